This design comes from an exercise in tuning for small area, a short achievable clock period and few clock cycles on the open sky130 flow, not from production work.
At most, simulation tests tie the RTL to the original design; equivalence was not proved.
The runs stand in the order in which they began. Some may have run side by side, so a run need not build on the results above it, and the first need not be the original design.
The series may have gaps, and a smaller design here may also do less where the tests do not look.
For runs 1 and 6, only the layout was checked, not whether the RTL still works.
No activity file was given, so power comes from the tool's default toggle rates.

===== design.v =====
`timescale 1ns / 1ps
package srt_pkg;
    localparam int ID_W      = 12;    
    localparam int WA_W      = 7;     
    localparam int NWORDS    = 128;   
    localparam int TOTAL_W   = 22;
    localparam logic [TOTAL_W-1:0] BUF_RESET = TOTAL_W'(2097152);
    localparam logic [3:0] RS_CONNECTED = 4'd0;
    localparam logic [3:0] RS_ACCEPTED  = 4'd1;
    localparam logic [3:0] RS_DUPLICATE = 4'd2;
    localparam logic [3:0] RS_CLOSED    = 4'd3;
    localparam logic [3:0] RS_RANGE     = 4'd4;
    localparam logic [3:0] RS_NOCONN    = 4'd5;
    localparam logic [3:0] RS_OVERFLOW  = 4'd6;
    localparam logic [3:0] RS_RESEND    = 4'd7;
    localparam logic [3:0] RS_ALLDONE   = 4'd8;
    localparam logic [3:0] RS_MISSING   = 4'd9;
    localparam logic [2:0] C_CONN   = 3'd0;
    localparam logic [2:0] C_NOCONN = 3'd1;
    localparam logic [2:0] C_CLOSED = 3'd2;
    localparam logic [2:0] C_RANGE  = 3'd3;
    localparam logic [2:0] C_HDR    = 3'd4;
    localparam logic [2:0] C_SCAN   = 3'd5;
endpackage
`timescale 1ns / 1ps
module srt_prefix_or #(
    parameter int N = 32
) (
    input  logic [N-1:0] i_v,
    output logic [N-1:0] o_below
);
    localparam int L = $clog2(N);
    logic [N-1:0] p [L+1];
    assign p[0] = {i_v[N-2:0], 1'b0};
    for (genvar l = 0; l < L; l++) begin : g_lvl
        for (genvar i = 0; i < N; i++) begin : g_bit
            if (i >= (1 << l)) begin : g_or
                assign p[l+1][i] = p[l][i] | p[l][i - (1 << l)];
            end else begin : g_pass
                assign p[l+1][i] = p[l][i];
            end
        end
    end
    assign o_below = p[L];
endmodule
module srt_two #(
    parameter int N = 32
) (
    input  logic [N-1:0] i_v,
    output logic         o_two
);
    localparam int L = $clog2(N);
    logic [N-1:0] a [L+1];
    logic [N-1:0] t [L+1];
    assign a[0] = i_v;
    assign t[0] = '0;
    for (genvar l = 0; l < L; l++) begin : g_lvl
        for (genvar i = 0; i < N; i++) begin : g_node
            if (i < (N >> (l + 1))) begin : g_pair
                assign a[l+1][i] = a[l][2*i] | a[l][2*i+1];
                assign t[l+1][i] = t[l][2*i] | t[l][2*i+1] | (a[l][2*i] & a[l][2*i+1]);
            end else begin : g_none
                assign a[l+1][i] = 1'b0;
                assign t[l+1][i] = 1'b0;
            end
        end
    end
    assign o_two = t[L][0];
endmodule
module srt_ffs #(
    parameter int N = 32
) (
    input  logic [N-1:0]         i_v,
    output logic [$clog2(N)-1:0] o_idx,
    output logic [$clog2(N)-1:0] o_idx_p1,
    output logic [N-1:0]         o_first,
    output logic [N-1:0]         o_below,
    output logic                 o_any,
    output logic                 o_more
);
    localparam int L = $clog2(N);
    logic [N-1:0] below;
    logic [N-1:0] first;
    srt_prefix_or #(.N(N)) u_pre (.i_v(i_v), .o_below(below));
    assign first  = i_v & ~below;
    assign o_any  = below[N-1] | i_v[N-1];
    assign o_below = below;
    srt_two #(.N(N)) u_two (.i_v(i_v), .o_two(o_more));
    for (genvar k = 0; k < L; k++) begin : g_enc
        logic [N-1:0] sel;
        for (genvar i = 0; i < N; i++) begin : g_sel
            assign sel[i] = ((i >> k) & 1) ? first[i] : 1'b0;
        end
        assign o_idx[k] = |sel;
        logic [N-1:0] sel1;
        for (genvar i = 0; i < N; i++) begin : g_sel1
            assign sel1[i] = (((i + 1) % N >> k) & 1) ? first[i] : 1'b0;
        end
        assign o_idx_p1[k] = |sel1;
    end
    assign o_first = first;
endmodule
`timescale 1ns / 1ps
module srt_dp (
    input  logic        i_clk,
    input  logic        i_clr,
    input  logic        i_set,
    input  logic [11:0] i_set_id,
    input  logic [7:0]  i_rd_hi,
    input  logic [15:0] i_rd_lo,
    output logic [31:0] o_rd_data
);
    logic [4095:0] r_bm;
    logic [127:0]  row;
    logic [31:0]   col;
    logic [31:0]   grp [8];
    always_comb begin
        row  = '0;
        col  = '0;
        row[i_set_id[11:5]] = i_set;
        col[i_set_id[4:0]]  = 1'b1;
    end
    always_ff @(posedge i_clk) begin
        for (int w = 0; w < 128; w++) begin
            for (int b = 0; b < 32; b++) begin
                r_bm[w*32+b] <= (r_bm[w*32+b] & ~i_clr) | (row[w] & col[b]);
            end
        end
    end
    always_comb begin
        o_rd_data = '0;
        for (int g = 0; g < 8; g++) begin
            grp[g] = '0;
            for (int l = 0; l < 16; l++) begin
                grp[g] = grp[g] | (r_bm[(g*16+l)*32 +: 32] & {32{i_rd_lo[l]}});
            end
            o_rd_data = o_rd_data | (grp[g] & {32{i_rd_hi[g]}});
        end
    end
endmodule
`timescale 1ns / 1ps
import srt_pkg::*;
module selective_repeat_receive_tracker #(
    parameter int MAX_PACKETS    = 4096,
    parameter int PAYLOAD_STRIDE = 9000
) (
    input  logic        i_clk,
    input  logic        i_rst_n,
    input  logic        i_in_valid,
    output logic        o_in_ready,
    input  logic [0:0]  i_in_op,
    input  logic [31:0] i_in_packet_id,
    input  logic [13:0] i_in_payload_length,
    input  logic [31:0] i_in_first_word,
    output logic        o_out_valid,
    input  logic        i_out_ready,
    output logic [3:0]  o_out_status,
    output logic [11:0] o_out_resend_id,
    output logic [25:0] o_out_payload_offset,
    output logic [11:0] o_out_missing_count,
    output logic [21:0] o_out_total_bytes,
    input  logic        i_cfg_valid,
    output logic        o_cfg_ready,
    input  logic [21:0] i_cfg_buffer_size
);
    logic        r_in_rdy;
    logic        r0_v;
    logic        r0_op;
    logic [11:0] r0_id;
    logic        r0_idz, r0_ido, r0_idhi;
    logic [13:0] r0_len;
    logic        r1_v;
    logic        r1_op;
    logic [11:0] r1_id;        
    logic        r1_idz, r1_ido, r1_idhi;
    logic [13:0] r1_len;
    logic [7:0]  r_ra_hi;      
    logic [15:0] r_ra_lo;      
    logic        r2_v;
    logic [2:0]  r2_cls;
    logic [11:0] r2_id;
    logic [15:0] r2_b;         
    logic [13:0] r2_len;       
    logic [31:0] r2_rw;
    logic        r_conn;
    logic [11:0] r_exp;
    logic [12:0] r_ptr;
    logic [6:0]  r_sw;         
    logic [7:0]  r_sn;         
    logic [31:0] r_mask;       
    logic        r_sw_eqe;     
    logic        r_sw_lte;     
    logic        r_pgte;       
    logic        r_allin;      
    logic [11:0] r_recv;
    logic [21:0] r_total;
    logic [21:0] r_buf;
    logic        r_out_v;
    logic [3:0]  r_o_status;
    logic [11:0] r_o_rid;
    logic [25:0] r_o_off;
    logic [11:0] r_o_miss;
    logic [21:0] r_o_total;
    logic        r_sk_v;
    logic [3:0]  r_sk_st;
    logic [22:0] r_sk_val;
    logic stall, r2_scan, hold1, accept, go1, r1_take, go2;
    logic x_found, handoff, keep_rw;
    assign stall   = r_sk_v;
    assign r2_scan = r2_v && (r2_cls == C_SCAN);
    assign hold1   = stall || (r2_scan && !(r1_op && x_found));
    assign accept  = i_in_valid && r_in_rdy;
    assign go1     = r1_v && !hold1;
    assign r1_take = !(r1_v && hold1);
    assign go2     = r2_v && !stall;
    logic        in_idz;
    logic [11:0] in_id;
    assign in_idz  = (i_in_packet_id == 32'd0);
    assign in_id  = !in_idz ? i_in_packet_id[11:0] :
                    (|i_in_first_word[31:12]) ? 12'hFFF : i_in_first_word[11:0];
    logic [2:0]  s1_cls;
    logic        s1_conn;
    logic        s2_set, s2_clr;
    logic [31:0] rd_data;
    logic [31:0] rd_word;
    always_comb begin
        if (!r1_op && r1_idz)              s1_cls = C_CONN;
        else if (!r_conn)                  s1_cls = C_NOCONN;
        else if (r1_op)                    s1_cls = C_SCAN;
        else if (r1_ido)                   s1_cls = C_CLOSED;
        else if (r1_idhi || r1_id > r_exp) s1_cls = C_RANGE;
        else                               s1_cls = C_HDR;
    end
    assign s1_conn = go1 && !r1_op && r1_idz;
    assign s2_set  = go2 && (r2_cls == C_HDR);
    assign s2_clr  = go2 && (r2_cls == C_CONN);
    srt_dp u_bm (
        .i_clk     (i_clk),
        .i_clr     (s2_clr),
        .i_set     (s2_set),
        .i_set_id  (r2_id),
        .i_rd_hi   (r_ra_hi),
        .i_rd_lo   (r_ra_lo),
        .o_rd_data (rd_data)
    );
    always_comb begin
        rd_word = rd_data;
        if (s2_clr) begin
            rd_word = '0;
        end else if (s2_set && r_ra_hi[r2_id[11:9]] && r_ra_lo[r2_id[8:5]]) begin
            rd_word[r2_id[4:0]] = 1'b1;
        end
    end
    logic        dup;
    logic [22:0] sum;
    logic [23:0] room;
    logic        ovf;
    logic [21:0] hdr_total;
    logic        p_gt_e;
    logic        all_in;
    logic [31:0] zeros;
    logic [4:0]  z_idx;
    logic [4:0]  z_idx_p1;
    logic [31:0] z_first;
    logic        z_any, z_more;
    logic [31:0] z_below;
    logic [11:0] rid;
    logic [12:0] rid_p1;
    logic        sc_end, sc_nf;
    logic [11:0] miss;
    logic        s2_done;
    assign dup       = r2_rw[r2_id[4:0]];
    assign sum       = {1'b0, r_total} + {9'b0, r2_len};
    assign room      = {2'b0, r_total} + {10'b0, r2_len} + {2'b11, ~r_buf} + 24'd1;
    assign ovf       = !room[23];
    assign hdr_total = dup ? r_total : (ovf ? r_buf : sum[21:0]);
    assign p_gt_e = r_pgte;
    assign all_in = r_allin;
    assign zeros  = ~r2_rw & r_mask;
    srt_ffs #(.N(32)) u_zf (.i_v(zeros), .o_idx(z_idx), .o_any(z_any), .o_more(z_more),
                            .o_below(z_below),
                            .o_first(z_first), .o_idx_p1(z_idx_p1));
    assign rid    = {r_sw, z_idx};
    assign rid_p1 = z_first[31] ? {r_sn, 5'd0} : {1'b0, r_sw, z_idx_p1};
    assign miss   = r_exp - r_recv;
    assign sc_end = p_gt_e || all_in || (!z_any && (r_sw_eqe || !r_sw_lte));
    assign sc_nf  = !sc_end && !z_any;
    assign x_found = !p_gt_e && !all_in && z_any;
    assign s2_done = go2 && !(r2_cls == C_SCAN && sc_nf);
    logic [3:0]  res_st;
    logic [22:0] res_val;
    logic [21:0] res_tot;
    logic        res_new;
    assign res_new = (r2_cls == C_HDR) && !dup;
    always_comb begin
        res_st  = RS_CONNECTED;
        res_val = '0;
        res_tot = r_total;
        case (r2_cls)
            C_CONN: begin
                res_st  = RS_CONNECTED;
                res_tot = '0;
            end
            C_NOCONN: res_st = RS_NOCONN;
            C_CLOSED: res_st = RS_CLOSED;
            C_RANGE:  res_st = RS_RANGE;
            C_HDR: begin
                res_tot = hdr_total;
                if (dup) begin
                    res_st = RS_DUPLICATE;
                end else begin
                    res_st  = ovf ? RS_OVERFLOW : RS_ACCEPTED;
                    res_val = s2_off;
                end
            end
            default: begin
                if (sc_end) begin
                    res_st  = all_in ? RS_ALLDONE : RS_MISSING;
                    res_val = 23'(miss);
                end else begin
                    res_st  = RS_RESEND;
                    res_val = 23'(rid);
                end
            end
        endcase
    end
    logic        out_free;
    logic [22:0] off_c;
    logic [22:0] s2_off;
    logic        sk_is_off, sk_is_rid, sk_is_miss;
    logic        s2_is_rid, s2_is_miss;
    assign out_free = !r_out_v || i_out_ready;
    assign s2_off = {r2_b, 7'd0} - {5'd0, r2_b, 2'd0} + {7'd0, r2_b};
    assign off_c  = r_sk_v ? r_sk_val : s2_off;
    assign sk_is_off  = (r_sk_st == RS_ACCEPTED) || (r_sk_st == RS_OVERFLOW);
    assign sk_is_rid  = (r_sk_st == RS_RESEND);
    assign sk_is_miss = (r_sk_st == RS_ALLDONE) || (r_sk_st == RS_MISSING);
    assign s2_is_rid  = (r2_cls == C_SCAN) && !sc_end;
    assign s2_is_miss = (r2_cls == C_SCAN) && sc_end;
    logic        r1_v_n, r1_op_n, sk_v_n, r2_scan_n, in_rdy_n;
    logic [11:0] r1_id_n;
    logic [12:0] ptr_n;
    logic [6:0]  sw_n;
    logic [7:0]  sn_n;
    logic [31:0] mask_n;
    logic [6:0]  ra_n;
    logic [31:0] pw_hmask, sn_hmask;
    logic        pw_eqe, pw_lte, sn_eqe, sn_lte;
    assign pw_hmask = pw_eqe ? ({32{1'b1}} >> (5'd31 - r_exp[4:0])) :
                      pw_lte ? {32{1'b1}} : {32{1'b0}};
    assign sn_hmask = sn_eqe ? ({32{1'b1}} >> (5'd31 - r_exp[4:0])) :
                      sn_lte ? {32{1'b1}} : {32{1'b0}};
    logic r0_v_n;
    assign handoff   = go1 && r2_scan;
    assign keep_rw   = handoff && z_more;
    assign r1_v_n    = r1_take ? (r0_v || accept) : r1_v;
    assign r1_op_n   = r1_take ? (r0_v ? r0_op : i_in_op[0]) : r1_op;
    assign r1_id_n   = r1_take ? (r0_v ? r0_id : i_in_packet_id[11:0]) : r1_id;
    assign r0_v_n    = r1_take ? 1'b0 : (r0_v || accept);
    assign sk_v_n    = out_free ? 1'b0 : (r_sk_v || s2_done);
    assign r2_scan_n = (go1 && s1_cls == C_SCAN) || (r2_scan && !s2_done);
    assign in_rdy_n  = !r0_v_n;
    always_comb begin
        ptr_n = r_ptr;
        sw_n  = r_sw;
        sn_n  = r_sn;
        if (s1_conn) begin
            ptr_n = 13'd1;
        end else if (go2 && r2_cls == C_SCAN && !sc_nf) begin
            ptr_n = sc_end ? 13'd1 : rid_p1;
        end
        mask_n = r_mask;
        if (handoff) begin
            sw_n   = z_more ? r_sw : r_sn[6:0];
            sn_n   = z_more ? r_sn : (r_sn + 8'd1);
            mask_n = z_more ? (r_mask & z_below) : sn_hmask;
        end else if (go1) begin
            sw_n   = r_ptr[11:5];
            sn_n   = {1'b0, r_ptr[11:5]} + 8'd1;
            mask_n = ({32{1'b1}} << r_ptr[4:0]) & pw_hmask;
        end else if (go2 && r2_cls == C_SCAN) begin
            sw_n   = r_sn[6:0];
            sn_n   = r_sn + 8'd1;
            mask_n = sn_hmask;
        end
    end
    logic [11:0] exp_n, recv_n;
    logic        eqe_n, lte_n, pgte_n;
    assign exp_n  = s1_conn ? r1_id : r_exp;
    logic allin_n;
    assign allin_n = (go2 && r2_cls == C_CONN) ? (r_exp == 12'd0) :
                     (go2 && res_new) ? (r_recv + 12'd1 == r_exp) : (r_recv == r_exp);
    assign recv_n = (go2 && r2_cls == C_CONN) ? 12'd0 :
                    (go2 && res_new) ? (r_recv + 12'd1) : r_recv;
    assign pw_eqe = (r_ptr[11:5] == r_exp[11:5]);
    assign pw_lte = (r_ptr[11:5] < r_exp[11:5]);
    assign sn_eqe = (r_sn == {1'b0, r_exp[11:5]});
    assign sn_lte = (r_sn < {1'b0, r_exp[11:5]});
    always_comb begin
        eqe_n = r_sw_eqe;
        lte_n = r_sw_lte;
        if (handoff) begin
            eqe_n = z_more ? r_sw_eqe : sn_eqe;
            lte_n = z_more ? r_sw_lte : sn_lte;
        end else if (go1) begin
            eqe_n = pw_eqe;
            lte_n = pw_lte;
        end else if (go2 && r2_cls == C_SCAN) begin
            eqe_n = sn_eqe;
            lte_n = sn_lte;
        end
    end
    always_comb begin
        pgte_n = r_pgte;
        if (s1_conn) begin
            pgte_n = (r1_id == 12'd0);
        end else if (go2 && r2_cls == C_SCAN && !sc_nf) begin
            pgte_n = sc_end ? (r_exp == 12'd0) : (r_sw_eqe && z_idx == r_exp[4:0]);
        end
    end
    logic [6:0] ptr_w_n;
    always_comb begin
        ptr_w_n = r_ptr[11:5];
        if (s1_conn) begin
            ptr_w_n = 7'd0;
        end else if (go2 && r2_cls == C_SCAN && !sc_nf) begin
            ptr_w_n = sc_end ? 7'd0 : (z_first[31] ? r_sn[6:0] : r_sw);
        end
    end
    assign ra_n = r2_scan_n ? sn_n[6:0] : (r1_op_n ? ptr_w_n : r1_id_n[11:5]);
    always_ff @(posedge i_clk) begin
        if (r1_take) begin
            if (r0_v) begin
                r1_op   <= r0_op;
                r1_id   <= r0_id;
                r1_idz  <= r0_idz;
                r1_ido  <= r0_ido;
                r1_idhi <= r0_idhi;
                r1_len  <= r0_len;
            end else begin
                r1_op   <= i_in_op[0];
                r1_id   <= in_id;
                r1_idz  <= in_idz;
                r1_ido  <= (i_in_packet_id == 32'hFFFF_FFFF);
                r1_idhi <= |i_in_packet_id[31:12];
                r1_len  <= i_in_payload_length;
            end
        end
        if (!r0_v) begin
            r0_op   <= i_in_op[0];
            r0_id   <= in_id;
            r0_idz  <= in_idz;
            r0_ido  <= (i_in_packet_id == 32'hFFFF_FFFF);
            r0_idhi <= |i_in_packet_id[31:12];
            r0_len  <= i_in_payload_length;
        end
        for (int k = 0; k < 8; k++)  r_ra_hi[k] <= (ra_n[6:4] == 3'(k));
        for (int k = 0; k < 16; k++) r_ra_lo[k] <= (ra_n[3:0] == 4'(k));
        if (go1) begin
            r2_cls <= s1_cls;
            r2_id  <= r1_id;
            r2_b   <= {1'b0, r1_id - 12'd1, 3'd0} + {4'd0, r1_id - 12'd1};
            r2_len <= (r1_len > 14'(PAYLOAD_STRIDE)) ? 14'(PAYLOAD_STRIDE) : r1_len;
        end
        if (!stall && !keep_rw) begin
            r2_rw <= rd_word;
        end
        r_exp <= exp_n;
        r_ptr      <= ptr_n;
        r_sw       <= sw_n;
        r_sn       <= sn_n;
        r_mask     <= mask_n;
        r_sw_eqe   <= eqe_n;
        r_sw_lte   <= lte_n;
        r_pgte     <= pgte_n;
        r_allin    <= allin_n;
        r_recv <= recv_n;
        if (out_free) begin
            if (r_sk_v) begin
                r_o_status <= r_sk_st;
                r_o_rid    <= sk_is_rid  ? r_sk_val[11:0] : 12'd0;
                r_o_miss   <= sk_is_miss ? r_sk_val[11:0] : 12'd0;
                r_o_off    <= sk_is_off  ? {off_c, 3'd0} : 26'd0;
                r_o_total  <= r_total;
            end else begin
                r_o_status <= res_st;
                r_o_rid    <= s2_is_rid  ? rid  : 12'd0;
                r_o_miss   <= s2_is_miss ? miss : 12'd0;
                r_o_off    <= res_new    ? {off_c, 3'd0} : 26'd0;
                r_o_total  <= res_tot;
            end
        end
        if (!out_free && s2_done) begin
            r_sk_st  <= res_st;
            r_sk_val <= res_val;
        end
    end
    always_ff @(posedge i_clk) begin
        if (!i_rst_n) begin
            r_in_rdy <= 1'b1;
            r0_v     <= 1'b0;
            r1_v     <= 1'b0;
            r2_v     <= 1'b0;
            r_out_v  <= 1'b0;
            r_sk_v   <= 1'b0;
            r_conn   <= 1'b0;
            r_total  <= '0;
            r_buf    <= BUF_RESET;
        end else begin
            r_in_rdy <= in_rdy_n;
            r0_v     <= r0_v_n;
            r1_v     <= r1_v_n;
            r2_v     <= go1 || (r2_v && !s2_done);
            r_out_v  <= out_free ? (r_sk_v || s2_done) : 1'b1;
            r_sk_v   <= sk_v_n;
            if (s1_conn) begin
                r_conn <= 1'b1;
            end
            if (go2 && r2_cls == C_CONN) begin
                r_total <= '0;
            end else if (go2 && r2_cls == C_HDR) begin
                r_total <= hdr_total;
            end
            if (i_cfg_valid) begin
                r_buf <= i_cfg_buffer_size;
            end
        end
    end
    assign o_in_ready           = r_in_rdy;
    assign o_cfg_ready          = 1'b1;
    assign o_out_valid          = r_out_v;
    assign o_out_status         = r_o_status;
    assign o_out_resend_id      = r_o_rid;
    assign o_out_payload_offset = r_o_off;
    assign o_out_missing_count  = r_o_miss;
    assign o_out_total_bytes    = r_o_total;
endmodule

===== run.sh =====
#!/bin/bash
# synth_recipe.tcl (not shown) runs the flow's synth.tcl, then flattens the netlist and writes it again
# the make line also repeats each setting of config.mk as NAME=value (left out here)
make -C /OpenROAD-flow-scripts/flow DESIGN_CONFIG=/design/flow/config.mk WORK_HOME=/design/flow/orfs CLKGATE_MAP_FILE= SYNTH_SCRIPT=/design/flow/synth_recipe.tcl finish

===== config.mk =====
export PLATFORM = sky130hd
export DESIGN_NAME = selective_repeat_receive_tracker
export DESIGN_NICKNAME = selective_repeat_receive_tracker
export VERILOG_FILES = /design/flow/design.v
export SDC_FILE = /design/flow/constraint.sdc
export NUM_CORES = 8
export LEC_CHECK = 0
export CAP_MARGIN = 20
export CORE_MARGIN = 2
export CORE_UTILIZATION = 35
export CTS_BUF_LIST = sky130_fd_sc_hd__clkbuf_16
export CTS_CLUSTER_DIAMETER = 80
export CTS_CLUSTER_SIZE = 22
export GPL_ROUTABILITY_DRIVEN = 1
export PLACE_DENSITY = 0.45
export SETUP_SLACK_MARGIN = 5
export SLEW_MARGIN = 20
export SYNTH_MEMORY_MAX_BITS = 8192

===== constraint.sdc =====
create_clock -name core_clock -period 8.5 [get_ports {i_clk}]
set_input_delay 1.7000 -clock core_clock [delete_from_list [all_inputs] [get_ports {i_clk}]]
set_output_delay 1.7000 -clock core_clock [all_outputs]
set_load 0.01 [all_outputs]

==> run summary, run 1 <==
status=complete, no violations; setup slack, reg-to-reg=4760 ps; Fmax achieved=~270 MHz; kind of critical path=register to register; clk_skew=roughly 54 ps; first-pass GRT wire length=between 1000000 and 1500000 um; drt drc=0; root buffer cell=clkbuf_16; area grow syn2layout=14.3%; sequential power share=56.4%; Async SR Flop Fraction=0%; CTS Buf Count=roughly 270; WP data arrival=between 4000 and 5000 ps; Mapped Avg Cell Area=9.19 um^2; Least-Margin Pin Slew=approximately 1100 ps; fin crit share=44.0%; worst-path fanout max=52; crit start category=register; synthesized flop and latch total=around 4500; layout cell share with drive strength beyond 1=under 10%; # hold bufs at CTS=0; Slew Limit Fails=0; TNS Setup=0 ps; Final Hold Slack=~460 ps; Initial Util=about a third; MaxCap Viol Count=0; H-tree levels=5; RD Place Congestion=0.914; Reg clk slew, reported paths=100 ps; Chip Width=roughly 700 um; hold crit path type=register to register; via/cell ratio=about 6; Post-synth EDFFs=approximately 260; Total Nets Final=approximately 18000; total chip power=38.2 mW; die area=just under 500000 um^2; top-area cell type share of the netlist area=approximately half; largest net degree at the start of global routing=roughly 200; min cycle time layout=about 3700 ps; Leak Pwr=68.0 nW; total grt overflow=0; initial antenna violation count=63; switching share of total power=26.6%; RSZ-0062 raised after global routing=yes; post-route ant nets=0; slew margin rel.=between 20 and 25%; core box area=roughly 500000 um^2; synthesis warning total=8; post-synthesis cell area=171000 um^2; CTS tree=done; Vias=around 150k; Port-buffer cells=180; DPL Wire Length=458000 um; DP Worst Slack=2960 ps; Total Routing Usage GR=approximately a third; Skew-Pair Late Insertion Delay=around 1000 ps; sequential area share after synthesis=roughly 54%; switching power of the nets=around 10 mW; Top FF cell, synth=dfxtp_1; Final Core Density=40.2%; Area contributors post-synth=dfxtp_1, o21ai_0, a22o_1; Clock Tree Buf Depth=4; Setup-failing EPs final=0; cell area power density=between 150 and 200 nW/um^2; combinational share of power=between 7 and 8%; Num Clock Sinks=about 4500; Clock Power Share=a little over a third; endpoint class of the critical path=register; # rows=approximately 260; Int Pwr=between 20 and 30 mW; Fin. Hold Viols=0; Starting DRT DRC Count=18900; Ports=185; post-synthesis cell type count=93; number of global-route vias before repair=139000; Worst Path Required=roughly 9000 ps; first drt pass iteration count=6; Die Height=703 um; WL final=839000 um; WL per Instance=34.2 um; final worst setup slack=between 4000 and 5000 ps; area leader, netlist=dfxtp_1; Peak supply drop=between 0.1 and 0.15 mV; Syn Inst Count=approximately 19000
[flip-flops by register name, summed over array words and instances, names as in the netlist, 22 cells and up]
| name | flops |
|---|---|
| r2_rw | 32 |
| r_buf | 22 |
| r_mask | 32 |
| r_o_off | 23 |
| r_o_total | 22 |
| r_sk_val | 23 |
| r_total | 22 |
| u_bm.r_bm | 4096 |
[worst paths after layout]
kind	depth (start not counted)	end	start
setup / recovery	6	r2_rw[9]	r_ra_lo[12]
hold / removal	2	u_bm.r_bm[1813]	u_bm.r_bm[1813]
setup reg to reg	6	r2_rw[9]	r_ra_lo[12]
hold reg to reg	2	u_bm.r_bm[1813]	u_bm.r_bm[1813]
[power by group through the flow]
stage	sequential (mW)	clock [mW]	combinational [mW]
2_1_floorplan	21.9	0	1.08
5_1_grt	21.6	14.8	2.87
4_1_cts	21.5	14.1	2.54
3_3_place_gp	22.1	0	2.19
6_report	21.5	13.9	2.82
3_5_place_dp	22.1	0	2.18
[timing repair]
item                       in CTS  in global routing
setup buffers                 166                102
pin swaps                      94                103
setup endpoints to repair    4504               3773
cloned                         32                 22
gates resized for setup       727                390
[area by class of cell]
cell class,instances,area [um^2]
Inverter,153,588
Tap cell,6450,8070
Timing Repair Buffer,924,11300
Antenna cell,25,62.6
Clock buffer,268,6710
Fill cell,48500,291000
Sequential cell,4495,92700
Clock inverter,104,898
Multi-Input combinational cell,12100,75200
[Yosys cell counts, types with 26 or more instances]
cell type     n
a211oi_1     37
a21o_1       27
a21oi_1     135
a221oi_1    808
a22o_1     1691
a22oi_1     578
a31oi_1      53
and2_1       38
and3_1       29
buf_1       115
clkbuf_1   1742
dfxtp_1    4234
edfxtp_1    261
fa_1         26
ha_1        126
inv_1       148
mux2i_1      45
nand2_1    3619
nand2b_1     49
nand3_1     167
nand4_1     294
nor2_1      246
nor2b_1      75
nor3_1       73
nor4_1       63
o211ai_1     29
o21ai_0    3455
o22ai_1      26
xnor2_1      61
xor2_1       38
[cells by family after synthesis]
| kind of cell | Yosys count | synth area share, % |
|---|---|---|
| compound gates | 7015 | 27.5 |
| simple gates | 4735 | 11.6 |
| xor+xnor | 99 | 0.507 |
| mux | 83 | 0.619 |
| flops | 4495 | 54.1 |
| fa+ha+maj | 152 | 1.23 |
| other cells | 2 | 0.00439 |
| buf+inv | 2021 | 4.46 |
[placed cells by master (no fill, tap or decap), types with 48 or more instances in the layout]
cell / instances
dfxtp_1: 4205
nand2_1: 3469
o21ai_0: 3386
a22o_1: 1680
a221oi_1: 745
a22oi_1: 576
buf_4: 365
nand4_1: 294
clkbuf_16: 287
edfxtp_1: 261
nor2_1: 164
nand3_1: 159
inv_1: 157
buf_6: 128
a21oi_1: 119
ha_1: 116
buf_12: 114
clkdlybuf4s50_1: 105
nand2_2: 80
dlygate4sd2_1: 75
nor2_4: 68
nor2b_1: 59
xnor2_1: 55
nand2_8: 54
nor3_1: 51
nand2b_1: 48
[through the flow]
| stage | std cells | area [um^2] |
|---|---|---|
| final | 24500 | 195000 |
| after global routing | 24500 | 195000 |
| after CTS | 24400 | 192000 |
| after detailed placement | 23800 | 179000 |
| after global placement | 23800 | 179000 |
| after floorplan | 18600 | 171000 |
[layer usage]
metal	routed length, um	GRT usage [%]
met3	67500	5.29
met1	353000	42.8
met4	47300	14.9
met2	371000	50.5
met5	171	0.0971
[critical path, cell delays in order, from the launching register on]
cell      delay (ps)
dfxtp_4          410
buf_12           210
buf_8            340
a221oi_1         350
nand4_1          880
a221oi_4         850
a31oi_1          160
==> run 2, diff against run 1 <==
--- a/design.v
+++ b/design.v
@@ -111,19 +111,26 @@
     output logic [31:0] o_rd_data
 );
     logic [4095:0] r_bm;
-    logic [127:0]  row;
+    logic [7:0]    whi;
+    logic [15:0]   wlo;
     logic [31:0]   col;
+    logic [31:0]   hc [8];
     logic [31:0]   grp [8];
     always_comb begin
-        row  = '0;
-        col  = '0;
-        row[i_set_id[11:5]] = i_set;
+        whi = '0;
+        wlo = '0;
+        col = '0;
+        whi[i_set_id[11:9]] = i_set;
+        wlo[i_set_id[8:5]]  = 1'b1;
         col[i_set_id[4:0]]  = 1'b1;
+        for (int g = 0; g < 8; g++) begin
+            hc[g] = col & {32{whi[g]}};
+        end
     end
     always_ff @(posedge i_clk) begin
         for (int w = 0; w < 128; w++) begin
             for (int b = 0; b < 32; b++) begin
-                r_bm[w*32+b] <= (r_bm[w*32+b] & ~i_clr) | (row[w] & col[b]);
+                r_bm[w*32+b] <= (r_bm[w*32+b] & ~i_clr) | (hc[w / 16][b] & wlo[w % 16]);
             end
         end
     end
==> run 2 against run 1 <==
Fmax up 3.7%. Via count shrank 2.8%. Clock-buffer cell count grew 9. Synthesized cell count up 1.8%. Die area down 0.21%. Setup slack improved by 130 ps. Register-to-register slack better by 130 ps. Clock power is essentially flat. Critical endpoint is now r2_rw[20]. Largest power group unchanged.
==> run summary, run 2 <==
DPL Wire Length=380000 um (-17%); die area=493000 um^2 (-0.21%); Total Routing Usage GR=28.4% (-3.7 points); WP data arrival=4310 ps (-190 ps); post-synthesis cell type count=88 (-5.4%); max reg flops=4096 (unchanged); post-route ant nets=0 (unchanged); Chip Width=702 um (-0.11%); placed cells=24200 (+1.5%); Starting DRT DRC Count=17500 (-7.8%); largest reg by FF count=u_bm.r_bm; kind of critical path=register to register; Clock Tree Buf Depth=4 (unchanged); Leak Pwr=65.6 nW (-3.6%); Peak supply drop=0.157 mV (+13%); H-tree levels=5 (unchanged); fin crit share=42.5% (-1.6 points); commonest non-fill, non-tap cell in the layout=dfxtp_1; RD Place Congestion=0.889 (-2.7%); switching share of total power=27.1% (+0.52 points); most frequent cell after synthesis=dfxtp_1; final worst setup slack=4890 ps (+133 ps); Post-synth top cells=dfxtp_1, nand2_1, o21ai_0, clkbuf_1, a22o_1; FF-to-FF End=r2_rw[20]; root buffer cell=clkbuf_16; CTS Buf Count=264 (-0.38%); Least-Margin Pin Slew=1160 ps (+39.9 ps); synthesized flop and latch total=4495 (unchanged); combinational share of power=8.1% (+0.7 points); setup slack, reg-to-reg=4890 ps (+130 ps); Total Nets Final=18400 (+1.2%); endpoint class of the critical path=register; status=complete, no violations; Initial Util=35.1% (about the same); total grt overflow=0 (unchanged); initial antenna violation count=48 (-24%); Syn Inst Count=18900 (+1.8%); # rows=256 (unchanged); CTS tree=done; cell area power density=205 nW/um^2 (+4.9%); DP Worst Slack=3870 ps (+903 ps); Port-buffer cells=180 (unchanged); total chip power=39.0 mW (+1.9%); Fmax achieved=277 MHz (+3.7%); first-pass GRT wire length=1040000 um (-8.5%); Post-synth EDFFs=261 (unchanged); Skew-Pair Late Insertion Delay=1000 ps (-40 ps); sequential power share=55.6% (-0.8 points); Area contributors post-synth=dfxtp_1, o21ai_0, nand2_1; MaxCap Viol Count=0 (unchanged); WL final=732000 um (-13%); TNS Setup=0 ps (unchanged); Int Pwr=28.4 mW (+1.2%); Reg clk slew, reported paths=90 ps (about the same); Async SR Flop Fraction=0% (unchanged); Clock Power Share=36.3% (about the same); Non-Filler Instances=24700 (+0.91%); FF-to-FF Start=r_ra_lo[1]; synthesis warning total=9 (+1); switching power of the nets=10.6 mW (+4.0%); area grow syn2layout=11.3%; worst-path fanout max=27 (-48%); Regs by FF count=u_bm.r_bm x4096, r2_rw x32, r_mask x32; drt drc=0 (unchanged); slew margin rel.=22.5% (-2.4 points); Num Clock Sinks=4495 (unchanged); sequential area share after synthesis=54.3% (+0.12 points); number of global-route vias before repair=137000 (-1.7%); Setup-failing EPs final=0 (unchanged); crit start category=register; min cycle time layout=3610 ps (-133 ps); Mapped Avg Cell Area=9.01 um^2 (-2.0%); largest net degree at the start of global routing=208 (+3.0%); most frequent cells in the layout=dfxtp_1, nand2_1, o21ai_0; top-area cell type share of the netlist area=49.7% (+0.11 points); post-synthesis cell area=171000 um^2 (-0.22%); Vias=146000 (-2.8%); # hold bufs at CTS=0 (unchanged); clk_skew=65.1 ps (+10.7 ps); RSZ-0062 raised after global routing=yes; end point of the critical path=r2_rw[20]; R2R depth=8 (+2); CP startpoint=r_ra_lo[1]; Die Height=702 um (-0.11%); Fin. Hold Viols=0 (unchanged); first drt pass iteration count=7 (+1); # fillers=49100 (+1.2%); via/cell ratio=5.91 (-3.7%); Top FF cell, synth=dfxtp_1; Slew Limit Fails=0 (unchanged); WL per Instance=29.6 um (-14%); area leader, netlist=dfxtp_1; hold crit path type=register to register; Final Core Density=39.1% (-1.1 points); Worst Path Required=9200 ps (-60 ps); core box area=486000 um^2 (-0.13%); Ports=185 (unchanged); layout cell share with drive strength beyond 1=7.43% (-2.4 points)
==> run 2: cell types whose count changed after synthesis, moves of 12 or more <==
cell | previous run | this run
nor3_1 | 73 | 85
nor4_1 | 63 | 35
o21ai_0 | 3455 | 3842
clkbuf_1 | 1742 | 1614
buf_1 | 115 | 153
inv_1 | 148 | 180
nor2_1 | 246 | 209
a22o_1 | 1691 | 1317
a22oi_1 | 578 | 561
a21oi_1 | 135 | 116
nand2_1 | 3619 | 4123
==> run 2: worst min-delay path by stage <==
stage	from	to	slack [ps]	cells past startpoint
after floorplan	u_bm.r_bm[126]	u_bm.r_bm[126]	430	2
after detailed placement	u_bm.r_bm[3071]	u_bm.r_bm[3071]	440	2
final	u_bm.r_bm[441]	u_bm.r_bm[441]	460	2
after global placement	u_bm.r_bm[130]	u_bm.r_bm[130]	430	2
after global routing	u_bm.r_bm[2882]	u_bm.r_bm[2882]	470	2
after CTS	u_bm.r_bm[3930]	u_bm.r_bm[3930]	460	2
==> run 2: area by class of cell <==
cell class | instances | area [um^2] | share of cell area (%)
Clock inverter | 122 | 1070 | 0.566
Multi-Input combinational cell | 12500 | 72900 | 38.4
Sequential cell | 4495 | 92700 | 48.8
Inverter | 182 | 696 | 0.366
Clock buffer | 277 | 6930 | 3.65
Timing Repair Buffer | 712 | 7550 | 3.98
Antenna cell | 14 | 35.0 | 0.0184
Tap cell | 6450 | 8070 | 4.25
==> run 2: power groups by stage <==
stage	clock (mW)	combinational, mW	sequential (mW)
final	14.2	3.15	21.7
after global routing	15.2	3.23	21.7
after CTS	14.5	3.00	21.6
after detailed placement	0	2.85	22.2
after global placement	0	2.86	22.2
after floorplan	0	1.34	21.9
==> run 2: kinds of logic after synthesis <==
| logic type | count (synthesis) | synth area share [%] |
|---|---|---|
| other cells | 2 | 0.00440 |
| buf+inv | 1963 | 4.34 |
| simple gates | 5185 | 12.6 |
| flops | 4495 | 54.3 |
| xor+xnor | 95 | 0.488 |
| mux | 83 | 0.631 |
| fa+ha+maj | 156 | 1.26 |
| compound gates | 6963 | 26.4 |
==> run 2: per-layer routing <==
metal  vias up  share of wire [%]  track usage [%]
met1     74300                 46             40.7
met2      4980                 45             44.8
met4        12                3.3             8.16
li1      66200                  -                -
met3       843                6.1             3.20
met5         -              0.011                0
==> run 2: repair_timing <==
item / in CTS / in global routing
setup buffers: 96 / 49
hold endpoints to repair: 0 / 0
pin swaps: 35 / 65
setup endpoints to repair: 4339 / 3137
gates resized for setup: 305 / 248
gates cloned: 11 / 6
==> run 2: critical path: stages, from the launching register on <==
cell and delay, ps:
dfxtp_4 690, buf_4 480, buf_4 600, a22oi_1 230, nand4_1 120, o21ai_0 120
nand2_1 290, a221oi_1 160, a31oi_2 540
==> run 2: through the flow <==
step / hold WS [ps] / instance area [um^2]
after global placement: 433 / 178000
after global routing: 473 / 190000
after detailed placement: 442 / 178000
after floorplan: 425 / 171000
final: 456 / 190000
after CTS: 461 / 188000
Testbench counts for the RTL of run 2, summed over its fixed seeds: cycles 74,383.
==> run 3, diff against run 2 <==
--- a/design.v
+++ b/design.v
@@ -199,7 +199,7 @@
     logic        r_sw_lte;     
     logic        r_pgte;       
     logic        r_allin;      
-    logic [11:0] r_recv;
+    logic [11:0] r_miss;       
     logic [21:0] r_total;
     logic [21:0] r_buf;
     logic        r_out_v;
@@ -289,7 +289,7 @@
                             .o_first(z_first), .o_idx_p1(z_idx_p1));
     assign rid    = {r_sw, z_idx};
     assign rid_p1 = z_first[31] ? {r_sn, 5'd0} : {1'b0, r_sw, z_idx_p1};
-    assign miss   = r_exp - r_recv;
+    assign miss   = r_miss;
     assign sc_end = p_gt_e || all_in || (!z_any && (r_sw_eqe || !r_sw_lte));
     assign sc_nf  = !sc_end && !z_any;
     assign x_found = !p_gt_e && !all_in && z_any;
@@ -391,14 +391,14 @@
             mask_n = sn_hmask;
         end
     end
-    logic [11:0] exp_n, recv_n;
+    logic [11:0] exp_n, miss_n;
     logic        eqe_n, lte_n, pgte_n;
     assign exp_n  = s1_conn ? r1_id : r_exp;
     logic allin_n;
     assign allin_n = (go2 && r2_cls == C_CONN) ? (r_exp == 12'd0) :
-                     (go2 && res_new) ? (r_recv + 12'd1 == r_exp) : (r_recv == r_exp);
-    assign recv_n = (go2 && r2_cls == C_CONN) ? 12'd0 :
-                    (go2 && res_new) ? (r_recv + 12'd1) : r_recv;
+                     (go2 && res_new) ? (r_miss == 12'd1) : (r_miss == 12'd0);
+    assign miss_n  = (go2 && r2_cls == C_CONN) ? r_exp :
+                     (go2 && res_new) ? (r_miss - 12'd1) : r_miss;
     assign pw_eqe = (r_ptr[11:5] == r_exp[11:5]);
     assign pw_lte = (r_ptr[11:5] < r_exp[11:5]);
     assign sn_eqe = (r_sn == {1'b0, r_exp[11:5]});
@@ -481,7 +481,7 @@
         r_sw_lte   <= lte_n;
         r_pgte     <= pgte_n;
         r_allin    <= allin_n;
-        r_recv <= recv_n;
+        r_miss <= miss_n;
         if (out_free) begin
             if (r_sk_v) begin
                 r_o_status <= r_sk_st;
--- a/config.mk
+++ b/config.mk
@@ -7,12 +7,12 @@
 export LEC_CHECK = 0
 export CAP_MARGIN = 20
 export CORE_MARGIN = 2
-export CORE_UTILIZATION = 35
+export CORE_UTILIZATION = 40
 export CTS_BUF_LIST = sky130_fd_sc_hd__clkbuf_16
 export CTS_CLUSTER_DIAMETER = 80
 export CTS_CLUSTER_SIZE = 22
 export GPL_ROUTABILITY_DRIVEN = 1
-export PLACE_DENSITY = 0.45
+export PLACE_DENSITY = 0.55
 export SETUP_SLACK_MARGIN = 5
 export SLEW_MARGIN = 20
 export SYNTH_MEMORY_MAX_BITS = 8192
==> run 3 against run 2 <==
Final area fell by 1.2%. Cell count fell by 6.3%. Area after synthesis fell by 0.21%. Sequential cell count did not move. Synthesized cell count fell by 3.5%. Sequential share of layout area rose by 0.64 points. Sequential power barely moved. Die area fell by 13%. Non-clock buffer count fell by 3.
==> run summary, run 3 <==
commonest non-fill, non-tap cell in the layout=dfxtp_1; initial antenna violation count=32 (-33%); switching power of the nets=9.48 mW (-10%); first drt pass iteration count=8 (+1); post-synthesis cell area=170000 um^2 (-0.21%); synthesis warning total=9 (unchanged); Post-synth top cells=dfxtp_1, nand2_1, o21ai_0, a22o_1, clkbuf_1; endpoint class of the critical path=register; Leak Pwr=65.6 nW (about the same); Total Nets Final=17700 (-3.8%); worst-path fanout max=16 (-41%); Reg clk slew, reported paths=90 ps (about the same); first-pass GRT wire length=972000 um (-6.6%); most frequent cells in the layout=dfxtp_1, nand2_1, o21ai_0; CP startpoint=r2_id[0]; Top FF cell, synth=dfxtp_1; worst min-delay path endpoint=u_bm.r_bm[364]; Num Clock Sinks=4495 (unchanged); post-route ant nets=0 (unchanged); number of global-route vias before repair=133000 (-2.7%); Setup-failing EPs final=0 (unchanged); CTS Buf Count=234 (-11%); RSZ-0062 raised after global routing=yes; Vias=146000 (-0.28%); sequential area share after synthesis=54.4% (+0.18 points); CTS tree=done; most frequent cell after synthesis=dfxtp_1; switching share of total power=25.9% (-1.2 points); RD Place Congestion=0.958 (+7.8%); area grow syn2layout=10.2%; Clock Tree Buf Depth=4 (unchanged); via/cell ratio=6.29 (+6.4%); FF-to-FF Start=r2_id[0]; FF-to-FF End=u_bm.r_bm[858]; MaxCap Viol Count=0 (unchanged); Slew Limit Fails=0 (unchanged); TNS Setup=0 ps (unchanged); Final Hold Slack=457 ps (+0.185 ps); wl on met1=293000 um (-13%); R2R depth=9 (+1); Post-synth EDFFs=273 (+4.6%); Fmax achieved=275 MHz (-0.83%); Int Pwr=27.1 mW (-4.6%); Non-Filler Instances=23200 (-6.3%); WL final=681000 um (-7.0%); routed wl met2=304000 um (-6.8%); WL per Instance=29.4 um (-0.77%); Die Height=657 um (-6.5%); Syn Inst Count=18300 (-3.5%); synthesized flop and latch total=4495 (unchanged); Peak supply drop=0.181 mV (+15%); Fin. Hold Viols=0 (unchanged); area leader, netlist=dfxtp_1; placed cells=22700 (-6.3%); drt drc=0 (unchanged); final worst setup slack=4860 ps (-30.3 ps); clk_skew=61.2 ps (-3.94 ps); Worst Path Required=9440 ps (+240 ps); Mapped Avg Cell Area=9.32 um^2 (+3.4%); H-tree levels=4 (-1); top sig layer=met5; DP Worst Slack=3870 ps (+1.51 ps); Least-Margin Pin Slew=1210 ps (+48.9 ps); root buffer cell=clkbuf_16; Slowest cell on crit path=o22ai_1; largest reg by FF count=u_bm.r_bm; hold crit path type=register to register; top-area cell type share of the netlist area=49.6% (about the same); die area=431000 um^2 (-13%); post-synthesis cell type count=85 (-3.4%); cell area power density=195 nW/um^2 (-5.0%); Async SR Flop Fraction=0% (unchanged); total grt overflow=0 (unchanged); Regs by FF count=u_bm.r_bm x4096, r2_rw x32, r_mask x32; min cycle time layout=3640 ps (+30.3 ps); largest net degree at the start of global routing=195 (-6.3%); sequential power share=59.0% (+3.4 points); Total Routing Usage GR=29.8% (+1.4 points); Chip Width=657 um (-6.5%); slew margin rel.=19.3% (-3.3 points); worst-path cell chain=buf_12, inv_1, ha_1, xor2_1, nand2_1, o22ai_1, nand3_1, nor2_4, a22o_1; Skew-Pair Late Insertion Delay=1020 ps (+20 ps); core box area=424000 um^2 (-13%); kind of critical path=register to register; Clock Power Share=34.1% (-2.2 points); fin crit share=42.8% (+0.36 points); Ports=185 (unchanged); status=complete, no violations; max reg flops=4096 (unchanged); # rows=239 (-6.6%); WP data arrival=4580 ps (+270 ps); crit start category=register; Worst Hold Depth=2 (unchanged); metal3 WL=59800 um (+33%); layout cell share with drive strength beyond 1=7.75% (+0.32 points); Area contributors post-synth=dfxtp_1, a22o_1, o21ai_0; Starting DRT DRC Count=19900 (+14%); Port-buffer cells=180 (unchanged); CP peak stage delay=730 ps (+40 ps); setup slack, reg-to-reg=4860 ps (-30 ps); worst min-delay path startpoint=u_bm.r_bm[364]; combinational share of power=6.9% (-1.2 points); DPL Wire Length=351000 um (-7.5%); Initial Util=40.2% (+5.1 points)
==> run 3: kinds of logic after synthesis <==
| family | after synthesis | synth area share [%] |
|---|---|---|
| xor gates and xnor gates | 74 | 0.381 |
| buffers and inverters | 1961 | 4.35 |
| other | 2 | 0.00441 |
| and+or+nand+nor | 4555 | 11.2 |
| adders and majority gates | 145 | 1.18 |
| DFF | 4495 | 54.4 |
| muxes | 91 | 0.681 |
| AOI/OAI and AO/OA | 6955 | 27.8 |
==> run 3: worst max-delay path: cells and delay by family (launching register included) <==
kind	cells	cell delay (ps)
compound gates	2	930
xor+xnor	1	260
fa+ha+maj	1	280
buf+inv	2	280
flops	1	430
simple gates	3	1390
==> run 3: final cells by class <==
class,instances,area (um^2)
fill,41100,236000
sequential,4495,92800
multi-input combinational,11800,72800
timing repair buffer,709,7860
tap,5663,7090
clock buffer,240,6010
inverter,174,661
clock inverter,54,444
antenna,13,32.5
==> run 3: how the worst max path moves through the flow <==
stage	to	slack (ps)	depth (start not counted)
2_1_floorplan	r_mask[13]	4980	11
3_3_place_gp	r_ra_lo[4]	3880	12
3_5_place_dp	r_ra_lo[2]	3870	12
4_1_cts	u_bm.r_bm[2541]	4780	7
5_1_grt	u_bm.r_bm[762]	4820	8
6_report	u_bm.r_bm[858]	4860	9
==> run 3: through the flow <==
stage          cell area, um^2  power [mW]  utilization [%]
3_3_place_gp            176000        24.3             41.6
2_1_floorplan           170000        23.0                -
3_5_place_dp            176000        24.3             41.6
4_1_cts                 186000        36.5             43.8
5_1_grt                 188000        37.4             44.3
6_report                188000        36.6             44.3
==> run 3: repair_timing <==
action	CTS	global route
gates resized for setup	489	250
setup buffers	105	80
endpoints found under the setup margin	4380	3044
pin swaps	48	67
hold buffers	0	0
gates cloned	26	10
==> run 3: power groups by stage <==
stage / combinational, mW / sequential, mW / clock [mW]
floorplan: 1.08 / 21.9 / 0
global placement: 2.21 / 22.1 / 0
detailed placement: 2.20 / 22.1 / 0
CTS: 2.36 / 21.6 / 12.6
global route: 2.56 / 21.6 / 13.3
finish: 2.53 / 21.6 / 12.5
==> run 3: layer usage <==
| layer | track usage, % | up-vias |
|---|---|---|
| met1 | 42.0 | 73200 |
| met3 | 4.52 | 1070 |
| met5 | 0 | - |
| met2 | 46.8 | 6887 |
| li1 | - | 64700 |
| met4 | 9.36 | 6 |
Testbench counts for the RTL of run 3, summed over its fixed seeds: cycles 74,383.
==> run 4, diff against run 3 <==
--- a/config.mk
+++ b/config.mk
@@ -7,12 +7,12 @@
 export LEC_CHECK = 0
 export CAP_MARGIN = 20
 export CORE_MARGIN = 2
-export CORE_UTILIZATION = 40
+export CORE_UTILIZATION = 45
 export CTS_BUF_LIST = sky130_fd_sc_hd__clkbuf_16
 export CTS_CLUSTER_DIAMETER = 80
 export CTS_CLUSTER_SIZE = 22
 export GPL_ROUTABILITY_DRIVEN = 1
-export PLACE_DENSITY = 0.55
+export PLACE_DENSITY = 0.6
 export SETUP_SLACK_MARGIN = 5
 export SLEW_MARGIN = 20
 export SYNTH_MEMORY_MAX_BITS = 8192
==> run 4 against run 3 <==
Still clean. Register-to-register slack worse by 140 ps. First-iteration DRC count is 6.2% higher. Combinational power fell by 3%. Setup slack worse by 140 ps. Wire length down 4.7%. Cell count shrank 3.0%. Sequential cell count did not move. Synthesized cell count unchanged. Largest cell class unchanged. Largest power group unchanged.
==> run summary, run 4 <==
status=complete, no violations; DP Worst Slack=3720 ps (-152 ps); most frequent cell after synthesis=dfxtp_1; first drt pass iteration count=6 (-2); CP peak stage delay=950 ps (+220 ps); Worst Hold Depth=2 (unchanged); post-synthesis cell type count=85 (unchanged); fin crit share=44.4% (+1.6 points); top-area cell type share of the netlist area=49.6% (unchanged); Num Clock Sinks=4495 (unchanged); drt drc=0 (unchanged); Non-Filler Instances=22500 (-3.0%); # rows=225 (-5.9%); Fin. Hold Viols=0 (unchanged); Clock Tree Buf Depth=4 (unchanged); Cell Area, Placed=175000 um^2 (-0.55%); placed cells=22000 (-3.0%); core box area=376000 um^2 (-11%); synthesis warning total=9 (unchanged); max reg flops=4096 (unchanged); die area=383000 um^2 (-11%); MaxCap Viol Count=0 (unchanged); layout cell share with drive strength beyond 1=7.92% (+0.17 points); worst-path cell chain=buf_4, buf_4, ha_1, nand2_1, nor2_1, nand2_1, o21ai_0; Least-Margin Pin Slew=1180 ps (-32.9 ps); Regs by FF count=u_bm.r_bm x4096, r2_rw x32, r_mask x32; final worst setup slack=4720 ps (-139 ps); Slew Limit Fails=0 (unchanged); Worst Path Required=9390 ps (-50 ps); commonest non-fill, non-tap cell in the layout=dfxtp_1; via/cell ratio=6.48 (+3.1%); compound-cell area share of the yosys netlist=27.8% (unchanged); WP data arrival=4670 ps (+90 ps); largest reg by FF count=u_bm.r_bm; min cycle time layout=3780 ps (+139 ps); number of global-route vias before repair=131000 (-1.4%); FF-to-FF Start=r2_id[0]; Vias=146000 (-0.0069%); DPL Wire Length=332000 um (-5.4%); endpoint class of the critical path=register; Port-buffer cells=180 (unchanged); Total Nets Final=17700 (-0.068%); synthesized flop and latch total=4495 (unchanged); Ports=185 (unchanged); worst min-delay path endpoint=u_bm.r_bm[2258]; worst min-delay path startpoint=u_bm.r_bm[2258]; Setup-failing EPs final=0 (unchanged); WL per Instance=28.8 um (-1.8%); RSZ-0062 raised after global routing=yes; CTS Buf Count=233 (-0.43%); worst-path fanout max=16 (unchanged); Leak Pwr=65.4 nW (-0.35%); hold crit path type=register to register; FF-to-FF End=u_bm.r_bm[2697]; area leader, netlist=dfxtp_1; clk_skew=53.7 ps (-7.54 ps); Post-synth top cells=dfxtp_1, nand2_1, o21ai_0, a22o_1, clkbuf_1; post-route ant nets=0 (unchanged); most frequent cells in the layout=dfxtp_1, nand2_1, o21ai_0; area grow syn2layout=9.73%; post-synthesis cell area=170000 um^2 (unchanged); Final Core Density=49.7% (+5.4 points); Async SR Flop Fraction=0% (unchanged); Total Routing Usage GR=32.0% (+2.2 points); R2R depth=7 (-2); H-tree levels=4 (unchanged); Syn Inst Count=18300 (unchanged); CP startpoint=r2_id[0]; RD Place Congestion=0.966 (+0.89%); crit start category=register; Top FF cell, synth=dfxtp_1; Post-synth EDFFs=273 (unchanged); kind of critical path=register to register; Peak supply drop=0.156 mV (-14%); Initial Util=45.3% (+5.1 points); Skew-Pair Late Insertion Delay=990 ps (-30 ps); largest net degree at the start of global routing=199 (+2.1%); root buffer cell=clkbuf_16; total grt overflow=0 (unchanged); Slowest cell on crit path=ha_1; TNS Setup=0 ps (unchanged); CTS tree=done; Mapped Avg Cell Area=9.32 um^2 (unchanged); Final Hold Slack=458 ps (+1.01 ps); Die Height=619 um (-5.7%); simple-gate share of the synthesized area=11.2% (unchanged); Finished Cell Area=187000 um^2 (-0.43%); Reg clk slew, reported paths=90 ps (about the same); Starting DRT DRC Count=21100 (+6.2%); main combinational cell family by area after synthesis=compound AO/OA/AOI/OAI gates; first-pass GRT wire length=930000 um (-4.3%); initial antenna violation count=33 (+3.1%); WL final=648000 um (-4.7%); total chip power=36.3 mW (-0.69%); Chip Width=619 um (-5.7%); Fmax achieved=265 MHz (-3.7%); post-synthesis mux area share=0.681% (unchanged); setup slack, reg-to-reg=4720 ps (-140 ps); Area contributors post-synth=dfxtp_1, a22o_1, o21ai_0; sequential area share after synthesis=54.4% (unchanged); XOR/XNOR Fraction of Synth Area=0.381% (unchanged); slew margin rel.=21.4% (+2.2 points); cell area power density=194 nW/um^2 (-0.26%); Adder-Cell Fraction of Synth Area=1.18% (unchanged)
-- run 4: logic make-up after synthesis --
family / Yosys count
compound gates: 6955
xor+xnor: 74
fa+ha+maj: 145
buf+inv: 1961
flops: 4495
mux: 91
other cells: 2
simple gates: 4555
-- run 4: how the worst max path moves through the flow --
stage	depth (start not counted)	endpoint
final	7	u_bm.r_bm[2697]
after global routing	11	u_bm.r_bm[878]
after CTS	11	u_bm.r_bm[848]
after detailed placement	9	r_ra_lo[15]
after global placement	10	r_o_total[21]
after floorplan	11	r_mask[13]
-- run 4: area by class of cell --
class | instances | area [um^2]
fillers | 35300 | 189000
flip-flops and latches | 4495 | 92800
multi-input cells | 11800 | 73100
repair buffers | 696 | 7630
well taps | 4994 | 6250
clock buffers | 241 | 6030
inverters | 174 | 661
clock inverters | 40 | 358
diodes | 16 | 40.0
-- run 4: where the power goes --
group | switching, mW | leakage [nW] | internal, mW | total (mW)
registers | 0.262 | 36.9 | 21.3 | 21.6
clock network | 7.14 | 3.20 | 5.14 | 12.3
logic | 1.86 | 25.3 | 0.587 | 2.45
-- run 4: critical path: cells and delay by family (launching register included) --
kind / cells / cell delay [ps]
simple gates: 3 / 1710
compound gates: 1 / 310
flops: 1 / 370
buf+inv: 2 / 340
fa+ha+maj: 1 / 950
-- run 4: repair_timing --
item,in CTS,in global routing
setup endpoints to repair,4354,3644
hold buffers,0,0
resized for setup,441,358
setup buffers,99,92
pin swaps,39,107
gates cloned,17,12
-- run 4: per-layer routing --
layer	GRT usage [%]	share of wire, %
met1	46.0	43
met2	49.0	44
met3	4.81	9.8
met4	10.6	3.7
met5	0	0.0049
==> run 5, diff against run 4 <==
--- a/config.mk
+++ b/config.mk
@@ -7,12 +7,12 @@
 export LEC_CHECK = 0
 export CAP_MARGIN = 20
 export CORE_MARGIN = 2
-export CORE_UTILIZATION = 45
+export CORE_UTILIZATION = 35
 export CTS_BUF_LIST = sky130_fd_sc_hd__clkbuf_16
 export CTS_CLUSTER_DIAMETER = 80
 export CTS_CLUSTER_SIZE = 22
 export GPL_ROUTABILITY_DRIVEN = 1
-export PLACE_DENSITY = 0.6
+export PLACE_DENSITY = 0.45
 export SETUP_SLACK_MARGIN = 5
 export SLEW_MARGIN = 20
 export SYNTH_MEMORY_MAX_BITS = 8192
==> run 5 against run 4 <==
Wire length up 12%. Register-to-register slack better by 160 ps. Cell count up 6.9%. Critical path type unchanged. Largest cell class unchanged. Largest power group unchanged.
==> run summary, run 5 <==
initial antenna violation count=34 (+3.0%); Post-synth top cells=dfxtp_1, nand2_1, o21ai_0, a22o_1, clkbuf_1; Least-Margin Pin Slew=1260 ps (+83.0 ps); Int Pwr=27.6 mW (+1.9%); Fmax achieved=277 MHz (+4.5%); largest net degree at the start of global routing=234 (+18%); FF-to-FF Start=r2_id[0]; # hold bufs at CTS=0 (unchanged); synthesis warning total=9 (unchanged); CTS tree=done; total grt overflow=0 (unchanged); setup slack, reg-to-reg=4880 ps (+160 ps); DPL Wire Length=378000 um (+14%); Adder-Cell Fraction of Synth Area=1.18% (unchanged); min cycle time layout=3620 ps (-163 ps); Fin. Hold Viols=0 (unchanged); Non-Filler Instances=24000 (+6.9%); Worst Path Required=9420 ps (+30 ps); DP Worst Slack=3430 ps (-291 ps); layout cell share with drive strength beyond 1=8.28% (+0.36 points); total chip power=37.5 mW (+3.3%); WP data arrival=4540 ps (-130 ps); main combinational cell family by area after synthesis=compound AO/OA/AOI/OAI gates; fin crit share=42.5% (-1.9 points); post-synthesis cell type count=85 (unchanged); Leak Pwr=66.0 nW (+0.89%); cell area power density=198 nW/um^2 (+1.7%); first-pass GRT wire length=1030000 um (+11%); Chip Width=702 um (+13%); Syn Inst Count=18300 (unchanged); CP peak stage delay=850 ps (-100 ps); worst-path cell chain=buf_12, inv_1, ha_1, xnor2_2, buf_4, nand2_1, nor2_1, nand2_1, o21ai_0; Post-synth EDFFs=273 (unchanged); H-tree levels=4 (unchanged); worst min-delay path endpoint=u_bm.r_bm[1869]; endpoint class of the critical path=register; post-route ant nets=0 (unchanged); Area contributors post-synth=dfxtp_1, a22o_1, o21ai_0; clk_skew=54.8 ps (+1.11 ps); WL final=728000 um (+12%); placed cells=23500 (+6.8%); Setup-failing EPs final=0 (unchanged); Regs by FF count=u_bm.r_bm x4096, r2_rw x32, r_mask x32; Skew-Pair Late Insertion Delay=1010 ps (+20 ps); commonest non-fill, non-tap cell in the layout=dfxtp_1; Top FF cell, synth=dfxtp_1; FF-to-FF End=u_bm.r_bm[2073]; Total Routing Usage GR=28.1% (-3.9 points); Worst Hold Depth=2 (unchanged); Clock Tree Buf Depth=4 (unchanged); switching share of total power=26.5% (+0.97 points); slew margin rel.=15.9% (-5.5 points); area leader, netlist=dfxtp_1; crit start category=register; sequential area share after synthesis=54.4% (unchanged); Die Height=702 um (+13%); drt drc=0 (unchanged); worst min-delay path startpoint=u_bm.r_bm[1869]; XOR/XNOR Fraction of Synth Area=0.381% (unchanged); TNS Setup=0 ps (unchanged); root buffer cell=clkbuf_16; WL per Instance=30.3 um (+5.1%); Async SR Flop Fraction=0% (unchanged); synthesized flop and latch total=4495 (unchanged); sequential power share=57.5% (-2.0 points); first drt pass iteration count=6 (unchanged); status=complete, no violations; kind of critical path=register to register; switching power of the nets=9.92 mW (+7.2%); final worst setup slack=4880 ps (+163 ps); Vias=144000 (-1.3%); via/cell ratio=5.99 (-7.7%); die area=492000 um^2 (+28%); worst-path fanout max=19 (+3); R2R depth=9 (+2); max reg flops=4096 (unchanged); Total Nets Final=17700 (+0.23%); Initial Util=35.1% (-10 points); largest reg by FF count=u_bm.r_bm; combinational share of power=7.0% (+0.3 points); simple-gate share of the synthesized area=11.2% (unchanged); Reg clk slew, reported paths=100 ps (about the same); Peak supply drop=0.196 mV (+25%); CTS Buf Count=245 (+5.2%); post-synthesis cell area=170000 um^2 (unchanged); MaxCap Viol Count=0 (unchanged); CP dominant cell by count=nand2_1; area grow syn2layout=11.4%; Clock Power Share=35.5% (+1.7 points); post-synthesis mux area share=0.681% (unchanged); most frequent cell after synthesis=dfxtp_1; hold crit path type=register to register; RSZ-0062 raised after global routing=yes; RD Place Congestion=0.885 (-8.4%); Port-buffer cells=180 (unchanged); compound-cell area share of the yosys netlist=27.8% (unchanged); top-area cell type share of the netlist area=49.6% (unchanged); Slowest cell on crit path=nor2_1; # rows=256 (+14%); Final Core Density=39.1% (-11 points); Starting DRT DRC Count=17500 (-17%); Slew Limit Fails=0 (unchanged); most frequent cells in the layout=dfxtp_1, nand2_1, o21ai_0; Mapped Avg Cell Area=9.32 um^2 (unchanged); number of global-route vias before repair=134000 (+2.3%); core box area=485000 um^2 (+29%); Ports=185 (unchanged); Num Clock Sinks=4495 (unchanged)
run 5: cell counts after synthesis:
No cell type changed its count.
run 5: repair_timing:
item / in CTS / in global routing
setup buffers: 108 / 72
setup endpoints to repair: 4225 / 3490
cloned: 18 / 10
pin swaps: 65 / 87
resized for setup: 567 / 249
run 5: cell type report:
type | count | area [um^2]
Antenna cell | 15 | 37.5
Clock buffer | 253 | 6330
Clock inverter | 96 | 911
Fill cell | 48700 | 295000
Inverter | 174 | 657
Multi-Input combinational cell | 11800 | 73100
Sequential cell | 4495 | 92800
Tap cell | 6450 | 8070
Timing Repair Buffer | 730 | 7920
run 5: logic make-up (layout without fill, tap and decap cells):
group	after synthesis	after routing
AOI/OAI and AO/OA	6955	6956
xor gates and xnor gates	74	74
adders and majority gates	145	145
buffers and inverters	1961	1253
DFF	4495	4495
muxes	91	91
other	2	19
and+or+nand+nor	4555	4564
run 5: worst max-delay path, delay by kind of cell (launching register included):
family                   cells  cell delay (ps)
XOR/XNOR                     1              130
AND/OR/NAND/NOR              3             1720
flip-flops                   1              420
AO/OA/AOI/OAI                1              340
buffers and inverters        3              630
adder cells (fa/ha/maj)      1              280
run 5: worst max-delay path by stage:
stage                         start         endpoint  slack [ps]  cells after the start
after floorplan            r2_rw[9]       r_mask[13]        4980                     11
after global placement     r2_id[0]    r_o_total[20]        3450                     11
after detailed placement   r2_id[0]    r_o_total[18]        3430                     11
after CTS                 r2_cls[1]  u_bm.r_bm[3374]        4860                      9
after global routing       r2_id[1]  u_bm.r_bm[2218]        4780                      9
final                      r2_id[0]  u_bm.r_bm[2073]        4880                      9
run 5: routing by layer:
metal / GRT usage (%) / share of wire (%) / routed length [um] / vias to the layer above
met5: 0 / 0.0056 / 41 / -
met4: 7.16 / 2.8 / 20500 / 6
met3: 3.04 / 6.3 / 46000 / 808
met2: 44.9 / 45 / 329000 / 5048
met1: 40.4 / 46 / 332000 / 73300
li1: - / - / - / 64800
run 5: through the flow:
step	cell area [um^2]	hold slack [ps]
floorplan	170000	425
global placement	177000	433
detailed placement	177000	442
CTS	188000	461
global route	190000	478
finish	190000	456
run 5: power by group through the flow:
stage | sequential (mW) | clock (mW) | combinational (mW)
finish | 21.6 | 13.3 | 2.61
global route | 21.6 | 14.3 | 2.67
CTS | 21.6 | 13.6 | 2.47
detailed placement | 22.1 | 0 | 2.29
global placement | 22.1 | 0 | 2.30
floorplan | 21.9 | 0 | 1.08
==> run 6, diff against run 5 <==
--- a/design.v
+++ b/design.v
@@ -105,32 +105,27 @@
     input  logic        i_clk,
     input  logic        i_clr,
     input  logic        i_set,
-    input  logic [11:0] i_set_id,
+    input  logic [7:0]  i_set_hi,
+    input  logic [15:0] i_set_lo,
+    input  logic [31:0] i_set_col,
     input  logic [7:0]  i_rd_hi,
     input  logic [15:0] i_rd_lo,
     output logic [31:0] o_rd_data
 );
     logic [4095:0] r_bm;
     logic [7:0]    whi;
-    logic [15:0]   wlo;
-    logic [31:0]   col;
     logic [31:0]   hc [8];
     logic [31:0]   grp [8];
     always_comb begin
-        whi = '0;
-        wlo = '0;
-        col = '0;
-        whi[i_set_id[11:9]] = i_set;
-        wlo[i_set_id[8:5]]  = 1'b1;
-        col[i_set_id[4:0]]  = 1'b1;
+        whi = i_set_hi & {8{i_set}};
         for (int g = 0; g < 8; g++) begin
-            hc[g] = col & {32{whi[g]}};
+            hc[g] = i_set_col & {32{whi[g]}};
         end
     end
     always_ff @(posedge i_clk) begin
         for (int w = 0; w < 128; w++) begin
             for (int b = 0; b < 32; b++) begin
-                r_bm[w*32+b] <= (r_bm[w*32+b] & ~i_clr) | (hc[w / 16][b] & wlo[w % 16]);
+                r_bm[w*32+b] <= (r_bm[w*32+b] & ~i_clr) | (hc[w / 16][b] & i_set_lo[w % 16]);
             end
         end
     end
@@ -186,6 +181,9 @@
     logic        r2_v;
     logic [2:0]  r2_cls;
     logic [11:0] r2_id;
+    logic [7:0]  r2_ohi;       
+    logic [15:0] r2_olo;
+    logic [31:0] r2_ocol;
     logic [15:0] r2_b;         
     logic [13:0] r2_len;       
     logic [31:0] r2_rw;
@@ -245,7 +243,9 @@
         .i_clk     (i_clk),
         .i_clr     (s2_clr),
         .i_set     (s2_set),
-        .i_set_id  (r2_id),
+        .i_set_hi  (r2_ohi),
+        .i_set_lo  (r2_olo),
+        .i_set_col (r2_ocol),
         .i_rd_hi   (r_ra_hi),
         .i_rd_lo   (r_ra_lo),
         .o_rd_data (rd_data)
@@ -466,6 +466,9 @@
         if (go1) begin
             r2_cls <= s1_cls;
             r2_id  <= r1_id;
+            for (int k = 0; k < 8; k++)  r2_ohi[k]  <= (r1_id[11:9] == 3'(k));
+            for (int k = 0; k < 16; k++) r2_olo[k]  <= (r1_id[8:5] == 4'(k));
+            for (int k = 0; k < 32; k++) r2_ocol[k] <= (r1_id[4:0] == 5'(k));
             r2_b   <= {1'b0, r1_id - 12'd1, 3'd0} + {4'd0, r1_id - 12'd1};
             r2_len <= (r1_len > 14'(PAYLOAD_STRIDE)) ? 14'(PAYLOAD_STRIDE) : r1_len;
         end
==> run 6 against run 5 <==
Still clean on timing, DRC and antenna. Final area is 1.8% higher. Sequential cell count is 56 higher. Worst hold slack better by 25 ps. Setup slack worse by 180 ps. Wire length is 5.7% higher. Cell count is 12% lower. Via count is 0.60% lower. Power is 6.7% higher.
==> run summary, run 6 <==
MaxCap Viol Count=0 (unchanged); Chip Width=708 um (+0.91%); Skew-Pair Late Insertion Delay=1010 ps (about the same); RD Place Congestion=0.919 (+3.8%); Least-Margin Pin Slew=1420 ps (+161 ps); Syn Inst Count=15600 (-15%); crit start category=register; synthesized flop and latch total=4551 (+1.2%); top-area cell type share of the netlist area=48.7% (-0.90 points); post-synthesis cell type count=92 (+8.2%); core box area=494000 um^2 (+1.7%); largest net degree at the start of global routing=243 (+3.8%); Fmax achieved=263 MHz (-4.8%); largest reg by FF count=u_bm.r_bm; final worst setup slack=4700 ps (-183 ps); CTS Buf Count=273 (+11%); area leader, netlist=dfxtp_1; kind of critical path=register to register; Area contributors post-synth=dfxtp_1, a22o_1, edfxtp_1; WP data arrival=4470 ps (-70 ps); sequential area share after synthesis=54.4% (about the same); most frequent cell after synthesis=a22o_1; Vias=143000 (-0.60%); Slew Limit Fails=0 (unchanged); total grt overflow=0 (unchanged); Setup-failing EPs final=0 (unchanged); hold crit path type=register to register; first-pass GRT wire length=1070000 um (+4.2%); TNS Setup=0 ps (unchanged); Starting DRT DRC Count=19200 (+9.7%); die area=501000 um^2 (+1.8%); WL final=770000 um (+5.7%); total chip power=40.0 mW (+6.7%); endpoint class of the critical path=register; Total Routing Usage GR=29.1% (+0.97 points); placed cells=20500 (-13%); number of global-route vias before repair=136000 (+1.4%); CTS tree=done; Top FF cell, synth=dfxtp_1; Total Nets Final=14800 (-17%); H-tree levels=5 (+1); status=complete, no violations; most frequent cells in the layout=a22o_1, dfxtp_1, a221oi_1; min cycle time layout=3800 ps (+183 ps); area grow syn2layout=11.4% (about the same); Async SR Flop Fraction=0% (unchanged); drt drc=0 (unchanged); cell area power density=207 nW/um^2 (+4.8%); Initial Util=35.1% (+0.044 points); worst-path fanout max=6 (-13); commonest non-fill, non-tap cell in the layout=a22o_1; DP Worst Slack=3440 ps (+19.4 ps); layout cell share with drive strength beyond 1=9.10% (+0.82 points); WL per Instance=36.2 um (+20%); initial antenna violation count=61 (+79%); Leak Pwr=73.3 nW (+11%); Post-synth EDFFs=329 (+21%); slew margin rel.=5.20% (-11 points); Non-Filler Instances=21200 (-12%); synthesis warning total=9 (unchanged); root buffer cell=clkbuf_16; Fin. Hold Viols=0 (unchanged); clk_skew=78.6 ps (+23.8 ps); Post-synth top cells=a22o_1, dfxtp_1, clkbuf_1, a221oi_1, a22oi_1; Num Clock Sinks=4551 (+1.2%); fin crit share=44.7% (+2.1 points); post-synthesis cell area=173000 um^2 (+1.8%); # rows=258 (+0.78%); Final Hold Slack=480 ps (+24.5 ps); RSZ-0062 raised after global routing=yes; Worst Path Required=9180 ps (-240 ps); Port-buffer cells=180 (unchanged); Mapped Avg Cell Area=11.1 um^2 (+20%); Reg clk slew, reported paths=100 ps (about the same); Clock Tree Buf Depth=4 (unchanged); DPL Wire Length=380000 um (+0.53%); first drt pass iteration count=6 (unchanged); max reg flops=4096 (unchanged); Peak supply drop=0.184 mV (-6.1%); Die Height=708 um (+0.91%); Ports=185 (unchanged); post-route ant nets=0 (unchanged); via/cell ratio=6.73 (+13%)
==> run 6: layout make-up <==
type                            instances  area, um^2
Timing Repair Buffer                  785        9330
Tap cell                             6500        8130
Fill cell                           46300      300000
Multi-Input combinational cell       8781       72200
Clock buffer                          281        7030
Antenna cell                           39        97.6
Sequential cell                      4551       94500
Clock inverter                        145        1270
Inverter                              163         633
==> run 6: cells by family (layout without fill, tap and decap cells) <==
| group | count (synthesis) | after routing | synth area share, % |
|---|---|---|---|
| flip-flops | 4551 | 4551 | 54.4 |
| XOR/XNOR | 77 | 77 | 0.389 |
| adder cells (fa/ha/maj) | 144 | 144 | 1.15 |
| AND/OR/NAND/NOR | 1562 | 1568 | 4.93 |
| buffers and inverters | 2232 | 1374 | 4.87 |
| other | 2 | 43 | 0.00433 |
| multiplexers | 80 | 80 | 0.605 |
| AO/OA/AOI/OAI | 6908 | 6908 | 33.6 |
==> run 6: metal layers <==
| layer | up-vias | track usage (%) | part of all wire, % |
|---|---|---|---|
| met5 | - | 0 | 0.011 |
| met4 | 10 | 10.4 | 3.8 |
| met3 | 1276 | 4.45 | 8.2 |
| met2 | 7665 | 45.3 | 44 |
| met1 | 74900 | 40.8 | 44 |
| li1 | 59200 | - | - |
==> run 6: path summary, 6_finish.rpt <==
check	start	endpoint	slack [ps]	depth (start not counted)
setup reg to reg	r_ra_lo[1]	r2_rw[23]	4700	10
hold / removal	r0_len[5]	r0_len[5]	480	1
hold reg to reg	r0_len[5]	r0_len[5]	480	1
setup / recovery	r_ra_lo[1]	r2_rw[23]	4700	10
==> run 6: timing repair <==
item,CTS,global route
gates cloned,43,4
gates resized for setup,397,147
hold buffers,0,0
pin swaps,74,60
setup endpoints to repair,4322,1256
setup buffers,173,43
==> run 6: critical path, stage by stage (launching register included) <==
cell	delay [ps]
dfxtp_4	430
buf_12	150
buf_12	140
buf_16	150
a22o_1	250
a221oi_2	170
nand4_1	390
a22oi_2	390
nand4_1	820
a21oi_2	460
nor2_1	90
==> run 6: per-stage QoR <==
stage | utilization [%] | area [um^2]
after floorplan | - | 174000
after global placement | 36.3 | 179000
after detailed placement | 36.3 | 179000
after CTS | 38.9 | 192000
after global routing | 39.1 | 193000
final | 39.1 | 193000
==> run 6: where the power goes <==
part	leakage, nW	total [mW]	internal, mW	switching (mW)
Combinational	31.5	3.30	0.953	2.35
Sequential	37.5	22.3	21.9	0.365
Clock	4.21	14.4	6.37	8.06
==> run 7, diff against run 6 <==
--- a/design.v
+++ b/design.v
@@ -105,27 +105,32 @@
     input  logic        i_clk,
     input  logic        i_clr,
     input  logic        i_set,
-    input  logic [7:0]  i_set_hi,
-    input  logic [15:0] i_set_lo,
-    input  logic [31:0] i_set_col,
+    input  logic [11:0] i_set_id,
     input  logic [7:0]  i_rd_hi,
     input  logic [15:0] i_rd_lo,
     output logic [31:0] o_rd_data
 );
     logic [4095:0] r_bm;
     logic [7:0]    whi;
+    logic [15:0]   wlo;
+    logic [31:0]   col;
     logic [31:0]   hc [8];
     logic [31:0]   grp [8];
     always_comb begin
-        whi = i_set_hi & {8{i_set}};
+        whi = '0;
+        wlo = '0;
+        col = '0;
+        whi[i_set_id[11:9]] = i_set;
+        wlo[i_set_id[8:5]]  = 1'b1;
+        col[i_set_id[4:0]]  = 1'b1;
         for (int g = 0; g < 8; g++) begin
-            hc[g] = i_set_col & {32{whi[g]}};
+            hc[g] = col & {32{whi[g]}};
         end
     end
     always_ff @(posedge i_clk) begin
         for (int w = 0; w < 128; w++) begin
             for (int b = 0; b < 32; b++) begin
-                r_bm[w*32+b] <= (r_bm[w*32+b] & ~i_clr) | (hc[w / 16][b] & i_set_lo[w % 16]);
+                r_bm[w*32+b] <= (r_bm[w*32+b] & ~i_clr) | (hc[w / 16][b] & wlo[w % 16]);
             end
         end
     end
@@ -181,9 +186,6 @@
     logic        r2_v;
     logic [2:0]  r2_cls;
     logic [11:0] r2_id;
-    logic [7:0]  r2_ohi;       
-    logic [15:0] r2_olo;
-    logic [31:0] r2_ocol;
     logic [15:0] r2_b;         
     logic [13:0] r2_len;       
     logic [31:0] r2_rw;
@@ -243,9 +245,7 @@
         .i_clk     (i_clk),
         .i_clr     (s2_clr),
         .i_set     (s2_set),
-        .i_set_hi  (r2_ohi),
-        .i_set_lo  (r2_olo),
-        .i_set_col (r2_ocol),
+        .i_set_id  (r2_id),
         .i_rd_hi   (r_ra_hi),
         .i_rd_lo   (r_ra_lo),
         .o_rd_data (rd_data)
@@ -466,9 +466,6 @@
         if (go1) begin
             r2_cls <= s1_cls;
             r2_id  <= r1_id;
-            for (int k = 0; k < 8; k++)  r2_ohi[k]  <= (r1_id[11:9] == 3'(k));
-            for (int k = 0; k < 16; k++) r2_olo[k]  <= (r1_id[8:5] == 4'(k));
-            for (int k = 0; k < 32; k++) r2_ocol[k] <= (r1_id[4:0] == 5'(k));
             r2_b   <= {1'b0, r1_id - 12'd1, 3'd0} + {4'd0, r1_id - 12'd1};
             r2_len <= (r1_len > 14'(PAYLOAD_STRIDE)) ? 14'(PAYLOAD_STRIDE) : r1_len;
         end
--- a/config.mk
+++ b/config.mk
@@ -7,12 +7,12 @@
 export LEC_CHECK = 0
 export CAP_MARGIN = 20
 export CORE_MARGIN = 2
-export CORE_UTILIZATION = 35
+export CORE_UTILIZATION = 40
 export CTS_BUF_LIST = sky130_fd_sc_hd__clkbuf_16
-export CTS_CLUSTER_DIAMETER = 80
-export CTS_CLUSTER_SIZE = 22
+export CTS_CLUSTER_DIAMETER = 90
+export CTS_CLUSTER_SIZE = 24
 export GPL_ROUTABILITY_DRIVEN = 1
-export PLACE_DENSITY = 0.45
+export PLACE_DENSITY = 0.55
 export SETUP_SLACK_MARGIN = 5
 export SLEW_MARGIN = 20
 export SYNTH_MEMORY_MAX_BITS = 8192
==> run 7 against run 6 <==
Wire length shrank 12%. Sequential share of layout area up 0.73 points. Synthesized cell count increased by 17%. Worst hold slack worse by 21 ps. Via count is 2.1% higher. Sequential cell count shrank 56. Register-to-register slack improved by 180 ps. Final area fell by 3.2%. Clock skew down 22 ps. Power fell by 10%. Sequential power down 3%. Clock power down 17%.
==> run summary, run 7 <==
die area=431000 um^2 (-14%); largest net degree at the start of global routing=196 (-19%); sequential power share=60.0% (+4.3 points); CTS tree=done; slew margin rel.=18.9% (+14 points); # hold bufs at CTS=0 (unchanged); first drt pass iteration count=9 (+3); layout cell share with drive strength beyond 1=7.61% (-1.5 points); WL per Instance=29.3 um (-19%); Async SR Flop Fraction=0% (unchanged); drt drc=0 (unchanged); most frequent cells in the layout=dfxtp_1, nand2_1, o21ai_0; WL final=679000 um (-12%); endpoint class of the critical path=register; top-area cell type share of the netlist area=49.6% (+0.90 points); Clock Power Share=33.0% (-3.0 points); Final Core Density=44.1% (+5.0 points); Vias=146000 (+2.1%); Total Routing Usage GR=29.7% (+0.58 points); Fin. Hold Viols=0 (unchanged); largest reg by FF count=u_bm.r_bm; Die Height=657 um (-7.3%); kind of critical path=register to register; via/cell ratio=6.31 (-6.4%); synthesis warning total=9 (unchanged); Starting DRT DRC Count=20200 (+5.2%); combinational share of power=7.0% (-1.2 points); initial antenna violation count=35 (-43%); DPL Wire Length=351000 um (-7.4%); met2 track demand over resource=46.8% (+1.5 points); Top FF cell, synth=dfxtp_1; number of global-route vias before repair=133000 (-2.4%); max reg flops=4096 (unchanged); fin crit share=42.6% (-2.1 points); Least-Margin Pin Slew=1220 ps (-205 ps); FF-to-FF Start=r_mask[12]; first-pass GRT wire length=969000 um (-9.7%); Most Used Layer, Global Route=met2; Port-buffer cells=180 (unchanged); min cycle time layout=3620 ps (-175 ps); status=complete, no violations; crit start category=register; Int Pwr=26.6 mW (-9.0%); sequential area share after synthesis=54.4% (about the same); post-route ant nets=0 (unchanged); FF-to-FF End=r_ra_lo[4]; switching share of total power=25.9% (-0.96 points); MaxCap Viol Count=0 (unchanged); most frequent cell after synthesis=dfxtp_1; Post-synth EDFFs=273 (-17%); commonest non-fill, non-tap cell in the layout=dfxtp_1; synthesized flop and latch total=4495 (-1.2%); RSZ-0062 raised after global routing=yes; post-synthesis cell type count=85 (-7.6%); TNS Setup=0 ps (unchanged); Post-synth top cells=dfxtp_1, nand2_1, o21ai_0, a22o_1, clkbuf_1; worst-path fanout max=7 (+1); Clock Tree Buf Depth=4 (unchanged); worst min-delay path startpoint=u_bm.r_bm[364]; cell area power density=192 nW/um^2 (-7.2%); Worst Hold Depth=2 (+1); WP data arrival=4510 ps (+40 ps); RD Place Congestion=0.958 (+4.3%); Reg clk slew, reported paths=110 ps (about the same); Area contributors post-synth=dfxtp_1, a22o_1, o21ai_0; hold crit path type=register to register; Fmax achieved=276 MHz (+4.8%); Setup-failing EPs final=0 (unchanged); R2R depth=10 (unchanged); Peak supply drop=0.181 mV (-1.4%); H-tree levels=4 (-1); met3 usage=4.15% (-0.30 points); post-synthesis cell area=170000 um^2 (-1.8%); setup slack, reg-to-reg=4880 ps (+180 ps); GR Util met1=42.0% (+1.2 points); area leader, netlist=dfxtp_1; Slew Limit Fails=0 (unchanged); Mapped Avg Cell Area=9.32 um^2 (-16%); Regs by FF count=u_bm.r_bm x4096, r2_rw x32, r_mask x32; total grt overflow=0 (unchanged); switching power of the nets=9.33 mW (-13%); Ports=185 (unchanged); # rows=239 (-7.4%); clk_skew=56.2 ps (-22.4 ps); CTS Buf Count=214 (-22%); Skew-Pair Late Insertion Delay=1010 ps (about the same); root buffer cell=clkbuf_16; Total Nets Final=17700 (+19%); Syn Inst Count=18300 (+17%); Num Clock Sinks=4495 (-1.2%); worst min-delay path endpoint=u_bm.r_bm[364]; Leak Pwr=65.3 nW (-11%); Chip Width=657 um (-7.3%); CP startpoint=r_mask[12]; Initial Util=40.2% (+5.1 points); core box area=424000 um^2 (-14%); area grow syn2layout=9.78%; Worst Path Required=9390 ps (+210 ps)
run 7: cell types whose count changed in the layout (fill, tap and decap cells not counted), moves of 56 or more:
| cell | delta |
|---|---|
| nand2_1 | +3053 |
| o21ai_0 | +2983 |
| and3_1 | -246 |
| nand2_2 | +109 |
| a22o_1 | -3027 |
| clkbuf_16 | -60 |
| edfxtp_1 | -56 |
| a22oi_1 | +125 |
run 7: worst max-delay path, stage by stage (launching register included):
cell and delay [ps]:
edfxtp_1 410, nor2b_4 160, or3_4 410, or4_4 610, nor3_4 310, buf_4 170
o221a_4 180, o41ai_2 50, a221o_1 370, a221o_2 510, nor4_2 330
run 7: worst max path at each step:
stage                 endpoint  slack, ps  cells past startpoint
2_1_floorplan       r_mask[13]       4980                     11
3_3_place_gp        r_ra_lo[4]       3880                     12
3_5_place_dp        r_ra_lo[2]       3870                     12
4_1_cts        u_bm.r_bm[1003]       4780                      7
5_1_grt         u_bm.r_bm[764]       4820                      8
6_report            r_ra_lo[4]       4880                     10
run 7: cell type report:
| cell class | count | area [um^2] |
|---|---|---|
| clock inverter | 47 | 354 |
| timing repair buffer | 707 | 7750 |
| multi-input combinational | 11800 | 72800 |
| sequential | 4495 | 92800 |
| clock buffer | 219 | 5480 |
| fill | 41100 | 237000 |
| antenna | 14 | 35.0 |
| inverter | 174 | 661 |
| tap | 5663 | 7090 |
run 7: cells by family (layout without fill, tap and decap cells):
family                   count (synthesis)  count (layout)  synth area share (%)
XOR/XNOR                                74              74                 0.381
multiplexers                            91              91                 0.681
adder cells (fa/ha/maj)                145             145                  1.18
buffers and inverters                 1961            1147                  4.35
AND/OR/NAND/NOR                       4555            4567                  11.2
AO/OA/AOI/OAI                         6955            6957                  27.8
flip-flops                            4495            4495                  54.4
other                                    2              18               0.00441
run 7: per-stage QoR:
step                      hold slack (ps)  instances  cell area (um^2)  setup WS, ps  power, mW
after global placement                433      22700            176000          3880       24.3
after floorplan                       425      18300            170000          4980       23.0
after global routing                  479      23100            187000          4820       36.8
after detailed placement              442      22700            176000          3870       24.3
final                                 459      23200            187000          4880       36.0
after CTS                             464      23100            185000          4780       35.9
run 7: power by group through the flow:
| stage | Sequential [mW] | Clock, mW | Combinational, mW |
|---|---|---|---|
| after floorplan | 21.9 | 0 | 1.08 |
| after CTS | 21.6 | 12.0 | 2.33 |
| final | 21.6 | 11.9 | 2.53 |
| after global routing | 21.6 | 12.7 | 2.55 |
| after detailed placement | 22.1 | 0 | 2.20 |
| after global placement | 22.1 | 0 | 2.21 |
run 7: layer usage:
layer	wire length, um	part of all wire (%)	vias up
met5	61	0.0090	-
li1	-	-	64600
met2	304000	45	6974
met1	292000	43	73300
met3	60100	8.9	1126
met4	24000	3.5	10
run 7: what timing repair did:
action,in CTS,in global routing
setup buffers,107,78
pin swaps,62,73
setup endpoints to repair,4382,3640
gates cloned,24,10
resized for setup,507,242
Testbench counts for the RTL of run 7, summed over its fixed seeds: cycles 74,383.

[re-timing with driven ports]
The flow's constraints put no driver on any port. The routed layouts listed below were extracted and timed again, unchanged, in two steps. Step 1 assumes that a clkbuf_16 drives the clock port and a buf_2 every other input. Step 2 moves the port delays by t, midway between the first and last clock arrival at a register: inputs arrive t later, outputs are due t later. That takes back most of the time a late clock gives input paths. Slacks: ideal / step 1 / step 2; pairs: ideal / step 1.
run	shift t [ns]	slack for setup (ns)	latest minus earliest clock arrival (ns)
run 1	1.117	4.758 / 4.758 / 4.222	0.066 / 0.066
run 2	1.084	4.891 / 4.891 / 4.265	0.070 / 0.070
run 3	1.108	4.861 / 4.861 / 4.330	0.067 / 0.066
run 4	1.078	4.722 / 4.722 / 4.150	0.054 / 0.054
run 5	1.115	4.885 / 4.885 / 4.201	0.084 / 0.083
run 6	1.107	4.702 / 4.702 / 4.032	0.080 / 0.080
run 7	1.104	4.878 / 4.878 / 4.313	0.075 / 0.075
After both steps setup and hold are still met in every run listed. For run 5, which loses most, drivers alone change the setup slack by 0.000 ns; drivers and shift together by -0.684 ns.
